Background: an optimization exercise with open tools, aiming at small area and a short achievable clock period. Do not read the settings as production practice.
The RTL was checked by simulation tests, not by an equivalence proof against the original design.
Runs are listed by start time; runs that overlapped did not see each other's results, and the first one shown may already differ from the original design.
The series may have gaps, and a smaller design here may also do less where the tests do not look.
Power is estimated from default activity; no workload was simulated.

==> design.v <==
`timescale 1ns/1ps
package riscv_core_pkg;
    typedef logic [32-1:0] word_t;
    typedef logic [5-1:0] reg_addr_t;
    typedef enum logic [2:0] {
        ALU_ADD,
        ALU_SUB,
        ALU_AND,
        ALU_OR,
        ALU_XOR,
        ALU_SLT,
        ALU_PASS_B
    } alu_op_t;
endpackage
`timescale 1ns/1ps
module fetch_stage (
    input  logic                  clk,
    input  logic                  rst_n,
    input  logic                  stall,
    input  riscv_core_pkg::word_t instr,
    output riscv_core_pkg::word_t pc,
    output riscv_core_pkg::word_t dec_instr,
    output riscv_core_pkg::word_t dec_pc
);
    riscv_core_pkg::word_t fetch_pc;
    riscv_core_pkg::word_t held_instr;
    riscv_core_pkg::word_t held_pc;
    logic                  fetch_valid;
    logic                  use_held;
    always_ff @(posedge clk) begin
        if (!rst_n) begin
            pc          <= '0;
            fetch_valid <= 1'b0;
            use_held    <= 1'b0;
        end else begin
            if (!stall) begin
                pc <= pc + riscv_core_pkg::word_t'(4);
            end
            fetch_valid <= 1'b1;
            use_held    <= stall;
        end
    end
    always_ff @(posedge clk) begin
        fetch_pc   <= pc;
        held_instr <= dec_instr;
        held_pc    <= dec_pc;
    end
    assign dec_instr = !fetch_valid ? 32'h0000_0013 : (use_held ? held_instr : instr);
    assign dec_pc    = use_held ? held_pc : fetch_pc;
endmodule
`timescale 1ns/1ps
module decode_stage (
    input  logic                      clk,
    input  logic                      rst_n,
    input  riscv_core_pkg::word_t     dec_instr,
    input  riscv_core_pkg::word_t     rs1_value,
    input  riscv_core_pkg::word_t     rs2_value,
    output riscv_core_pkg::reg_addr_t rs1_addr,
    output riscv_core_pkg::reg_addr_t rs2_addr,
    output logic                      stall,
    output riscv_core_pkg::reg_addr_t id_ex_rd,
    output logic                      id_ex_rd_we,
    output riscv_core_pkg::reg_addr_t id_ex_rs1,
    output riscv_core_pkg::reg_addr_t id_ex_rs2,
    output logic                      id_ex_rs1_used,
    output logic                      id_ex_rs2_used,
    output riscv_core_pkg::word_t     id_ex_op1,
    output riscv_core_pkg::word_t     id_ex_op2,
    output riscv_core_pkg::word_t     id_ex_imm,
    output riscv_core_pkg::alu_op_t   id_ex_alu_op,
    output logic                      id_ex_is_load,
    output logic                      id_ex_is_store
);
    logic [6:0]              opcode;
    logic [2:0]              funct3;
    logic [6:0]              funct7;
    riscv_core_pkg::word_t   imm_i;
    riscv_core_pkg::word_t   imm_s;
    logic                    dec_valid;
    logic                    dec_rd_we;
    logic                    dec_rs1_used;
    logic                    dec_rs2_used;
    logic                    dec_load;
    logic                    dec_store;
    riscv_core_pkg::alu_op_t dec_alu_op;
    riscv_core_pkg::word_t   dec_imm;
    assign opcode   = dec_instr[6:0];
    assign funct3   = dec_instr[14:12];
    assign funct7   = dec_instr[31:25];
    assign rs1_addr = dec_instr[19:15];
    assign rs2_addr = dec_instr[24:20];
    assign imm_i = {{20{dec_instr[31]}}, dec_instr[31:20]};
    assign imm_s = {{20{dec_instr[31]}}, dec_instr[31:25], dec_instr[11:7]};
    always_comb begin
        dec_valid    = 1'b0;
        dec_rd_we    = 1'b0;
        dec_rs1_used = 1'b0;
        dec_rs2_used = 1'b0;
        dec_load     = 1'b0;
        dec_store    = 1'b0;
        dec_alu_op   = riscv_core_pkg::ALU_ADD;
        dec_imm      = imm_i;
        case (opcode)
            7'b0110011: begin
                dec_valid = (funct7 == 7'b0) ||
                            (funct7 == 7'b0100000 && funct3 == 3'b000);
                case (funct3)
                    3'b000: dec_alu_op = (funct7 == 7'b0100000) ? riscv_core_pkg::ALU_SUB
                                                              : riscv_core_pkg::ALU_ADD;
                    3'b010: dec_alu_op = riscv_core_pkg::ALU_SLT;
                    3'b100: dec_alu_op = riscv_core_pkg::ALU_XOR;
                    3'b110:  dec_alu_op = riscv_core_pkg::ALU_OR;
                    3'b111: dec_alu_op = riscv_core_pkg::ALU_AND;
                    default: dec_valid  = 1'b0;
                endcase
                dec_rd_we    = 1'b1;
                dec_rs1_used = 1'b1;
                dec_rs2_used = 1'b1;
            end
            7'b0010011: begin
                dec_valid    = (funct3 == 3'b000);
                dec_rd_we    = 1'b1;
                dec_rs1_used = 1'b1;
            end
            7'b0000011: begin
                dec_valid    = (funct3 == 3'b010);
                dec_rd_we    = 1'b1;
                dec_rs1_used = 1'b1;
                dec_load     = 1'b1;
            end
            7'b0100011: begin
                dec_valid    = (funct3 == 3'b010);
                dec_rs1_used = 1'b1;
                dec_rs2_used = 1'b1;
                dec_store    = 1'b1;
                dec_imm      = imm_s;
            end
            default: dec_valid = 1'b0;
        endcase
    end
    assign stall = dec_valid && id_ex_is_load && id_ex_rd != '0 &&
                   ((dec_rs1_used && rs1_addr == id_ex_rd) ||
                    (dec_rs2_used && rs2_addr == id_ex_rd));
    always_ff @(posedge clk) begin
        if (!rst_n || stall || !dec_valid) begin
            id_ex_rd       <= '0;
            id_ex_rd_we    <= 1'b0;
            id_ex_rs1_used <= 1'b0;
            id_ex_rs2_used <= 1'b0;
            id_ex_is_load  <= 1'b0;
            id_ex_is_store <= 1'b0;
            id_ex_alu_op   <= riscv_core_pkg::ALU_PASS_B;
        end else begin
            id_ex_rd       <= dec_instr[11:7];
            id_ex_rd_we    <= dec_rd_we;
            id_ex_rs1_used <= dec_rs1_used;
            id_ex_rs2_used <= dec_rs2_used;
            id_ex_is_load  <= dec_load;
            id_ex_is_store <= dec_store;
            id_ex_alu_op   <= dec_alu_op;
        end
    end
    always_ff @(posedge clk) begin
        id_ex_rs1 <= rs1_addr;
        id_ex_rs2 <= rs2_addr;
        id_ex_op1 <= rs1_value;
        id_ex_op2 <= rs2_value;
        id_ex_imm <= dec_imm;
    end
endmodule
`timescale 1ns/1ps
module register_file (
    input  logic                      clk,
    input  riscv_core_pkg::reg_addr_t rs1_addr,
    input  riscv_core_pkg::reg_addr_t rs2_addr,
    input  riscv_core_pkg::reg_addr_t wb_rd,
    input  logic                      wb_we,
    input  riscv_core_pkg::word_t     wb_value,
    output riscv_core_pkg::word_t     rs1_value,
    output riscv_core_pkg::word_t     rs2_value
);
    riscv_core_pkg::word_t regs [32];
    always_ff @(posedge clk) begin
        if (wb_we && wb_rd != 5'd0) begin
            regs[wb_rd] <= wb_value;
        end
    end
    always_comb begin
        if (rs1_addr == 5'd0) begin
            rs1_value = 32'd0;
        end else if (wb_we && wb_rd == rs1_addr) begin
            rs1_value = wb_value;
        end else begin
            rs1_value = regs[rs1_addr];
        end
        if (rs2_addr == 5'd0) begin
            rs2_value = 32'd0;
        end else if (wb_we && wb_rd == rs2_addr) begin
            rs2_value = wb_value;
        end else begin
            rs2_value = regs[rs2_addr];
        end
    end
endmodule
`timescale 1ns/1ps
module execute_stage (
    input  logic                      clk,
    input  logic                      rst_n,
    input  riscv_core_pkg::reg_addr_t wb_rd,
    input  logic                      wb_we,
    input  riscv_core_pkg::word_t     wb_value,
    input  riscv_core_pkg::reg_addr_t id_ex_rd,
    input  logic                      id_ex_rd_we,
    input  riscv_core_pkg::reg_addr_t id_ex_rs1,
    input  riscv_core_pkg::reg_addr_t id_ex_rs2,
    input  logic                      id_ex_rs1_used,
    input  logic                      id_ex_rs2_used,
    input  riscv_core_pkg::word_t     id_ex_op1,
    input  riscv_core_pkg::word_t     id_ex_op2,
    input  riscv_core_pkg::word_t     id_ex_imm,
    input  riscv_core_pkg::alu_op_t   id_ex_alu_op,
    input  logic                      id_ex_is_load,
    input  logic                      id_ex_is_store,
    output riscv_core_pkg::reg_addr_t ex_mem_rd,
    output logic                      ex_mem_rd_we,
    output logic                      ex_mem_is_load,
    output logic                      ex_mem_is_store,
    output riscv_core_pkg::word_t     ex_mem_op1,
    output riscv_core_pkg::word_t     ex_mem_op2
);
    riscv_core_pkg::word_t fwd_a;
    riscv_core_pkg::word_t fwd_b;
    riscv_core_pkg::word_t alu_b;
    riscv_core_pkg::word_t alu_result;
    always_comb begin
        fwd_a = id_ex_op1;
        if (id_ex_rs1_used && id_ex_rs1 != 5'd0) begin
            if (ex_mem_rd_we && !ex_mem_is_load && ex_mem_rd == id_ex_rs1) begin
                fwd_a = ex_mem_op1;
            end else if (wb_we && wb_rd == id_ex_rs1) begin
                fwd_a = wb_value;
            end
        end
        fwd_b = id_ex_op2;
        if (id_ex_rs2_used && id_ex_rs2 != 5'd0) begin
            if (ex_mem_rd_we && !ex_mem_is_load && ex_mem_rd == id_ex_rs2) begin
                fwd_b = ex_mem_op1;
            end else if (wb_we && wb_rd == id_ex_rs2) begin
                fwd_b = wb_value;
            end
        end
    end
    assign alu_b = (id_ex_rs2_used && !id_ex_is_store) ? fwd_b : id_ex_imm;
    always_comb begin
        case (id_ex_alu_op)
            riscv_core_pkg::ALU_ADD: alu_result = fwd_a + alu_b;
            riscv_core_pkg::ALU_SUB: alu_result = fwd_a - alu_b;
            riscv_core_pkg::ALU_AND: alu_result = fwd_a & alu_b;
            riscv_core_pkg::ALU_OR:  alu_result = fwd_a | alu_b;
            riscv_core_pkg::ALU_XOR: alu_result = fwd_a ^ alu_b;
            riscv_core_pkg::ALU_SLT: begin
                alu_result = {31'b0, $signed(fwd_a) < $signed(alu_b)};
            end
            default: alu_result = alu_b;
        endcase
    end
    always_ff @(posedge clk) begin
        if (!rst_n) begin
            ex_mem_rd       <= '0;
            ex_mem_rd_we    <= 1'b0;
            ex_mem_is_load  <= 1'b0;
            ex_mem_is_store <= 1'b0;
        end else begin
            ex_mem_rd       <= id_ex_rd;
            ex_mem_rd_we    <= id_ex_rd_we;
            ex_mem_is_load  <= id_ex_is_load;
            ex_mem_is_store <= id_ex_is_store;
        end
    end
    always_ff @(posedge clk) begin
        ex_mem_op1 <= alu_result;
        ex_mem_op2 <= fwd_b;
    end
endmodule
`timescale 1ns/1ps
module memory_stage (
    input  logic                      clk,
    input  logic                      rst_n,
    input  riscv_core_pkg::word_t     read_data,
    input  riscv_core_pkg::reg_addr_t ex_mem_rd,
    input  logic                      ex_mem_rd_we,
    input  logic                      ex_mem_is_load,
    input  logic                      ex_mem_is_store,
    input  riscv_core_pkg::word_t     ex_mem_op1,
    input  riscv_core_pkg::word_t     ex_mem_op2,
    output logic                      mem_rd_en,
    output logic                      mem_wr_en,
    output riscv_core_pkg::word_t     read_addr,
    output riscv_core_pkg::word_t     write_addr,
    output riscv_core_pkg::word_t     wr_data,
    output riscv_core_pkg::reg_addr_t wb_rd,
    output logic                      wb_we,
    output riscv_core_pkg::word_t     wb_value
);
    logic                  wb_load;
    riscv_core_pkg::word_t wb_result;
    assign mem_rd_en  = ex_mem_is_load;
    assign read_addr  = ex_mem_op1;
    assign mem_wr_en  = ex_mem_is_store;
    assign write_addr = ex_mem_op1;
    assign wr_data    = ex_mem_op2;
    always_ff @(posedge clk) begin
        if (!rst_n) begin
            wb_rd   <= '0;
            wb_we   <= 1'b0;
            wb_load <= 1'b0;
        end else begin
            wb_rd   <= ex_mem_rd;
            wb_we   <= ex_mem_rd_we;
            wb_load <= ex_mem_is_load;
        end
    end
    always_ff @(posedge clk) begin
        wb_result <= ex_mem_op1;
    end
    assign wb_value = wb_load ? read_data : wb_result;
endmodule
`timescale 1ns/1ps
module riscv_core (
    input  logic        clk,
    input  logic        rst_n,
    input  logic [31:0] instr,
    input  logic [31:0] read_data,
    output logic [31:0] pc,
    output logic        mem_rd_en,
    output logic [31:0] read_addr,
    output logic        mem_wr_en,
    output logic [31:0] write_addr,
    output logic [31:0] wr_data
);
    logic                      stall;
    riscv_core_pkg::word_t     dec_instr;
    riscv_core_pkg::reg_addr_t rs1_addr;
    riscv_core_pkg::reg_addr_t rs2_addr;
    riscv_core_pkg::word_t     rs1_value;
    riscv_core_pkg::word_t     rs2_value;
    riscv_core_pkg::reg_addr_t wb_rd;
    logic                      wb_we;
    riscv_core_pkg::word_t     wb_value;
    riscv_core_pkg::reg_addr_t id_ex_rd;
    logic                      id_ex_rd_we;
    riscv_core_pkg::reg_addr_t id_ex_rs1;
    riscv_core_pkg::reg_addr_t id_ex_rs2;
    logic                      id_ex_rs1_used;
    logic                      id_ex_rs2_used;
    riscv_core_pkg::word_t     id_ex_op1;
    riscv_core_pkg::word_t     id_ex_op2;
    riscv_core_pkg::word_t     id_ex_imm;
    riscv_core_pkg::alu_op_t   id_ex_alu_op;
    logic                      id_ex_is_load;
    logic                      id_ex_is_store;
    riscv_core_pkg::reg_addr_t ex_mem_rd;
    logic                      ex_mem_rd_we;
    logic                      ex_mem_is_load;
    logic                      ex_mem_is_store;
    riscv_core_pkg::word_t     ex_mem_op1;
    riscv_core_pkg::word_t     ex_mem_op2;
    fetch_stage u_fetch (
        .clk       (clk),
        .rst_n     (rst_n),
        .stall     (stall),
        .instr     (instr),
        .pc        (pc),
        .dec_instr (dec_instr),
        .dec_pc    ()
    );
    decode_stage u_decode (
        .clk            (clk),
        .rst_n          (rst_n),
        .dec_instr      (dec_instr),
        .rs1_value      (rs1_value),
        .rs2_value      (rs2_value),
        .rs1_addr       (rs1_addr),
        .rs2_addr       (rs2_addr),
        .stall          (stall),
        .id_ex_rd       (id_ex_rd),
        .id_ex_rd_we    (id_ex_rd_we),
        .id_ex_rs1      (id_ex_rs1),
        .id_ex_rs2      (id_ex_rs2),
        .id_ex_rs1_used (id_ex_rs1_used),
        .id_ex_rs2_used (id_ex_rs2_used),
        .id_ex_op1      (id_ex_op1),
        .id_ex_op2      (id_ex_op2),
        .id_ex_imm      (id_ex_imm),
        .id_ex_alu_op   (id_ex_alu_op),
        .id_ex_is_load  (id_ex_is_load),
        .id_ex_is_store (id_ex_is_store)
    );
    register_file u_regs (
        .clk       (clk),
        .rs1_addr  (rs1_addr),
        .rs2_addr  (rs2_addr),
        .wb_rd     (wb_rd),
        .wb_we     (wb_we),
        .wb_value  (wb_value),
        .rs1_value (rs1_value),
        .rs2_value (rs2_value)
    );
    execute_stage u_execute (
        .clk             (clk),
        .rst_n           (rst_n),
        .wb_rd           (wb_rd),
        .wb_we           (wb_we),
        .wb_value        (wb_value),
        .id_ex_rd        (id_ex_rd),
        .id_ex_rd_we     (id_ex_rd_we),
        .id_ex_rs1       (id_ex_rs1),
        .id_ex_rs2       (id_ex_rs2),
        .id_ex_rs1_used  (id_ex_rs1_used),
        .id_ex_rs2_used  (id_ex_rs2_used),
        .id_ex_op1       (id_ex_op1),
        .id_ex_op2       (id_ex_op2),
        .id_ex_imm       (id_ex_imm),
        .id_ex_alu_op    (id_ex_alu_op),
        .id_ex_is_load   (id_ex_is_load),
        .id_ex_is_store  (id_ex_is_store),
        .ex_mem_rd       (ex_mem_rd),
        .ex_mem_rd_we    (ex_mem_rd_we),
        .ex_mem_is_load  (ex_mem_is_load),
        .ex_mem_is_store (ex_mem_is_store),
        .ex_mem_op1      (ex_mem_op1),
        .ex_mem_op2      (ex_mem_op2)
    );
    memory_stage u_memory (
        .clk             (clk),
        .rst_n           (rst_n),
        .read_data       (read_data),
        .ex_mem_rd       (ex_mem_rd),
        .ex_mem_rd_we    (ex_mem_rd_we),
        .ex_mem_is_load  (ex_mem_is_load),
        .ex_mem_is_store (ex_mem_is_store),
        .ex_mem_op1      (ex_mem_op1),
        .ex_mem_op2      (ex_mem_op2),
        .mem_rd_en       (mem_rd_en),
        .mem_wr_en       (mem_wr_en),
        .read_addr       (read_addr),
        .write_addr      (write_addr),
        .wr_data         (wr_data),
        .wb_rd           (wb_rd),
        .wb_we           (wb_we),
        .wb_value        (wb_value)
    );
endmodule
==> run.sh <==
#!/bin/bash
# synth_recipe.tcl (not shown) runs the flow's synth.tcl, then flattens the netlist and writes it again
# the make line also repeats each setting of config.mk as NAME=value (left out here)
make -C /OpenROAD-flow-scripts/flow DESIGN_CONFIG=/design/flow/config.mk WORK_HOME=/design/flow/orfs CLKGATE_MAP_FILE= SYNTH_SCRIPT=/design/flow/synth_recipe.tcl finish
==> config.mk <==
export PLATFORM = sky130hd
export DESIGN_NAME = riscv_core
export DESIGN_NICKNAME = riscv_core
export VERILOG_FILES = /design/flow/design.v
export SDC_FILE = /design/flow/constraint.sdc
export NUM_CORES = 4
export LEC_CHECK = 0
export CAP_MARGIN = 20
export CORE_MARGIN = 2
export CORE_UTILIZATION = 40
export SLEW_MARGIN = 20
==> constraint.sdc <==
create_clock -name core_clock -period 6.5 [get_ports {clk}]
set_input_delay 1.3000 -clock core_clock [delete_from_list [all_inputs] [get_ports {clk}]]
set_output_delay 1.3000 -clock core_clock [all_outputs]
set_load 0.01 [all_outputs]
==> impl_metrics.csv, run 1 <==
group,metric,value,unit
clock_tree,cts_tree,"done",
placement,dpl.hpwl,151000,um
sta,setup_viol_count_final,0,
clock_tree,cts-resized-gates,0,
synth,synthArstFlopShare,0,
floorplanning,ios,196,
clock_tree,ctsHoldBuffers,0,
power,power_density,273,nW/um^2
synth,synth_warnings,5,
floorplanning,initial_utilization,0.403,
sta,setup_tns,0,ns
synth,synth.distinct_cells,97,
drt,postRouteAntennaNets,0,
placement,place_ws,0.304,ns
clock_tree,clock-root-buffer,"clkbuf_16",
drt,remaining_drc_errors,0,
clock_tree,htree_levels,4,
global_routing,overflow,0,
clock_tree,clk_latency,0.80,ns
worst_setup_path,crit_end,"u_execute.ex_mem_op1[24]",
placement,place_congestion,0.931,
synth,synthAdderAreaFrac,0.0203,
drt,route.vias.total,57837,
job,maxCapViolations,0,
sta,slew_viol_final,0,
finish,multi_input_area,26900,um^2
synth,synth_area_per_cell,9.12,um^2
power,power.leakage,27.9,nW
global_routing,grt_pass1_vias,54339,
finish,seq_area,35900,um^2
synth,synth_area,65500,um^2
worst_setup_path,endpoint_kind,"flip-flop",
worst_setup_path,cp.arrival,6.42,ns
power,p_int,14.8,mW
synth,synth_compound_area_frac,0.108,
floorplanning,die_h,409,um
synth,synth_comb_area_leader,"simple AND/OR/NAND/NOR gates",
clock_tree,numCtsBuffers,142,
power,p_seq_frac,0.456,
worst_setup_path,worstPathRequired,7.11,ns
sta,whs,0.410,ns
power,p_total,20.4,mW
synth,synth.area.top_cells,"edfxtp_1 47%, nand2_1 13%, nand3_1 8.3%",
power,p_sw_frac,0.276,
sta,slew_headroom,0.187,
sta,rsz0062_at_grt,"false",
worst_setup_path,crit_path_start,"u_memory.wb_rd[3]",
clock_tree,cts.path.max_buffers,3,
sta,fmax,172,MHz
power,combinationalPowerShare,0.148,
worst_setup_path,critPathKind,"reg2reg",
clock_tree,post_cts_buffers,0,
finish,nFillCells,15070,
power,clkPwrFrac,0.397,
finish,nNetsFinal,7334,
global_routing,grt_pass1_wl,366000,um
clock_tree,clk_pin_slew,0.06,ns
synth,synth-seq-area-share,0.548,
sta,finalClockSkew,0.0257,ns
synth,synthSimpleGateAreaFrac,0.251,
floorplanning,die_w,409,um
finish,post-route-util,0.460,
worst_setup_path,path_max_fanout,13,
drt,wire_per_inst,26.8,um
synth,yosysTopAreaCell,"edfxtp_1",
synth,synthMuxAreaShare,0.0125,
global_routing,grt_max_degree,145,
run_status,status,"no timing/DRC/antenna violations",
floorplanning,core,163000,um^2
synth,synthFlopType,"edfxtp_1",
finish,area_growth,14.1,%
synth,synth_edf_count,1024,
sta,worstMarginPinSlew,1.22,ns
drt,vias_per_cell,6.12,
clock_tree,cts_num_sinks,1281,
drt,routed_wl,253000,um
synth,synth_seq_cells,1281,
synth,yosys.area_share.xor_xnor,0.0106,
floorplanning,fp-row-count,148,
drt,dr.first_iter.drc_count,8362,
sta,period_needed,5.81,ns
placement,port_buffers,193,
sta,finalHoldViolCount,0,
worst_setup_path,r2r_cells,20,
power,ir_worst_vdd,285,uV
synth,synth_top_area_frac,0.470,
worst_setup_path,startpoint_type,"flip-flop",
power,netSwitchingPower,5.63,mW
floorplanning,die_area,167000,um^2
worst_setup_path,r2r_setup_slack,0.69,ns
worst_setup_path,reg2reg_from,"u_memory.wb_rd[3]",
worst_setup_path,worstReg2RegEnd,"u_execute.ex_mem_op1[24]",
sta,finalCritPeriodShare,0.894,
global_routing,antenna_found_initial,12,
sta,timing.final.ws_setup,0.687,ns
drt,first_pass_iters,6,
finish,drive_above_1_share,0.0710,
worst_hold_path,holdCritPathClass,"reg2reg",
synth,synthCells,7181,
global_routing,grt.total_usage,0.293,
-- cell usage after synthesis (91+ instances only) --
library cell and n:
nand2_1 2187, o21ai_0 156, nor2_1 209, and3_1 106, ha_1 103, nand3_1 1085, inv_1 189, buf_2 91
edfxtp_1 1024, dfxtp_1 257, a311oi_1 193, a21oi_1 302, clkbuf_1 417
-- worst min-delay path by stage --
stage                     slack, ns               startpoint                     end  depth (start not counted)
after floorplan                0.41     u_decode.id_ex_rd_we  u_execute.ex_mem_rd_we                          1
after global placement         0.40  u_execute.ex_mem_op1[9]   u_memory.wb_result[9]                          0
after detailed placement       0.40  u_execute.ex_mem_op1[9]   u_memory.wb_result[9]                          0
after CTS                      0.41  u_execute.ex_mem_op1[9]   u_memory.wb_result[9]                          0
after global routing           0.43  u_execute.ex_mem_op1[9]   u_memory.wb_result[9]                          0
final                          0.41  u_execute.ex_mem_op1[9]   u_memory.wb_result[9]                          0
-- placed cells by master, fill, tap and decap left out, types with 19 or more instances in the layout --
| cell | synthesis | layout |
|---|---|---|
| nor2_1 | 209 | 174 |
| xnor2_1 | 55 | 55 |
| a311oi_1 | 193 | 193 |
| nor3_1 | 49 | 48 |
| a22o_1 | 39 | 39 |
| and2_1 | 20 | 20 |
| edfxtp_1 | 1024 | 1024 |
| clkbuf_1 | 417 | 26 |
| conb_1 | 1 | 34 |
| nor4_1 | 46 | 46 |
| clkdlybuf4s50_1 | 0 | 193 |
| clkbuf_16 | 0 | 148 |
| a21oi_1 | 302 | 300 |
| o22ai_1 | 74 | 74 |
| clkinv_1 | 3 | 35 |
| o21ai_0 | 156 | 156 |
| a32oi_1 | 35 | 35 |
| buf_4 | 34 | 165 |
| a31oi_1 | 74 | 74 |
| nand3_1 | 1085 | 1083 |
| dfxtp_1 | 257 | 252 |
| nand4_1 | 23 | 23 |
| nor2_4 | 0 | 34 |
| and3_1 | 106 | 106 |
| clkinv_2 | 0 | 19 |
| o21a_1 | 21 | 21 |
| nand2_1 | 2187 | 2178 |
| mux2i_1 | 59 | 57 |
| inv_1 | 189 | 175 |
| xor2_1 | 24 | 24 |
| buf_12 | 1 | 30 |
| ha_1 | 103 | 103 |
-- state kept, by name, summed over array words and instances (netlist names), 3 cells and up --
| register | count |
|---|---|
| u_decode.id_ex_alu_op | 3 |
| u_decode.id_ex_imm | 12 |
| u_decode.id_ex_op1 | 32 |
| u_decode.id_ex_op2 | 32 |
| u_decode.id_ex_rd | 5 |
| u_decode.id_ex_rs1 | 4 |
| u_decode.id_ex_rs2 | 4 |
| u_execute.ex_mem_op1 | 32 |
| u_execute.ex_mem_op2 | 32 |
| u_execute.ex_mem_rd | 5 |
| u_fetch.held_instr | 17 |
| u_fetch.pc | 30 |
| u_memory.wb_rd | 5 |
| u_memory.wb_result | 32 |
| u_regs.regs | 1024 |
-- power by group through the flow --
stage / clock network, mW / registers [mW] / logic, mW
floorplan: 0 / 9.43 / 1.72
global route: 8.47 / 9.31 / 3.21
detailed placement: 0 / 9.46 / 2.91
finish: 8.09 / 9.29 / 3.01
CTS: 8.17 / 9.29 / 2.92
global placement: 0 / 9.46 / 2.91
-- metal layers --
layer  up-vias  share of wire  track usage
li1      25402              -            -
met1     27868           0.38        0.385
met2      3838           0.45        0.460
met3       725           0.12       0.0627
met4         4          0.050        0.143
met5         -       0.000091            0
-- metrics by stage --
stage | cell area, um^2 | std cells
3_3_place_gp | 70000 | 9187
3_5_place_dp | 70100 | 9190
4_1_cts | 74700 | 9442
5_1_grt | 74700 | 9446
2_1_floorplan | 65600 | 7214
6_report | 74800 | 9448
-- critical path, stage by stage, from the launching register on --
cell and delay (ns):
dfxtp_1 0.60, xor2_1 0.13, nor4_1 0.24, and3_1 0.20, and2_1 0.53, buf_4 0.33, a21oi_1 0.09, o22ai_1 0.21
nor2_1 0.07, a21oi_1 0.32, ha_1 0.34, o21a_1 0.16, o21ai_0 0.12, o2bb2ai_1 0.26, o32ai_1 0.77, a21oi_1 0.24
buf_4 0.22, o41ai_2 0.33, xnor2_1 0.13, a211oi_1 0.26, a221oi_1 0.08
-- logic make-up (layout without fill, tap and decap cells) --
kind of cell / count (synthesis) / in the layout
other: 1 / 36
muxes: 79 / 79
buffers and inverters: 781 / 838
xor gates and xnor gates: 79 / 79
DFF: 1281 / 1281
adders and majority gates: 105 / 105
and+or+nand+nor: 3799 / 3799
AOI/OAI and AO/OA: 1056 / 1056
-- layout make-up --
type / count / area share
clock inverters: 76 / 0.00977
inverters: 194 / 0.0102
clock buffers: 176 / 0.0512
well taps: 2175 / 0.0364
diodes: 2 / 0.0000670
flip-flops and latches: 1281 / 0.480
multi-input cells: 5152 / 0.360
repair buffers: 392 / 0.0518
==> run 2: changes to the inputs <==
==> design.v (replaced) <==
`timescale 1ns/1ps
module riscv_core (
    input  logic        clk,
    input  logic        rst_n,
    input  logic [31:0] instr,
    input  logic [31:0] read_data,
    output logic [31:0] pc,
    output logic        mem_rd_en,
    output logic [31:0] read_addr,
    output logic        mem_wr_en,
    output logic [31:0] write_addr,
    output logic [31:0] wr_data
);
    logic [31:2] pc_q;
    logic        fetch_valid;
    logic        use_held;
    logic [31:0] held_instr;
    logic [31:0] dec_instr;
    logic        stall;
    always_ff @(posedge clk) begin
        if (!rst_n) begin
            pc_q        <= '0;
            fetch_valid <= 1'b0;
            use_held    <= 1'b0;
        end else begin
            if (!stall) begin
                pc_q <= pc_q + 30'd1;
            end
            fetch_valid <= 1'b1;
            use_held    <= stall;
        end
    end
    always_ff @(posedge clk) begin
        held_instr <= dec_instr;
    end
    assign pc        = {pc_q, 2'b00};
    assign dec_instr = use_held ? held_instr : instr;
    logic [6:0] opcode;
    logic [2:0] f3;
    logic [6:0] f7;
    logic [4:0] rd, rs1, rs2;
    assign opcode = dec_instr[6:0];
    assign f3     = dec_instr[14:12];
    assign f7     = dec_instr[31:25];
    assign rd     = dec_instr[11:7];
    assign rs1    = dec_instr[19:15];
    assign rs2    = dec_instr[24:20];
    logic is_op, op_ok, is_addi, is_lw, is_sw, valid, rs2_used, wen;
    assign is_op   = opcode == 7'b0110011;
    assign op_ok   = (f7 == 7'b0000000 && (f3 == 3'b000 || f3 == 3'b010 || f3 == 3'b100 ||
                                           f3 == 3'b110 || f3 == 3'b111)) ||
                     (f7 == 7'b0100000 && f3 == 3'b000);
    assign is_addi = opcode == 7'b0010011 && f3 == 3'b000;
    assign is_lw   = opcode == 7'b0000011 && f3 == 3'b010;
    assign is_sw   = opcode == 7'b0100011 && f3 == 3'b010;
    assign valid   = fetch_valid && ((is_op && op_ok) || is_addi || is_lw || is_sw);
    assign rs2_used = is_op || is_sw;
    assign wen     = !is_sw && rd != 5'd0;
    logic [4:0]  id_ex_rd;
    logic        id_ex_wen;        
    logic        id_ex_load;
    logic        id_ex_store;
    logic [31:0] alu_result;
    logic [4:0]  ex_mem_rd;
    logic        ex_mem_wen;
    logic        ex_mem_load;
    logic        ex_mem_store;
    logic [31:0] ex_mem_op1;
    logic [31:0] ex_mem_op2;
    logic [4:0]  wb_rd;
    logic        wb_wen;
    logic        wb_load;
    logic [31:0] wb_result;
    logic [31:0] wb_value;
    assign wb_value = wb_load ? read_data : wb_result;
    assign stall = valid && id_ex_load && id_ex_wen &&
                   (rs1 == id_ex_rd || (rs2_used && rs2 == id_ex_rd));
    logic [31:0] regs [1:31];
    always_ff @(posedge clk) begin
        for (int i = 1; i < 32; i++) begin
            if (wb_wen && wb_rd == 5'(i)) begin
                regs[i] <= wb_value;
            end
        end
    end
    logic        a_ex, a_mem, a_wb, b_ex, b_mem, b_wb;
    logic        a_ld, b_ld;
    logic [31:0] a_rest, b_rest, a_val, b_val;
    assign a_ex  = id_ex_wen && !id_ex_load && id_ex_rd == rs1;
    assign a_mem = ex_mem_wen && ex_mem_rd == rs1;
    assign a_wb  = wb_wen && wb_rd == rs1;
    assign b_ex  = id_ex_wen && !id_ex_load && id_ex_rd == rs2;
    assign b_mem = ex_mem_wen && ex_mem_rd == rs2;
    assign b_wb  = wb_wen && wb_rd == rs2;
    assign a_ld  = a_mem && ex_mem_load && !a_ex;
    assign b_ld  = b_mem && ex_mem_load && !b_ex;
    always_comb begin
        a_rest = '0;
        b_rest = '0;
        for (int i = 1; i < 32; i++) begin
            a_rest |= {32{rs1 == 5'(i) && !a_mem && !a_wb}} & regs[i];
            b_rest |= {32{rs2 == 5'(i) && !b_mem && !b_wb}} & regs[i];
        end
        a_rest |= {32{a_mem && !ex_mem_load}} & ex_mem_op1;
        b_rest |= {32{b_mem && !ex_mem_load}} & ex_mem_op1;
        a_rest |= {32{a_wb && !a_mem}} & wb_value;
        b_rest |= {32{b_wb && !b_mem}} & wb_value;
        a_val = a_ex ? alu_result : a_rest;
        b_val = b_ex ? alu_result : b_rest;
    end
    logic use_imm, do_sub, r_sum, r_and, r_or, r_xor, r_slt;
    assign use_imm = !is_op;
    assign do_sub  = is_op && (f7[5] || f3 == 3'b010);
    assign r_sum   = !is_op || f3 == 3'b000;
    assign r_slt   = is_op && f3 == 3'b010;
    assign r_xor   = is_op && f3 == 3'b100;
    assign r_or    = is_op && f3 == 3'b110;
    assign r_and   = is_op && f3 == 3'b111;
    logic        id_ex_a_ld, id_ex_b_ld;
    logic [31:0] id_ex_op1, id_ex_op2;
    logic [11:0] id_ex_imm;
    logic        id_ex_use_imm, id_ex_sub;
    logic        id_ex_r_sum, id_ex_r_and, id_ex_r_or, id_ex_r_xor, id_ex_r_slt;
    always_ff @(posedge clk) begin
        if (!rst_n || stall || !valid) begin
            id_ex_wen   <= 1'b0;
            id_ex_load  <= 1'b0;
            id_ex_store <= 1'b0;
        end else begin
            id_ex_wen   <= wen;
            id_ex_load  <= is_lw;
            id_ex_store <= is_sw;
        end
    end
    always_ff @(posedge clk) begin
        id_ex_rd      <= rd;
        id_ex_a_ld    <= a_ld;
        id_ex_b_ld    <= b_ld;
        id_ex_op1     <= a_val;
        id_ex_op2     <= b_val;
        id_ex_imm     <= is_sw ? {f7, rd} : dec_instr[31:20];
        id_ex_use_imm <= use_imm;
        id_ex_sub     <= do_sub;
        id_ex_r_sum   <= r_sum;
        id_ex_r_and   <= r_and;
        id_ex_r_or    <= r_or;
        id_ex_r_xor   <= r_xor;
        id_ex_r_slt   <= r_slt;
    end
    logic [31:0] ex_a, ex_b, alu_b, b_inv, sum;
    logic        slt;
    assign ex_a  = id_ex_a_ld ? read_data : id_ex_op1;
    assign ex_b  = id_ex_b_ld ? read_data : id_ex_op2;
    assign alu_b = id_ex_use_imm ? {{20{id_ex_imm[11]}}, id_ex_imm} : ex_b;
    assign b_inv = alu_b ^ {32{id_ex_sub}};
    assign sum   = ex_a + b_inv + {31'b0, id_ex_sub};
    assign slt   = (ex_a[31] ^ alu_b[31]) ? ex_a[31] : sum[31];
    assign alu_result = ({32{id_ex_r_sum}} & sum) |
                        ({32{id_ex_r_and}} & (ex_a & alu_b)) |
                        ({32{id_ex_r_or}}  & (ex_a | alu_b)) |
                        ({32{id_ex_r_xor}} & (ex_a ^ alu_b)) |
                        {31'b0, id_ex_r_slt & slt};
    always_ff @(posedge clk) begin
        if (!rst_n) begin
            ex_mem_wen   <= 1'b0;
            ex_mem_load  <= 1'b0;
            ex_mem_store <= 1'b0;
        end else begin
            ex_mem_wen   <= id_ex_wen;
            ex_mem_load  <= id_ex_load;
            ex_mem_store <= id_ex_store;
        end
    end
    always_ff @(posedge clk) begin
        ex_mem_rd  <= id_ex_rd;
        ex_mem_op1 <= alu_result;
        ex_mem_op2 <= ex_b;
    end
    assign mem_rd_en  = ex_mem_load;
    assign read_addr  = ex_mem_op1;
    assign mem_wr_en  = ex_mem_store;
    assign write_addr = ex_mem_op1;
    assign wr_data    = ex_mem_op2;
    always_ff @(posedge clk) begin
        if (!rst_n) begin
            wb_wen  <= 1'b0;
            wb_load <= 1'b0;
        end else begin
            wb_wen  <= ex_mem_wen;
            wb_load <= ex_mem_load;
        end
    end
    always_ff @(posedge clk) begin
        wb_rd     <= ex_mem_rd;
        wb_result <= ex_mem_op1;
    end
endmodule
==> impl_metrics.csv, run 2 <==
group,metric,value,unit
sta,finalHoldViolCount,0,
synth,synthFlopType,"edfxtp_1",
finish,area_growth,18.6,%
finish,largest_register_ffs,992,
clock_tree,cts.path.max_buffers,3,
synth,yosysTopAreaCell,"edfxtp_1",
floorplanning,initial_utilization,0.402,
floorplanning,core,139000,um^2
finish,post-route-util,0.477,
clock_tree,clock-root-buffer,"clkbuf_16",
synth,synth_area,56000,um^2
clock_tree,cts_tree,"done",
worst_setup_path,crit_chain,"mux2i_4 -> xnor2_1 -> nor4_2 -> a22o_2 -> buf_4 -> nor3_2 -> buf_12 -> a22oi_1 -> o211ai_1 -> nor3_1 -> a22oi_1",
worst_hold_path,hold_end,"wb_rd[0]",
global_routing,overflow,0,
clock_tree,numCtsBuffers,130,
drt,vias_per_cell,7.31,
floorplanning,die_area,143000,um^2
finish,fin_cells,6769,
synth,synthArstFlopShare,0,
finish,final_common_cell,"edfxtp_1",
synth,yosysMostFrequentCell,"edfxtp_1",
floorplanning,die_h,378,um
synth,synth-seq-area-share,0.623,
worst_hold_path,holdCritPathClass,"reg2reg",
worst_setup_path,path_common_cell,"a22oi_1",
global_routing,grt_pass1_wl,385000,um
placement,place_ws,0.407,ns
global_routing,grt_max_degree,42,
sta,period_needed,5.62,ns
sta,finalCritPeriodShare,0.865,
global_routing,antenna_found_initial,19,
placement,dp.cells,6511,
power,power.leakage,23.6,nW
worst_setup_path,critPathKind,"reg2reg",
worst_setup_path,cp.arrival,6.24,ns
finish,nFillCells,12299,
finish,top_register,"regs",
global_routing,grt.total_usage,0.397,
worst_setup_path,startpoint_type,"flip-flop",
power,ir_worst_vdd,184,uV
worst_setup_path,cp_slowest_cell,"a22o_2",
synth,synth_warnings,2,
drt,first_pass_iters,22,
synth,synth.area.top_cells,"edfxtp_1 53%, a22oi_1 11%, dfxtp_1 9.1%",
sta,fmax,178,MHz
drt,route.vias.total,49473,
synth,synth_area_per_cell,12.4,um^2
clock_tree,ctsHoldBuffers,0,
worst_setup_path,worstPathRequired,7.12,ns
global_routing,grt_pass1_vias,45570,
worst_setup_path,slowest_delay,0.81,ns
placement,place_congestion,1.01,
synth,synth.distinct_cells,81,
clock_tree,clk_latency,0.82,ns
worst_setup_path,r2r_setup_slack,0.88,ns
clock_tree,htree_levels,4,
clock_tree,post_cts_buffers,0,
worst_setup_path,path_max_fanout,31,
clock_tree,clk_pin_slew,0.06,ns
worst_hold_path,whs_path_depth,0,
drt,dr.first_iter.drc_count,11421,
worst_setup_path,cpLargestDelayFamily,"compound AO/OA/AOI/OAI gates",
sta,worstMarginPinSlew,1.35,ns
clock_tree,cts-resized-gates,0,
sta,whs,0.393,ns
power,power_density,324,nW/um^2
finish,nNetsFinal,4935,
sta,setup_viol_count_final,0,
drt,wire_per_inst,43.0,um
finish,final_cell_area,66500,um^2
worst_setup_path,path_buf_inv,2,
job,maxCapViolations,0,
sta,slew_headroom,0.0918,
synth,synth_edf_count,992,
sta,finalClockSkew,0.0434,ns
placement,dpl.hpwl,177000,um
floorplanning,ios,196,
drt,postRouteAntennaNets,0,
finish,final_cell_mix,"992 x edfxtp_1, 853 x a22oi_1, 446 x nand2_1, 250 x dfxtp_1, 207 x buf_4",
worst_setup_path,r2r_cells,11,
sta,slew_viol_final,0,
power,p_total,21.5,mW
clock_tree,cts_num_sinks,1248,
drt,routed_wl,291000,um
sta,setup_tns,0,ns
run_status,status,"no timing/DRC/antenna violations",
worst_hold_path,hp-start,"ex_mem_rd[0]",
worst_setup_path,reg2reg_from,"use_held",
sta,timing.final.ws_setup,0.879,ns
synth,synth_seq_cells,1248,
synth,synthTopCellsByCount,"992 x edfxtp_1, 853 x a22oi_1, 447 x nand2_1",
synth,synthCells,4528,
finish,drive_above_1_share,0.139,
worst_setup_path,crit_path_start,"use_held",
floorplanning,die_w,378,um
placement,port_buffers,193,
drt,remaining_drc_errors,0,
placement,dpl_cell_area,61900,um^2
worst_setup_path,worstReg2RegEnd,"id_ex_op1[16]",
synth,synth_top_area_frac,0.531,
sta,rsz0062_at_grt,"false",
worst_setup_path,endpoint_kind,"flip-flop",
floorplanning,fp-row-count,137,
-- run 2: worst reg2reg max path: cells and delay by family, from the launching register on --
kind,cells,cell delay (ns)
xor+xnor,1,0.15
compound gates,4,2.06
mux,1,0.64
simple gates,3,1.20
buf+inv,2,0.60
flops,1,0.80
-- run 2: cell families (layout without fill, tap and decap cells) --
group / after synthesis / count (layout) / synth area share
buf+inv: 449 / 801 / 0.0338
fa+ha+maj: 96 / 96 / 0.0216
compound gates: 1354 / 1354 / 0.178
simple gates: 1124 / 1124 / 0.0979
flops: 1248 / 1248 / 0.623
xor+xnor: 107 / 107 / 0.0167
mux: 149 / 149 / 0.0296
other cells: 1 / 14 / 0.0000669
-- run 2: area by class of cell --
cell class | instances | area (um^2) | share of cell area
flip-flops and latches | 1248 | 34900 | 0.525
diodes | 12 | 30.0 | 0.000452
well taps | 1876 | 2350 | 0.0353
repair buffers | 439 | 4290 | 0.0645
multi-input cells | 2832 | 20000 | 0.300
clock inverters | 75 | 863 | 0.0130
inverters | 122 | 458 | 0.00689
clock buffers | 165 | 3610 | 0.0544
-- run 2: power breakdown --
| group | total, mW | switching, mW | leakage, nW | internal [mW] |
|---|---|---|---|---|
| logic | 3.43 | 2.42 | 10.4 | 1.01 |
| clock network | 7.94 | 3.34 | 2.19 | 4.60 |
| registers | 10.2 | 0.464 | 11.1 | 9.70 |
-- run 2: worst max-delay path by stage --
stage               cells past startpoint             to
floorplan                              14  id_ex_op1[30]
global placement                       13  id_ex_op2[14]
detailed placement                     13  id_ex_op2[14]
CTS                                    13  id_ex_op2[14]
global route                           14  id_ex_op2[14]
finish                                 11  id_ex_op1[16]
-- run 2: layer usage --
layer / routed length, um / GRT usage / up-vias / part of all wire
met5: 387 / 0.0175 / - / 0.0013
met4: 26700 / 0.289 / 24 / 0.092
met3: 53000 / 0.205 / 1625 / 0.18
met2: 115000 / 0.545 / 5705 / 0.39
met1: 96400 / 0.470 / 23779 / 0.33
li1: - / - / 18340 / -
==> run 3: changes to the inputs <==
--- a/design.v
+++ b/design.v
@@ -14,7 +14,4 @@
     logic [31:2] pc_q;
     logic        fetch_valid;
-    logic        use_held;
-    logic [31:0] held_instr;
-    logic [31:0] dec_instr;
     logic        stall;
     always_ff @(posedge clk) begin
@@ -22,5 +19,4 @@
             pc_q        <= '0;
             fetch_valid <= 1'b0;
-            use_held    <= 1'b0;
         end else begin
             if (!stall) begin
@@ -28,22 +24,17 @@
             end
             fetch_valid <= 1'b1;
-            use_held    <= stall;
-        end
-    end
-    always_ff @(posedge clk) begin
-        held_instr <= dec_instr;
-    end
-    assign pc        = {pc_q, 2'b00};
-    assign dec_instr = use_held ? held_instr : instr;
+        end
+    end
+    assign pc = {pc_q, 2'b00};
     logic [6:0] opcode;
     logic [2:0] f3;
     logic [6:0] f7;
     logic [4:0] rd, rs1, rs2;
-    assign opcode = dec_instr[6:0];
-    assign f3     = dec_instr[14:12];
-    assign f7     = dec_instr[31:25];
-    assign rd     = dec_instr[11:7];
-    assign rs1    = dec_instr[19:15];
-    assign rs2    = dec_instr[24:20];
+    assign opcode = instr[6:0];
+    assign f3     = instr[14:12];
+    assign f7     = instr[31:25];
+    assign rd     = instr[11:7];
+    assign rs1    = instr[19:15];
+    assign rs2    = instr[24:20];
     logic is_op, op_ok, is_addi, is_lw, is_sw, valid, rs2_used, wen;
     assign is_op   = opcode == 7'b0110011;
@@ -57,4 +48,5 @@
     assign rs2_used = is_op || is_sw;
     assign wen     = !is_sw && rd != 5'd0;
+    logic        id_ex_hold;       
     logic [4:0]  id_ex_rd;
     logic        id_ex_wen;        
@@ -74,6 +66,18 @@
     logic [31:0] wb_value;
     assign wb_value = wb_load ? read_data : wb_result;
-    assign stall = valid && id_ex_load && id_ex_wen &&
-                   (rs1 == id_ex_rd || (rs2_used && rs2 == id_ex_rd));
+    logic a_ex, a_mem, a_wb, b_ex, b_mem, b_wb;
+    assign a_ex  = id_ex_wen && id_ex_rd == rs1;
+    assign a_mem = ex_mem_wen && ex_mem_rd == rs1;
+    assign a_wb  = wb_wen && wb_rd == rs1;
+    assign b_ex  = id_ex_wen && id_ex_rd == rs2;
+    assign b_mem = ex_mem_wen && ex_mem_rd == rs2;
+    assign b_wb  = wb_wen && wb_rd == rs2;
+    assign stall = valid && !id_ex_hold && id_ex_load &&
+                   (a_ex || (rs2_used && b_ex));
+    logic a_ld, b_ld, a_ld2, b_ld2;
+    assign a_ld  = a_mem && ex_mem_load && !a_ex;
+    assign b_ld  = b_mem && ex_mem_load && !b_ex;
+    assign a_ld2 = a_ex && id_ex_load;
+    assign b_ld2 = b_ex && id_ex_load;
     logic [31:0] regs [1:31];
     always_ff @(posedge clk) begin
@@ -84,15 +88,5 @@
         end
     end
-    logic        a_ex, a_mem, a_wb, b_ex, b_mem, b_wb;
-    logic        a_ld, b_ld;
     logic [31:0] a_rest, b_rest, a_val, b_val;
-    assign a_ex  = id_ex_wen && !id_ex_load && id_ex_rd == rs1;
-    assign a_mem = ex_mem_wen && ex_mem_rd == rs1;
-    assign a_wb  = wb_wen && wb_rd == rs1;
-    assign b_ex  = id_ex_wen && !id_ex_load && id_ex_rd == rs2;
-    assign b_mem = ex_mem_wen && ex_mem_rd == rs2;
-    assign b_wb  = wb_wen && wb_rd == rs2;
-    assign a_ld  = a_mem && ex_mem_load && !a_ex;
-    assign b_ld  = b_mem && ex_mem_load && !b_ex;
     always_comb begin
         a_rest = '0;
@@ -117,15 +111,24 @@
     assign r_or    = is_op && f3 == 3'b110;
     assign r_and   = is_op && f3 == 3'b111;
-    logic        id_ex_a_ld, id_ex_b_ld;
+    logic        id_ex_a_ld, id_ex_b_ld, id_ex_a_ld2, id_ex_b_ld2;
     logic [31:0] id_ex_op1, id_ex_op2;
     logic [11:0] id_ex_imm;
     logic        id_ex_use_imm, id_ex_sub;
     logic        id_ex_r_sum, id_ex_r_and, id_ex_r_or, id_ex_r_xor, id_ex_r_slt;
-    always_ff @(posedge clk) begin
-        if (!rst_n || stall || !valid) begin
+    logic [31:0] ex_a, ex_b;
+    always_ff @(posedge clk) begin
+        if (!rst_n) begin
+            id_ex_hold  <= 1'b0;
             id_ex_wen   <= 1'b0;
             id_ex_load  <= 1'b0;
             id_ex_store <= 1'b0;
-        end else begin
+        end else if (id_ex_hold) begin
+            id_ex_hold  <= 1'b0;
+        end else if (!valid) begin
+            id_ex_wen   <= 1'b0;
+            id_ex_load  <= 1'b0;
+            id_ex_store <= 1'b0;
+        end else begin
+            id_ex_hold  <= stall;
             id_ex_wen   <= wen;
             id_ex_load  <= is_lw;
@@ -134,19 +137,28 @@
     end
     always_ff @(posedge clk) begin
-        id_ex_rd      <= rd;
-        id_ex_a_ld    <= a_ld;
-        id_ex_b_ld    <= b_ld;
-        id_ex_op1     <= a_val;
-        id_ex_op2     <= b_val;
-        id_ex_imm     <= is_sw ? {f7, rd} : dec_instr[31:20];
-        id_ex_use_imm <= use_imm;
-        id_ex_sub     <= do_sub;
-        id_ex_r_sum   <= r_sum;
-        id_ex_r_and   <= r_and;
-        id_ex_r_or    <= r_or;
-        id_ex_r_xor   <= r_xor;
-        id_ex_r_slt   <= r_slt;
-    end
-    logic [31:0] ex_a, ex_b, alu_b, b_inv, sum;
+        if (id_ex_hold) begin
+            id_ex_op1  <= ex_a;
+            id_ex_op2  <= ex_b;
+            id_ex_a_ld <= id_ex_a_ld2;
+            id_ex_b_ld <= id_ex_b_ld2;
+        end else begin
+            id_ex_rd      <= rd;
+            id_ex_a_ld    <= a_ld;
+            id_ex_b_ld    <= b_ld;
+            id_ex_a_ld2   <= a_ld2;
+            id_ex_b_ld2   <= b_ld2;
+            id_ex_op1     <= a_val;
+            id_ex_op2     <= b_val;
+            id_ex_imm     <= is_sw ? {f7, rd} : instr[31:20];
+            id_ex_use_imm <= use_imm;
+            id_ex_sub     <= do_sub;
+            id_ex_r_sum   <= r_sum;
+            id_ex_r_and   <= r_and;
+            id_ex_r_or    <= r_or;
+            id_ex_r_xor   <= r_xor;
+            id_ex_r_slt   <= r_slt;
+        end
+    end
+    logic [31:0] alu_b, b_inv, sum;
     logic        slt;
     assign ex_a  = id_ex_a_ld ? read_data : id_ex_op1;
@@ -162,5 +174,5 @@
                         {31'b0, id_ex_r_slt & slt};
     always_ff @(posedge clk) begin
-        if (!rst_n) begin
+        if (!rst_n || id_ex_hold) begin
             ex_mem_wen   <= 1'b0;
             ex_mem_load  <= 1'b0;
--- a/config.mk
+++ b/config.mk
@@ -9,3 +9,4 @@
 export CORE_MARGIN = 2
 export CORE_UTILIZATION = 40
+export SETUP_SLACK_MARGIN = 2.0
 export SLEW_MARGIN = 20
==> impl_metrics.csv, run 3 <==
group,metric,value,unit
run_status,status,"no timing/DRC/antenna violations",
finish,area_growth,22.9,%
power,p_seq_frac,0.455,
drt,remaining_drc_errors,0,
worst_setup_path,cp_slowest_cell,"a21boi_2",
synth,synth_seq_cells,1230,
power,ir_worst_vdd,234,uV
power,power_density,318,nW/um^2
worst_setup_path,crit_end,"id_ex_op1[27]",
sta,period_needed,4.69,ns
drt,vias_per_cell,7.67,
worst_hold_path,hp-start,"ex_mem_rd[0]",
finish,drive_above_1_share,0.204,
synth,synth_top_area_frac,0.540,
finish,top_register,"regs",
drt,route.vias.total,53510,
worst_setup_path,cp.arrival,5.42,ns
finish,final_common_cell,"edfxtp_1",
worst_setup_path,worstPathRequired,7.23,ns
clock_tree,htree_levels,4,
sta,finalCritPeriodShare,0.722,
floorplanning,fp-row-count,138,
placement,dpl.hpwl,247000,um
worst_setup_path,path_max_fanout,16,
worst_setup_path,critPathKind,"in2reg",
job,maxCapViolations,0,
floorplanning,ios,196,
floorplanning,core,141000,um^2
placement,place_congestion,1.04,
sta,finalClockSkew,0.0349,ns
clock_tree,ctsHoldBuffers,0,
drt,wire_per_inst,53.4,um
clock_tree,clock-root-buffer,"clkbuf_16",
worst_setup_path,reg2reg_from,"id_ex_b_ld",
clock_tree,clk_latency,0.81,ns
placement,port_buffers,193,
drt,first_pass_iters,13,
worst_setup_path,endpoint_kind,"flip-flop",
clock_tree,cts.path.max_buffers,3,
global_routing,grt_pass1_wl,477000,um
worst_setup_path,startpoint_type,"input pin",
worst_setup_path,worstReg2RegEnd,"id_ex_op1[27]",
synth,synth_warnings,2,
finish,largest_register_ffs,992,
worst_setup_path,path_common_cell,"buf_4",
synth,yosysMostFrequentCell,"edfxtp_1",
drt,routed_wl,373000,um
sta,slew_viol_final,0,
power,p_total,22.2,mW
global_routing,antenna_found_initial,56,
sta,fmax,213,MHz
power,p_int,15.4,mW
worst_hold_path,holdCritPathClass,"reg2reg",
sta,setup_viol_count_final,0,
sta,worstMarginPinSlew,1.31,ns
power,p_sw_frac,0.307,
synth,synthTopCellsByCount,"1,018 x edfxtp_1, 649 x a22oi_1, 262 x nand2_1",
finish,nNetsFinal,5100,
worst_setup_path,slowest_delay,1.03,ns
synth,synth_area_per_cell,12.6,um^2
synth,synth-seq-area-share,0.614,
floorplanning,initial_utilization,0.402,
sta,finalHoldViolCount,0,
floorplanning,die_w,380,um
power,netSwitchingPower,6.80,mW
synth,synthFlopType,"edfxtp_1",
power,power.leakage,23.4,nW
power,combinationalPowerShare,0.181,
clock_tree,cts_tree,"done",
drt,dr.first_iter.drc_count,12032,
global_routing,grt.total_usage,0.499,
finish,post-route-util,0.494,
power,clkPwrFrac,0.364,
global_routing,grt_max_degree,54,
clock_tree,numCtsBuffers,141,
synth,synthCells,4479,
worst_setup_path,crit_path_start,"instr[16]",
sta,setup_tns,0,ns
clock_tree,cts_num_sinks,1230,
floorplanning,die_h,380,um
clock_tree,clk_pin_slew,0.06,ns
synth,synthArstFlopShare,0,
synth,yosysTopAreaCell,"edfxtp_1",
sta,slew_headroom,0.124,
synth,synth.area.top_cells,"edfxtp_1 54%, a22oi_1 8.6%, dfxtp_1 7.5%",
worst_setup_path,crit_chain,"buf_2 -> buf_4 -> nand2b_1 -> nor2_1 -> a21boi_2 -> buf_4 -> a22oi_1 -> o22ai_1 -> a2111oi_0 -> nand3_1 -> o221a_2",
worst_setup_path,r2r_setup_slack,2.15,ns
synth,synth.distinct_cells,95,
floorplanning,die_area,145000,um^2
synth,synth_area,56700,um^2
synth,synth_edf_count,1018,
sta,rsz0062_at_grt,"true",
drt,postRouteAntennaNets,0,
global_routing,overflow,0,
finish,final_cell_mix,"1,018 x edfxtp_1, 649 x a22oi_1, 389 x buf_4, 257 x nand2_1, 208 x dfxtp_1",
global_routing,grt_pass1_vias,48546,
worst_setup_path,r2r_cells,16,
## run 3: cell count changes after synthesis, sizes merged, moves of 34 or more
cell    previous run  this run
nand2            447       263
o22ai              3        51
inv              119        85
a222oi             2        63
nor2             138       258
a31oi             54        18
nand4             57       104
a21oi             61       138
and3              95        22
nor4              90        37
dfxtp            256       212
a22oi            853       649
a221o              2        39
## run 3: kinds of logic (layout without fill, tap and decap cells)
family                   after synthesis  after routing  synth area share
AO/OA/AOI/OAI                       1477           1477             0.198
buffers and inverters                421            993            0.0322
multiplexers                         178            178            0.0337
XOR/XNOR                             119            119            0.0189
flip-flops                          1230           1230             0.614
AND/OR/NAND/NOR                      957            957            0.0819
other                                  1             39         0.0000662
adder cells (fa/ha/maj)               96             96            0.0213
## run 3: routing by layer
| metal | track usage | up-vias | part of all wire |
|---|---|---|---|
| met4 | 0.380 | 48 | 0.098 |
| li1 | - | 19116 | - |
| met5 | 0.00860 | - | 0.00095 |
| met1 | 0.595 | 26511 | 0.34 |
| met2 | 0.679 | 5969 | 0.39 |
| met3 | 0.255 | 1866 | 0.17 |
## run 3: critical path: cells and delay by family
| family | cells | cell delay (ns) |
|---|---|---|
| and+or+nand+nor | 3 | 1.17 |
| AOI/OAI and AO/OA | 5 | 1.77 |
| buffers and inverters | 3 | 1.14 |
## run 3: power groups by stage
stage          logic [mW]  registers [mW]  clock network, mW
6_report             4.01            10.1               8.07
5_1_grt              4.02            10.1               8.34
4_1_cts              3.67            10.0               8.03
3_5_place_dp         3.63            10.2                  0
3_3_place_gp         3.61            10.2                  0
2_1_floorplan        1.69            9.94                  0
## run 3: worst min path at each step
stage | end | slack (ns) | depth (start not counted)
floorplan | wb_rd[0] | 0.37 | 0
global placement | wb_rd[0] | 0.42 | 0
detailed placement | wb_rd[0] | 0.41 | 0
CTS | wb_rd[0] | 0.42 | 0
global route | wb_rd[0] | 0.42 | 0
finish | wb_rd[0] | 0.42 | 0
## run 3: what timing repair did
action	CTS	global route
gates cloned	0	1
setup buffers	30	33
pin swaps	9	33
setup endpoints to repair	76	58
resized for setup	49	95
hold endpoints to repair	0	0
## run 3: final cells by class
class / count / area (um^2)
Clock buffer: 174 / 3820
Antenna cell: 37 / 92.6
Timing Repair Buffer: 646 / 6060
Multi-Input combinational cell: 2829 / 21400
Tap cell: 1890 / 2360
Sequential cell: 1230 / 34800
Fill cell: 12432 / 71400
Inverter: 90 / 340
Clock inverter: 83 / 724
## run 3: through the flow
stage	cell area [um^2]	std cells	setup WS, ns	hold slack (ns)
finish	69700	6979	1.81	0.425
global route	69600	6950	1.90	0.425
CTS	68800	6906	1.94	0.423
detailed placement	63800	6619	0.607	0.406
global placement	63600	6610	0.374	0.424
floorplan	56700	4480	2.04	0.375
==> run 4: changes to the inputs <==
--- a/config.mk
+++ b/config.mk
@@ -9,4 +9,5 @@
 export CORE_MARGIN = 2
 export CORE_UTILIZATION = 40
+export CTS_BUF_LIST = sky130_fd_sc_hd__clkbuf_8
 export SETUP_SLACK_MARGIN = 2.0
 export SLEW_MARGIN = 20
==> impl_metrics.csv, run 4 <==
group,metric,value,unit
run_status,status,"no timing/DRC/antenna violations",
worst_hold_path,holdCritPathClass,"reg2reg",
worst_setup_path,endpoint_kind,"flip-flop",
synth,yosysMostFrequentCell,"edfxtp_1",
sta,fmax,210,MHz
drt,vias_per_cell,7.60,
worst_hold_path,hold_end,"wb_rd[0]",
global_routing,grt_pass1_wl,477000,um
worst_setup_path,r2r_setup_slack,2.14,ns
worst_hold_path,hp-start,"ex_mem_rd[0]",
sta,finalClockSkew,0.0376,ns
clock_tree,cts.path.max_buffers,3,
finish,area_growth,21.4,%
sta,slew_headroom,0.0419,
sta,finalHoldViolCount,0,
worst_hold_path,whs_path_depth,0,
clock_tree,clk_latency,0.99,ns
clock_tree,numCtsBuffers,209,
floorplanning,die_area,145000,um^2
power,power.leakage,23.3,nW
synth,synth_top_area_frac,0.540,
worst_setup_path,startpoint_type,"input pin",
floorplanning,die_w,380,um
worst_setup_path,path_max_fanout,17,
drt,postRouteAntennaNets,0,
worst_setup_path,critPathKind,"in2reg",
worst_setup_path,reg2reg_from,"id_ex_b_ld",
global_routing,grt.total_usage,0.499,
synth,synth_edf_count,1018,
floorplanning,ios,196,
synth,synth_area_per_cell,12.6,um^2
sta,setup_viol_count_final,0,
sta,setup_tns,0,ns
synth,synth-seq-area-share,0.614,
floorplanning,die_h,380,um
placement,dpl.hpwl,247000,um
global_routing,overflow,0,
finish,top_register,"regs",
worst_setup_path,worstReg2RegEnd,"id_ex_op1[27]",
finish,drive_above_1_share,0.205,
synth,synthArstFlopShare,0,
global_routing,grt_util_met3,0.246,
global_routing,gr-max-usage-layer,"met2",
global_routing,grt_use_met1,0.601,
drt,remaining_drc_errors,0,
worst_setup_path,cp.arrival,5.69,ns
drt,route.vias.total,53781,
drt,routed_wl,373000,um
clock_tree,clock-root-buffer,"clkbuf_8",
placement,place_congestion,1.04,
synth,synth_seq_cells,1230,
global_routing,antenna_found_initial,51,
synth,synth_warnings,2,
finish,final_common_cell,"edfxtp_1",
sta,period_needed,4.77,ns
power,ir_worst_vdd,233,uV
sta,worstMarginPinSlew,1.43,ns
synth,synthTopCellsByCount,"1,018 x edfxtp_1, 649 x a22oi_1, 262 x nand2_1",
power,power_density,310,nW/um^2
synth,synth_area,56700,um^2
job,maxCapViolations,0,
synth,synthFlopType,"edfxtp_1",
drt,first_pass_iters,17,
floorplanning,initial_utilization,0.402,
sta,finalCritPeriodShare,0.734,
power,p_total,21.3,mW
floorplanning,fp-row-count,138,
drt,wire_per_inst,52.8,um
clock_tree,htree_levels,4,
global_routing,grt_pass1_vias,48872,
sta,slew_viol_final,0,
drt,dr.first_iter.drc_count,12770,
finish,largest_register_ffs,992,
placement,dpl_cell_area,63800,um^2
finish,final_cell_mix,"1,018 x edfxtp_1, 649 x a22oi_1, 366 x buf_4, 259 x nand2_1, 214 x clkbuf_8",
synth,synth.distinct_cells,95,
floorplanning,core,141000,um^2
worst_setup_path,r2r_cells,16,
placement,port_buffers,193,
clock_tree,cts_num_sinks,1230,
finish,final_cell_area,68800,um^2
synth,synthCells,4479,
sta,rsz0062_at_grt,"true",
synth,synth.area.top_cells,"edfxtp_1 54%, a22oi_1 8.6%, dfxtp_1 7.5%",
worst_setup_path,worstPathRequired,7.42,ns
finish,nNetsFinal,5138,
global_routing,grt_max_degree,54,
clock_tree,clk_pin_slew,0.06,ns
synth,yosysTopAreaCell,"edfxtp_1",
clock_tree,cts_tree,"done",
global_routing,gr-usage-met2,0.682,
[run 4: cell counts after synthesis]
No cell type changed its count.
[run 4: area by class of cell]
class | instances | area (um^2)
flip-flops and latches | 1230 | 34800
fillers | 12561 | 72300
clock buffers | 214 | 2950
inverters | 90 | 343
clock inverters | 165 | 1230
well taps | 1890 | 2360
diodes | 38 | 95.1
multi-input cells | 2829 | 21200
repair buffers | 616 | 5790
[run 4: cell families after synthesis]
| family | count (synthesis) | synth area share |
|---|---|---|
| XOR/XNOR | 119 | 0.0189 |
| buffers and inverters | 421 | 0.0322 |
| AO/OA/AOI/OAI | 1477 | 0.198 |
| adder cells (fa/ha/maj) | 96 | 0.0213 |
| flip-flops | 1230 | 0.614 |
| other | 1 | 0.0000662 |
| multiplexers | 178 | 0.0337 |
| AND/OR/NAND/NOR | 957 | 0.0819 |
[run 4: worst max path at each step]
stage,depth (start not counted),end,startpoint,slack [ns]
global placement,12,id_ex_op1[13],instr[17],0.37
detailed placement,15,id_ex_op1[17],read_data[11],0.61
CTS,9,id_ex_op1[17],instr[19],1.95
global route,14,id_ex_op2[26],instr[24],1.97
finish,12,id_ex_op1[28],instr[15],1.73
floorplan,13,id_ex_op1[29],read_data[6],2.04
[run 4: power breakdown]
| group | internal [mW] | switching, mW | total (mW) | leakage (nW) |
|---|---|---|---|---|
| clock network | 3.76 | 3.51 | 7.27 | 2.33 |
| logic | 1.13 | 2.85 | 3.97 | 9.96 |
| registers | 9.62 | 0.449 | 10.1 | 11.0 |
| total | 14.5 | 6.81 | 21.3 | 23.3 |
[run 4: metrics by stage]
stage	hold slack, ns	worst slack [ns]	std cells	util
after global routing	0.425	1.97	7040	0.487
after global placement	0.424	0.374	6610	0.451
after floorplan	0.375	2.04	4480	-
final	0.423	1.73	7072	0.487
after detailed placement	0.406	0.607	6619	0.452
after CTS	0.418	1.95	7011	0.483
[run 4: critical path: stages]
cell and delay, ns:
buf_2 0.40, buf_4 0.52, and2_1 0.97, o211ai_2 0.19
buf_4 0.25, nor2_2 0.57, buf_4 0.35, a22oi_1 0.09
nand4_1 0.09, a2111oi_0 0.09, nand3_1 0.53, o221a_2 0.30
[run 4: metal layers]
metal / vias up / share of wire
met4: 34 / 0.094
met5: - / 0.00081
met1: 26535 / 0.34
met3: 1791 / 0.17
li1: 19215 / -
met2: 6206 / 0.39
[run 4: timing repair]
action / in CTS / in global routing
pin swaps: 6 / 13
setup buffers: 13 / 20
gates resized for setup: 23 / 50
hold buffers: 0 / 0
endpoints found under the setup margin: 61 / 41
==> run 5: changes to the inputs <==
--- a/config.mk
+++ b/config.mk
@@ -9,5 +9,4 @@
 export CORE_MARGIN = 2
 export CORE_UTILIZATION = 40
-export CTS_BUF_LIST = sky130_fd_sc_hd__clkbuf_8
-export SETUP_SLACK_MARGIN = 2.0
+export SETUP_SLACK_MARGIN = 3.0
 export SLEW_MARGIN = 20
==> impl_metrics.csv, run 5 <==
group,metric,value,unit
sta,rsz0062_at_grt,"true",
synth,synthArstFlopShare,0,
finish,largest_register_ffs,992,
synth,synth-seq-area-share,0.614,
sta,slew_viol_final,0,
power,power_density,307,nW/um^2
worst_setup_path,crit_chain,"buf_8 -> mux2_4 -> o211ai_1 -> buf_4 -> and2_4 -> inv_2 -> fa_2 -> nand2b_4 -> a211oi_4 -> o31ai_4 -> a31o_4 -> a311oi_4 -> nor3_2 -> a31oi_1 -> o2111ai_2 -> o221a_2",
floorplanning,fp-row-count,138,
synth,synth_area_per_cell,12.6,um^2
drt,first_pass_iters,11,
job,maxCapViolations,0,
synth,synth_top_area_frac,0.540,
synth,synth.distinct_cells,95,
worst_hold_path,holdCritPathClass,"reg2reg",
clock_tree,clock-root-buffer,"clkbuf_16",
floorplanning,die_w,380,um
synth,synth.area.top_cells,"edfxtp_1 54%, a22oi_1 8.6%, dfxtp_1 7.5%",
worst_setup_path,path_max_fanout,3,
synth,synth_warnings,2,
placement,place_ws,0.719,ns
finish,drive_above_1_share,0.295,
sta,whs,0.411,ns
finish,area_growth,32.2,%
power,power.leakage,25.9,nW
clock_tree,clk_latency,0.80,ns
floorplanning,ios,196,
worst_setup_path,cp_slowest_cell,"a311oi_4",
finish,final_cell_area,74900,um^2
placement,place_congestion,1.08,
placement,dpl.hpwl,241000,um
worst_setup_path,cp.arrival,4.58,ns
clock_tree,htree_levels,4,
synth,synthTopCellsByCount,"1,018 x edfxtp_1, 649 x a22oi_1, 262 x nand2_1",
global_routing,antenna_found_initial,37,
worst_setup_path,startpoint_type,"input pin",
finish,final_cell_mix,"1,018 x edfxtp_1, 639 x a22oi_1, 599 x buf_4, 250 x nand2_1, 203 x dfxtp_1",
finish,multi_input_area,23400,um^2
finish,nNetsFinal,5406,
finish,nFillCells,11940,
placement,port_buffers,193,
clock_tree,numCtsBuffers,139,
drt,routed_wl,381000,um
synth,yosysTopAreaCell,"edfxtp_1",
sta,finalCritPeriodShare,0.601,
synth,synth_seq_cells,1230,
worst_setup_path,path_buf_inv,3,
synth,yosysMostFrequentCell,"edfxtp_1",
synth,synthCells,4479,
sta,fmax,256,MHz
placement,dpl_cell_area,63900,um^2
sta,finalClockSkew,0.0297,ns
clock_tree,clk_pin_slew,0.06,ns
worst_setup_path,cpLargestDelayFamily,"compound AO/OA/AOI/OAI gates",
run_status,status,"no timing/DRC/antenna violations",
drt,vias_per_cell,7.68,
sta,slew_headroom,0.165,
drt,postRouteAntennaNets,0,
global_routing,grt.total_usage,0.505,
global_routing,grt_pass1_wl,484000,um
floorplanning,die_area,145000,um^2
global_routing,grt_pass1_vias,50486,
finish,seq_area,34800,um^2
clock_tree,cts_tree,"done",
clock_tree,cts.path.max_buffers,3,
finish,top_register,"regs",
sta,period_needed,3.91,ns
floorplanning,die_h,380,um
synth,synth_area,56700,um^2
floorplanning,core,141000,um^2
floorplanning,initial_utilization,0.402,
global_routing,grt_max_degree,41,
worst_setup_path,critPathKind,"in2reg",
sta,setup_viol_count_final,0,
sta,setup_tns,0,ns
worst_setup_path,worstPathRequired,7.17,ns
drt,route.vias.total,55902,
worst_setup_path,endpoint_kind,"flip-flop",
clock_tree,cts_num_sinks,1230,
drt,dr.first_iter.drc_count,13199,
sta,timing.final.ws_setup,2.59,ns
sta,worstMarginPinSlew,1.25,ns
worst_setup_path,slowest_delay,0.40,ns
synth,synthFlopType,"edfxtp_1",
synth,synth_edf_count,1018,
finish,final_common_cell,"edfxtp_1",
drt,wire_per_inst,52.3,um
global_routing,overflow,0,
sta,finalHoldViolCount,0,
power,ir_worst_vdd,248,uV
drt,remaining_drc_errors,0,
run 5: cell types whose count changed in the layout (fill, tap and decap cells not counted), sizes merged, moves of 8 or more:
cell           change
dlygate4sd2        +8
buf              +346
inv               -52
clkinv            -41
clkdlybuf4s50     -33
clkbuf            -30
run 5: report_power, final:
| part | total, mW | switching, mW | internal, mW | leakage, nW |
|---|---|---|---|---|
| Combinational | 4.73 | 3.13 | 1.59 | 12.7 |
| Clock | 8.15 | 3.46 | 4.69 | 2.23 |
| Sequential | 10.1 | 0.482 | 9.62 | 11.0 |
| Total | 23.0 | 7.07 | 15.9 | 25.9 |
run 5: kinds of logic after synthesis:
logic type	after synthesis	synth area share
AOI/OAI and AO/OA	1477	0.198
xor gates and xnor gates	119	0.0189
adders and majority gates	96	0.0213
buffers and inverters	421	0.0322
DFF	1230	0.614
muxes	178	0.0337
other	1	0.0000662
and+or+nand+nor	957	0.0819
run 5: layout make-up:
class	count	share of cell area
Inverter	90	0.00468
Timing Repair Buffer	953	0.125
Sequential cell	1230	0.465
Multi-Input combinational cell	2830	0.312
Clock inverter	72	0.0108
Clock buffer	178	0.0501
Tap cell	1890	0.0316
Antenna cell	38	0.00127
run 5: final timing paths:
kind	start	endpoint	slack, ns	cells past startpoint
max	read_data[0]	id_ex_op1[24]	2.59	16
min	ex_mem_op1[31]	wb_result[31]	0.41	0
max reg2reg	id_ex_b_ld	id_ex_op1[24]	2.61	16
min reg2reg	ex_mem_op1[31]	wb_result[31]	0.41	0
run 5: layer usage:
| metal | track usage | routed length (um) | part of all wire | vias up |
|---|---|---|---|---|
| met3 | 0.278 | 65900 | 0.17 | 2059 |
| met2 | 0.680 | 147000 | 0.39 | 6524 |
| met4 | 0.386 | 38900 | 0.10 | 39 |
| met5 | 0.0367 | 1220 | 0.0032 | - |
| li1 | - | - | - | 19727 |
| met1 | 0.591 | 128000 | 0.34 | 27553 |
run 5: worst register-to-register path, stage by stage, from the launching register on:
cell and delay (ns):
dfxtp_4 0.39, buf_12 0.15, mux2_4 0.32, o211ai_1 0.17
buf_4 0.20, and2_4 0.17, inv_2 0.04, fa_2 0.36
nand2b_4 0.16, a211oi_4 0.29, o31ai_4 0.12, a31o_4 0.26
a311oi_4 0.40, nor3_2 0.09, a31oi_1 0.20, o2111ai_2 0.17
o221a_2 0.28
run 5: timing repair:
action                     CTS  global route
hold buffers                 0             0
gates cloned                 7             5
setup buffers              263            94
pin swaps                  142           124
setup endpoints to repair  128           105
gates resized for setup    503           199
run 5: through the flow:
stage                     instances  utilization  power (mW)
after floorplan                4480            -        11.7
after global placement         6614        0.452        13.9
after detailed placement       6621        0.453        13.9
after CTS                      7141        0.516        22.3
after global routing           7247        0.530        23.2
final                          7281        0.531        23.0
==> run 6: changes to the inputs <==
==> flow/run.sh (new file) <==
#!/bin/bash
# Standard ORFS layout with two changes: ports get buf_2 buffers instead of the
# default delay buffer, and clock tree synthesis inserts no dummy loads and
# clusters more sinks per leaf buffer.
set -euo pipefail
bash standard.sh finish \
  "BUFFER_PORTS_ARGS=-buffer_cell sky130_fd_sc_hd__buf_2" \
  "CTS_ARGS=-sink_clustering_enable -repair_clock_nets -dont_use_dummy_load -buf_list sky130_fd_sc_hd__clkbuf_16 -sink_clustering_size 25 -sink_clustering_max_diameter 60" \
  > run_make.log 2>&1
==> standard.sh (new file) <==
#!/bin/bash
# synth_recipe.tcl (not shown) runs the flow's synth.tcl, then flattens the netlist and writes it again
# the make line also repeats each setting of config.mk as NAME=value (left out here)
make -C /OpenROAD-flow-scripts/flow DESIGN_CONFIG=/design/flow/config.mk WORK_HOME=/design/flow/orfs CLKGATE_MAP_FILE= SYNTH_SCRIPT=/design/flow/synth_recipe.tcl "${@:-finish}"
removed: run.sh
==> impl_metrics.csv, run 6 <==
group,metric,value,unit
worst_setup_path,cp.arrival,4.70,ns
global_routing,grt_pass1_vias,49466,
finish,drive_above_1_share,0.304,
worst_setup_path,endpoint_kind,"flip-flop",
sta,slew_headroom,0.174,
synth,synthCells,4479,
floorplanning,die_w,380,um
clock_tree,clk_latency,0.76,ns
synth,synthFlopType,"edfxtp_1",
global_routing,grt.total_usage,0.521,
power,p_seq_frac,0.490,
sta,slew_viol_final,0,
finish,final_common_cell,"edfxtp_1",
power,p_total,20.5,mW
drt,dr.first_iter.drc_count,12642,
sta,finalCritPeriodShare,0.630,
synth,synth.distinct_cells,95,
sta,finalClockSkew,0.0655,ns
floorplanning,initial_utilization,0.402,
sta,period_needed,4.09,ns
synth,synth_top_area_frac,0.540,
synth,synth_warnings,2,
synth,synthArstFlopShare,0,
drt,first_pass_iters,9,
power,p_sw_frac,0.316,
job,maxCapViolations,0,
worst_setup_path,path_max_fanout,24,
global_routing,grt_pass1_wl,495000,um
worst_setup_path,path_buf_inv,6,
drt,postRouteAntennaNets,0,
drt,route.vias.total,55012,
power,p_int,14.0,mW
synth,synth.area.top_cells,"edfxtp_1 54%, a22oi_1 8.6%, dfxtp_1 7.5%",
sta,setup_viol_count_final,0,
global_routing,overflow,0,
placement,port_buffers,193,
worst_setup_path,path_common_cell,"buf_4",
worst_setup_path,startpoint_type,"input pin",
clock_tree,cts_tree,"done",
finish,top_register,"regs",
run_status,status,"no timing/DRC/antenna violations",
worst_setup_path,cp_slowest_cell,"nor4_1",
floorplanning,core,141000,um^2
floorplanning,fp-row-count,138,
synth,yosysMostFrequentCell,"edfxtp_1",
synth,synth_area,56700,um^2
worst_setup_path,worstPathRequired,7.11,ns
clock_tree,clock-root-buffer,"clkbuf_16",
finish,largest_register_ffs,992,
clock_tree,clk_pin_slew,0.08,ns
sta,finalHoldViolCount,0,
placement,place_ws,0.798,ns
power,ir_worst_vdd,285,uV
drt,routed_wl,391000,um
power,combinationalPowerShare,0.208,
synth,synth_area_per_cell,12.6,um^2
drt,remaining_drc_errors,0,
worst_setup_path,cpLargestDelayFamily,"buffers and inverters",
global_routing,antenna_found_initial,34,
drt,wire_per_inst,55.3,um
power,netSwitchingPower,6.48,mW
clock_tree,htree_levels,3,
placement,dpl.hpwl,257000,um
clock_tree,cts_num_sinks,1230,
global_routing,grt_max_degree,36,
worst_setup_path,slowest_delay,0.54,ns
synth,synthTopCellsByCount,"1,018 x edfxtp_1, 649 x a22oi_1, 262 x nand2_1",
clock_tree,numCtsBuffers,120,
synth,yosysTopAreaCell,"edfxtp_1",
synth,synth_seq_cells,1230,
floorplanning,die_h,380,um
sta,setup_tns,0,ns
worst_setup_path,crit_chain,"buf_8 -> buf_4 -> clkinv_1 -> buf_4 -> nand2_1 -> a211oi_4 -> buf_4 -> a22oi_1 -> a21oi_1 -> nor4_1 -> nor4bb_1 -> buf_4 -> a211oi_1",
sta,worstMarginPinSlew,1.24,ns
synth,synth_edf_count,1018,
clock_tree,cts.path.max_buffers,3,
drt,vias_per_cell,7.78,
sta,whs,0.421,ns
floorplanning,die_area,145000,um^2
floorplanning,ios,196,
sta,fmax,244,MHz
placement,place_congestion,1.06,
sta,rsz0062_at_grt,"true",
worst_setup_path,critPathKind,"in2reg",
worst_hold_path,holdCritPathClass,"reg2reg",
power,clkPwrFrac,0.301,
synth,synth-seq-area-share,0.614,
finish,nNetsFinal,5316,
finish,area_growth,26.2,%
power,power.leakage,24.7,nW
power,power_density,287,nW/um^2
finish,final_cell_mix,"1,018 x edfxtp_1, 636 x a22oi_1, 515 x buf_4, 247 x nand2_1, 205 x dfxtp_1",
sta,timing.final.ws_setup,2.41,ns
-- run 6: what timing repair did --
action,CTS,global route
hold buffers,0,0
endpoints found under the setup margin,120,103
pin swaps,119,129
gates resized for setup,342,240
setup buffers,191,118
gates cloned,4,2
-- run 6: path summary, 6_finish.rpt --
path / from / end / slack [ns] / depth (start not counted)
worst min register to register: ex_mem_op1[24] / wb_result[24] / 0.42 / 0
worst max-delay path: instr[22] / id_ex_op2[30] / 2.41 / 13
worst min-delay path: ex_mem_op1[24] / wb_result[24] / 0.42 / 0
worst max register to register: id_ex_b_ld / id_ex_op1[27] / 2.47 / 17
-- run 6: cell families after synthesis --
| family | synth area share |
|---|---|
| buffers and inverters | 0.0322 |
| other | 0.0000662 |
| multiplexers | 0.0337 |
| flip-flops | 0.614 |
| XOR/XNOR | 0.0189 |
| AND/OR/NAND/NOR | 0.0819 |
| AO/OA/AOI/OAI | 0.198 |
| adder cells (fa/ha/maj) | 0.0213 |
-- run 6: through the flow --
step,area [um^2],instances,utilization
after floorplan,56800,4480,-
after global placement,62400,6590,0.443
after detailed placement,62800,6606,0.445
after CTS,69200,6921,0.491
after global routing,71500,7046,0.507
final,71500,7072,0.507
-- run 6: layout make-up --
cell class	instances	area [um^2]
diodes	30	75.1
clock buffers	120	3000
fillers	12227	69500
inverters	90	340
multi-input cells	2829	23000
flip-flops and latches	1230	34800
well taps	1890	2360
repair buffers	883	7890
-- run 6: power groups by stage --
stage / combinational (mW) / clock [mW] / sequential (mW)
6_report: 4.27 / 6.18 / 10.1
5_1_grt: 4.27 / 6.41 / 10.0
4_1_cts: 3.76 / 6.15 / 10.0
3_5_place_dp: 3.44 / 0 / 10.2
3_3_place_gp: 3.44 / 0 / 10.2
2_1_floorplan: 1.72 / 0 / 9.94
-- run 6: routing by layer --
metal	global-route usage	vias up	wire (um)
met5	0.0192	-	542
met4	0.401	16	40000
li1	-	19438	-
met2	0.695	6493	150000
met1	0.628	27117	134000
met3	0.268	1948	66400
==> run 7: changes to the inputs <==
--- a/design.v
+++ b/design.v
@@ -88,18 +88,14 @@
         end
     end
-    logic [31:0] a_rest, b_rest, a_val, b_val;
+    logic [31:0] a_reg, b_reg, a_val, b_val;
     always_comb begin
-        a_rest = '0;
-        b_rest = '0;
-        for (int i = 1; i < 32; i++) begin
-            a_rest |= {32{rs1 == 5'(i) && !a_mem && !a_wb}} & regs[i];
-            b_rest |= {32{rs2 == 5'(i) && !b_mem && !b_wb}} & regs[i];
-        end
-        a_rest |= {32{a_mem && !ex_mem_load}} & ex_mem_op1;
-        b_rest |= {32{b_mem && !ex_mem_load}} & ex_mem_op1;
-        a_rest |= {32{a_wb && !a_mem}} & wb_value;
-        b_rest |= {32{b_wb && !b_mem}} & wb_value;
-        a_val = a_ex ? alu_result : a_rest;
-        b_val = b_ex ? alu_result : b_rest;
+        a_reg = (rs1 == 5'd0) ? 32'd0 : regs[rs1];
+        b_reg = (rs2 == 5'd0) ? 32'd0 : regs[rs2];
+        a_val = a_ex  ? alu_result :
+                a_mem ? ex_mem_op1 :
+                a_wb  ? wb_value : a_reg;
+        b_val = b_ex  ? alu_result :
+                b_mem ? ex_mem_op1 :
+                b_wb  ? wb_value : b_reg;
     end
     logic use_imm, do_sub, r_sum, r_and, r_or, r_xor, r_slt;
==> run.sh (new file) <==
#!/bin/bash
# synth_recipe.tcl (not shown) runs the flow's synth.tcl, then flattens the netlist and writes it again
# the make line also repeats each setting of config.mk as NAME=value (left out here)
make -C /OpenROAD-flow-scripts/flow DESIGN_CONFIG=/design/flow/config.mk WORK_HOME=/design/flow/orfs CLKGATE_MAP_FILE= SYNTH_SCRIPT=/design/flow/synth_recipe.tcl finish
--- a/config.mk
+++ b/config.mk
@@ -9,4 +9,4 @@
 export CORE_MARGIN = 2
 export CORE_UTILIZATION = 40
-export SETUP_SLACK_MARGIN = 3.0
+export SETUP_SLACK_MARGIN = 3.2
 export SLEW_MARGIN = 20
removed: flow/run.sh
removed: standard.sh
==> impl_metrics.csv, run 7 <==
group,metric,value,unit
placement,dpl.hpwl,170000,um
synth,synth_area_per_cell,12.5,um^2
run_status,status,"no timing/DRC/antenna violations",
global_routing,grt_pass1_wl,391000,um
finish,final_cell_mix,"1,018 x edfxtp_1, 796 x a22oi_1, 382 x buf_4, 231 x nand2_1, 200 x dfxtp_1",
clock_tree,clk_pin_slew,0.06,ns
sta,slew_headroom,0.130,
synth,synthFlopType,"edfxtp_1",
drt,postRouteAntennaNets,0,
floorplanning,fp-row-count,137,
placement,dp.cells,6357,
clock_tree,clock-root-buffer,"clkbuf_16",
synth,synth_area,55900,um^2
synth,synthTopCellsByCount,"1,018 x edfxtp_1, 801 x a22oi_1, 242 x nand2_1",
sta,worstMarginPinSlew,1.30,ns
clock_tree,cts_tree,"done",
sta,fmax,256,MHz
clock_tree,numCtsBuffers,132,
worst_setup_path,cp.arrival,4.59,ns
clock_tree,cts_num_sinks,1230,
worst_setup_path,path_max_fanout,5,
finish,top_register,"regs",
drt,route.vias.total,50365,
drt,remaining_drc_errors,0,
placement,place_congestion,1.00,
sta,setup_viol_count_final,0,
global_routing,grt_pass1_vias,46836,
worst_hold_path,holdCritPathClass,"reg2reg",
finish,drive_above_1_share,0.231,
sta,finalCritPeriodShare,0.600,
worst_hold_path,hp-start,"ex_mem_rd[2]",
worst_setup_path,worstPathRequired,7.19,ns
global_routing,grt_max_degree,56,
synth,synth_edf_count,1018,
finish,largest_register_ffs,992,
synth,synthCells,4459,
clock_tree,cts.path.max_buffers,3,
synth,synth_seq_cells,1230,
clock_tree,clk_latency,0.83,ns
global_routing,antenna_found_initial,15,
power,power.leakage,24.2,nW
sta,finalClockSkew,0.0435,ns
clock_tree,htree_levels,4,
sta,period_needed,3.90,ns
synth,synthArstFlopShare,0,
floorplanning,die_w,378,um
global_routing,grt.total_usage,0.402,
floorplanning,ios,196,
finish,final_cell_area,70000,um^2
global_routing,overflow,0,
drt,wire_per_inst,42.6,um
worst_setup_path,crit_path_start,"read_data[19]",
synth,synth_warnings,34,
synth,yosysMostFrequentCell,"edfxtp_1",
clock_tree,ctsHoldBuffers,0,
sta,timing.final.ws_setup,2.60,ns
worst_setup_path,reg2reg_from,"id_ex_b_ld",
worst_setup_path,critPathKind,"in2reg",
sta,rsz0062_at_grt,"true",
worst_setup_path,endpoint_kind,"flip-flop",
floorplanning,core,139000,um^2
drt,first_pass_iters,14,
drt,routed_wl,295000,um
placement,place_ws,0.885,ns
finish,final_common_cell,"edfxtp_1",
floorplanning,die_area,143000,um^2
synth,synth_top_area_frac,0.547,
placement,dpl_cell_area,61100,um^2
floorplanning,die_h,378,um
finish,fin_cells,6906,
power,p_total,21.6,mW
finish,post-route-util,0.503,
finish,area_growth,25.2,%
synth,synth.distinct_cells,91,
job,maxCapViolations,0,
worst_setup_path,startpoint_type,"input pin",
synth,synth.area.top_cells,"edfxtp_1 55%, a22oi_1 11%, dfxtp_1 7.6%",
sta,setup_tns,0,ns
sta,finalHoldViolCount,0,
sta,slew_viol_final,0,
finish,nNetsFinal,5080,
placement,port_buffers,193,
power,power_density,309,nW/um^2
drt,dr.first_iter.drc_count,12066,
sta,whs,0.395,ns
power,ir_worst_vdd,292,uV
synth,synth-seq-area-share,0.623,
synth,yosysTopAreaCell,"edfxtp_1",
floorplanning,initial_utilization,0.402,
drt,vias_per_cell,7.29,
run 7: critical path, stage by stage:
cell             delay [ns]
clkdlybuf4s15_1        0.24
mux2_4                 0.33
o21ai_4                0.15
xnor2_1                0.15
ha_2                   0.32
and3_4                 0.20
and2_4                 0.16
a221oi_4               0.25
buf_4                  0.17
nor3_2                 0.04
a2111oi_4              0.21
o31a_1                 0.30
xnor2_2                0.09
a221o_2                0.37
a221o_1                0.29
run 7: worst paths after layout:
kind | slack [ns] | cells after the start | to
hold / removal | 0.40 | 0 | wb_rd[2]
hold reg to reg | 0.40 | 0 | wb_rd[2]
setup / recovery | 2.60 | 15 | id_ex_op2[31]
setup reg to reg | 2.64 | 16 | id_ex_op2[31]
run 7: area by class of cell:
type / count / area [um^2]
timing repair buffer: 679 / 6690
clock inverter: 71 / 706
tap: 1876 / 2350
fill: 11826 / 69000
inverter: 96 / 360
antenna: 12 / 30.0
multi-input combinational: 2772 / 21500
sequential: 1230 / 34800
clock buffer: 170 / 3520
run 7: routing by layer:
| metal | part of all wire | GRT usage | vias up |
|---|---|---|---|
| met5 | 0.00070 | 0.00858 | - |
| met4 | 0.11 | 0.323 | 18 |
| met3 | 0.17 | 0.188 | 1811 |
| met2 | 0.40 | 0.569 | 5531 |
| met1 | 0.32 | 0.462 | 24288 |
| li1 | - | - | 18717 |
run 7: power breakdown:
group | internal (mW) | total (mW) | switching [mW]
logic | 1.38 | 4.04 | 2.67
clock network | 4.16 | 7.55 | 3.39
registers | 9.70 | 10.0 | 0.315
run 7: kinds of logic (layout without fill, tap and decap cells):
kind of cell               after synthesis  count (layout)  synth area share
DFF                                   1230            1230             0.623
AOI/OAI and AO/OA                     1455            1455             0.189
buffers and inverters                  470            1016            0.0361
and+or+nand+nor                        965             977            0.0870
muxes                                  116             116            0.0230
other                                    1              14         0.0000671
adders and majority gates              103             103            0.0232
xor gates and xnor gates               119             119            0.0187
run 7: repair_timing:
action                                  CTS  global route
resized for setup                       462            77
setup buffers                           228            52
cloned                                   15             1
endpoints found under the setup margin  139            90
pin swaps                               145            49
==> run 8: changes to the inputs <==
==> flow/run.sh (new file) <==
#!/bin/bash
# Standard ORFS layout with two changes: ports get buf_2 buffers instead of the
# default delay buffer, and clock tree synthesis inserts no dummy loads and
# clusters more sinks per leaf buffer.
set -euo pipefail
bash standard.sh finish \
  "BUFFER_PORTS_ARGS=-buffer_cell sky130_fd_sc_hd__buf_2" \
  "CTS_ARGS=-sink_clustering_enable -repair_clock_nets -dont_use_dummy_load -buf_list sky130_fd_sc_hd__clkbuf_16 -sink_clustering_size 30 -sink_clustering_max_diameter 70" \
  > run_make.log 2>&1
==> standard.sh (new file) <==
#!/bin/bash
# synth_recipe.tcl (not shown) runs the flow's synth.tcl, then flattens the netlist and writes it again
# the make line also repeats each setting of config.mk as NAME=value (left out here)
make -C /OpenROAD-flow-scripts/flow DESIGN_CONFIG=/design/flow/config.mk WORK_HOME=/design/flow/orfs CLKGATE_MAP_FILE= SYNTH_SCRIPT=/design/flow/synth_recipe.tcl "${@:-finish}"
removed: run.sh
==> impl_metrics.csv, run 8 <==
group,metric,value,unit
run_status,status,"no timing/DRC/antenna violations",
finish,top_register,"regs",
clock_tree,cts_tree,"done",
sta,slew_headroom,0.163,
global_routing,overflow,0,
clock_tree,ctsHoldBuffers,0,
synth,synthTopCellsByCount,"1,018 x edfxtp_1, 801 x a22oi_1, 242 x nand2_1",
sta,worstMarginPinSlew,1.25,ns
drt,dr.first_iter.drc_count,12691,
power,power.leakage,22.7,nW
worst_setup_path,critical_path_depth,14,
finish,post-route-util,0.474,
synth,synth_warnings,34,
global_routing,antenna_found_initial,25,
floorplanning,fp-row-count,137,
drt,route.vias.total,49927,
synth,synthArstFlopShare,0,
synth,synth_comb_area_leader,"compound AO/OA/AOI/OAI gates",
finish,area_growth,18.0,%
synth,synthCells,4459,
clock_tree,numCtsBuffers,79,
worst_setup_path,worstPathRequired,7.07,ns
synth,synth_seq_cells,1230,
sta,setup_viol_count_final,0,
worst_setup_path,cp.arrival,4.51,ns
placement,place_ws,1.36,ns
finish,final_cell_area,65900,um^2
drt,routed_wl,288000,um
sta,timing.final.ws_setup,2.55,ns
power,power_density,281,nW/um^2
synth,synth_area_per_cell,12.5,um^2
global_routing,grt_max_degree,47,
sta,period_needed,3.95,ns
worst_setup_path,slowest_delay,0.48,ns
clock_tree,cts.path.max_buffers,3,
finish,final_common_cell,"edfxtp_1",
drt,vias_per_cell,7.46,
worst_setup_path,r2r_setup_slack,2.55,ns
placement,port_buffers,193,
floorplanning,core,139000,um^2
finish,nNetsFinal,4967,
synth,synthFlopType,"edfxtp_1",
synth,synthSimpleGateAreaFrac,0.0870,
sta,rsz0062_at_grt,"true",
synth,synth-seq-area-share,0.623,
power,p_total,18.5,mW
synth,synth_compound_area_frac,0.189,
job,maxCapViolations,0,
floorplanning,die_h,378,um
placement,place_congestion,1.04,
clock_tree,clock-root-buffer,"clkbuf_16",
sta,finalCritPeriodShare,0.607,
sta,setup_tns,0,ns
global_routing,grt.total_usage,0.390,
worst_hold_path,holdCritPathClass,"reg2reg",
worst_setup_path,cp_slowest_cell,"dfxtp_4",
worst_setup_path,crit_chain,"buf_12 -> mux2_4 -> mux2i_4 -> xnor2_2 -> ha_1 -> a21oi_2 -> o211ai_1 -> nand2_2 -> a31oi_4 -> o2111ai_2 -> o31a_1 -> xnor2_2 -> a221o_2 -> a221o_1",
worst_setup_path,r2r_cells,14,
placement,dpl_cell_area,59700,um^2
drt,wire_per_inst,43.1,um
worst_setup_path,path_common_cell,"xnor2_2",
power,ir_worst_vdd,260,uV
placement,dpl.hpwl,165000,um
floorplanning,initial_utilization,0.402,
synth,synth_edf_count,1018,
clock_tree,clk_pin_slew,0.09,ns
worst_setup_path,endpoint_kind,"flip-flop",
worst_setup_path,cpLargestDelayFamily,"compound AO/OA/AOI/OAI gates",
synth,synth_area,55900,um^2
synth,synth.distinct_cells,91,
clock_tree,clk_latency,0.76,ns
global_routing,grt_pass1_vias,45414,
global_routing,grt_pass1_wl,381000,um
worst_setup_path,path_max_fanout,7,
clock_tree,htree_levels,3,
floorplanning,die_area,143000,um^2
sta,finalClockSkew,0.0983,ns
synth,yosysMostFrequentCell,"edfxtp_1",
drt,first_pass_iters,14,
floorplanning,ios,196,
finish,final_cell_mix,"1,018 x edfxtp_1, 794 x a22oi_1, 346 x buf_4, 230 x nand2_1, 208 x dfxtp_1",
clock_tree,cts_num_sinks,1230,
sta,fmax,253,MHz
finish,drive_above_1_share,0.241,
drt,postRouteAntennaNets,0,
synth,yosys.area_share.xor_xnor,0.0187,
synth,synth.area.top_cells,"edfxtp_1 55%, a22oi_1 11%, dfxtp_1 7.6%",
finish,largest_register_ffs,992,
synth,yosysTopAreaCell,"edfxtp_1",
synth,synthMuxAreaShare,0.0230,
synth,synthAdderAreaFrac,0.0232,
worst_setup_path,critPathKind,"reg2reg",
worst_setup_path,path_buf_inv,1,
floorplanning,die_w,378,um
sta,slew_viol_final,0,
synth,synth_top_area_frac,0.547,
sta,finalHoldViolCount,0,
drt,remaining_drc_errors,0,
worst_setup_path,startpoint_type,"flip-flop",
worst_hold_path,whs_path_depth,0,
## run 8: cell counts after synthesis
Identical to the previous run, type by type.
## run 8: area by class of cell
| type | instances | area [um^2] |
|---|---|---|
| antenna | 18 | 45.0 |
| sequential | 1230 | 34800 |
| clock buffer | 79 | 1980 |
| timing repair buffer | 619 | 4960 |
| tap | 1876 | 2350 |
| fill | 12090 | 73100 |
| multi-input combinational | 2772 | 21400 |
| inverter | 96 | 360 |
## run 8: final timing paths
check / startpoint / end
setup / recovery: id_ex_b_ld / id_ex_op1[31]
hold / removal: ex_mem_rd[4] / wb_rd[4]
setup reg to reg: id_ex_b_ld / id_ex_op1[31]
hold reg to reg: ex_mem_rd[4] / wb_rd[4]
## run 8: kinds of logic after synthesis
kind of cell	after synthesis
buffers and inverters	470
AO/OA/AOI/OAI	1455
adder cells (fa/ha/maj)	103
XOR/XNOR	119
other	1
AND/OR/NAND/NOR	965
multiplexers	116
flip-flops	1230
## run 8: stage by stage
step | std cells | hold slack [ns]
final | 6690 | 0.378
after global routing | 6677 | 0.383
after CTS | 6585 | 0.387
after detailed placement | 6326 | 0.386
after global placement | 6325 | 0.384
after floorplan | 4460 | 0.373
## run 8: report_power, final
part / leakage (nW) / total [mW] / internal [mW] / switching (mW)
combinational: 10.8 / 3.76 / 1.12 / 2.65
clock: 0.974 / 4.77 / 2.15 / 2.62
sequential: 11.0 / 9.99 / 9.69 / 0.301
total: 22.7 / 18.5 / 13.0 / 5.57
## run 8: worst register-to-register path, stage by stage, from the launching register on
cell and delay, ns:
dfxtp_4 0.48, buf_12 0.19, mux2_4 0.36, mux2i_4 0.24, xnor2_2 0.09, ha_1 0.37
a21oi_2 0.08, o211ai_1 0.29, nand2_2 0.13, a31oi_4 0.28, o2111ai_2 0.17, o31a_1 0.31
xnor2_2 0.15, a221o_2 0.38, a221o_1 0.30
## run 8: timing repair
item,in CTS,in global routing
pin swaps,97,62
resized for setup,286,129
setup endpoints to repair,119,95
setup buffers,167,83
gates cloned,13,3
## run 8: metal layers
metal  up-vias  GRT usage  routed length (um)
met3      2015      0.194               51100
met2      5848      0.548              114000
met4        14      0.313               32700
met5         -     0.0127                 311
met1     23700      0.445               89900
li1      18350          -                   -
==> run 9: changes to the inputs <==
--- a/design.v
+++ b/design.v
@@ -75,9 +75,11 @@
     assign stall = valid && !id_ex_hold && id_ex_load &&
                    (a_ex || (rs2_used && b_ex));
-    logic a_ld, b_ld, a_ld2, b_ld2;
+    logic a_ld, b_ld, s_ld, a_ld2, b_ld2, s_ld2;
     assign a_ld  = a_mem && ex_mem_load && !a_ex;
-    assign b_ld  = b_mem && ex_mem_load && !b_ex;
+    assign b_ld  = is_op && b_mem && ex_mem_load && !b_ex;
+    assign s_ld  = is_sw && b_mem && ex_mem_load && !b_ex;
     assign a_ld2 = a_ex && id_ex_load;
-    assign b_ld2 = b_ex && id_ex_load;
+    assign b_ld2 = is_op && b_ex && id_ex_load;
+    assign s_ld2 = is_sw && b_ex && id_ex_load;
     logic [31:0] regs [1:31];
     always_ff @(posedge clk) begin
@@ -88,5 +90,8 @@
         end
     end
-    logic [31:0] a_reg, b_reg, a_val, b_val;
+    logic [31:0] alu_sum, alu_logic;
+    logic        id_ex_r_sum;
+    logic [31:0] a_reg, b_reg, a_val, b_val, imm;
+    assign imm = is_sw ? {{20{f7[6]}}, f7, rd} : {{20{instr[31]}}, instr[31:20]};
     always_comb begin
         a_reg = (rs1 == 5'd0) ? 32'd0 : regs[rs1];
@@ -99,6 +104,5 @@
                 b_wb  ? wb_value : b_reg;
     end
-    logic use_imm, do_sub, r_sum, r_and, r_or, r_xor, r_slt;
-    assign use_imm = !is_op;
+    logic do_sub, r_sum, r_and, r_or, r_xor, r_slt;
     assign do_sub  = is_op && (f7[5] || f3 == 3'b010);
     assign r_sum   = !is_op || f3 == 3'b000;
@@ -107,10 +111,9 @@
     assign r_or    = is_op && f3 == 3'b110;
     assign r_and   = is_op && f3 == 3'b111;
-    logic        id_ex_a_ld, id_ex_b_ld, id_ex_a_ld2, id_ex_b_ld2;
-    logic [31:0] id_ex_op1, id_ex_op2;
-    logic [11:0] id_ex_imm;
-    logic        id_ex_use_imm, id_ex_sub;
-    logic        id_ex_r_sum, id_ex_r_and, id_ex_r_or, id_ex_r_xor, id_ex_r_slt;
-    logic [31:0] ex_a, ex_b;
+    logic        id_ex_a_ld, id_ex_b_ld, id_ex_s_ld, id_ex_a_ld2, id_ex_b_ld2, id_ex_s_ld2;
+    logic [31:0] id_ex_op1, id_ex_op2, id_ex_sd;
+    logic        id_ex_sub;
+    logic        id_ex_r_and, id_ex_r_or, id_ex_r_xor, id_ex_r_slt;
+    logic [31:0] ex_a, ex_b, ex_sd;
     always_ff @(posedge clk) begin
         if (!rst_n) begin
@@ -136,16 +139,19 @@
             id_ex_op1  <= ex_a;
             id_ex_op2  <= ex_b;
+            id_ex_sd   <= ex_sd;
             id_ex_a_ld <= id_ex_a_ld2;
             id_ex_b_ld <= id_ex_b_ld2;
+            id_ex_s_ld <= id_ex_s_ld2;
         end else begin
             id_ex_rd      <= rd;
             id_ex_a_ld    <= a_ld;
             id_ex_b_ld    <= b_ld;
+            id_ex_s_ld    <= s_ld;
             id_ex_a_ld2   <= a_ld2;
             id_ex_b_ld2   <= b_ld2;
+            id_ex_s_ld2   <= s_ld2;
             id_ex_op1     <= a_val;
-            id_ex_op2     <= b_val;
-            id_ex_imm     <= is_sw ? {f7, rd} : instr[31:20];
-            id_ex_use_imm <= use_imm;
+            id_ex_op2     <= is_op ? b_val : imm;
+            id_ex_sd      <= b_val;
             id_ex_sub     <= do_sub;
             id_ex_r_sum   <= r_sum;
@@ -156,17 +162,17 @@
         end
     end
-    logic [31:0] alu_b, b_inv, sum;
+    logic [31:0] b_inv;
     logic        slt;
     assign ex_a  = id_ex_a_ld ? read_data : id_ex_op1;
     assign ex_b  = id_ex_b_ld ? read_data : id_ex_op2;
-    assign alu_b = id_ex_use_imm ? {{20{id_ex_imm[11]}}, id_ex_imm} : ex_b;
-    assign b_inv = alu_b ^ {32{id_ex_sub}};
-    assign sum   = ex_a + b_inv + {31'b0, id_ex_sub};
-    assign slt   = (ex_a[31] ^ alu_b[31]) ? ex_a[31] : sum[31];
-    assign alu_result = ({32{id_ex_r_sum}} & sum) |
-                        ({32{id_ex_r_and}} & (ex_a & alu_b)) |
-                        ({32{id_ex_r_or}}  & (ex_a | alu_b)) |
-                        ({32{id_ex_r_xor}} & (ex_a ^ alu_b)) |
-                        {31'b0, id_ex_r_slt & slt};
+    assign ex_sd = id_ex_s_ld ? read_data : id_ex_sd;
+    assign b_inv = ex_b ^ {32{id_ex_sub}};
+    assign alu_sum = ex_a + b_inv + {31'b0, id_ex_sub};
+    assign slt   = (ex_a[31] ^ ex_b[31]) ? ex_a[31] : alu_sum[31];
+    assign alu_logic = ({32{id_ex_r_and}} & (ex_a & ex_b)) |
+                       ({32{id_ex_r_or}}  & (ex_a | ex_b)) |
+                       ({32{id_ex_r_xor}} & (ex_a ^ ex_b)) |
+                       {31'b0, id_ex_r_slt & slt};
+    assign alu_result = id_ex_r_sum ? alu_sum : alu_logic;
     always_ff @(posedge clk) begin
         if (!rst_n || id_ex_hold) begin
@@ -183,5 +189,5 @@
         ex_mem_rd  <= id_ex_rd;
         ex_mem_op1 <= alu_result;
-        ex_mem_op2 <= ex_b;
+        ex_mem_op2 <= ex_sd;
     end
     assign mem_rd_en  = ex_mem_load;
==> impl_metrics.csv, run 9 <==
group,metric,value,unit
finish,nNetsFinal,5397,
power,clkPwrFrac,0.251,
power,power.leakage,24.8,nW
job,maxCapViolations,0,
sta,worstMarginPinSlew,1.26,ns
placement,place_ws,1.09,ns
synth,synth.area.top_cells,"edfxtp_1 52%, a22oi_1 9.6%, dfxtp_1 8.5%",
power,p_seq_frac,0.540,
placement,dpl.hpwl,171000,um
drt,met3_length,56900,um
synth,synth_comb_area_leader,"compound AO/OA/AOI/OAI gates",
power,ir_worst_vdd,238,uV
worst_setup_path,r2r_setup_slack,2.78,ns
synth,synth_top_area_frac,0.524,
placement,place_congestion,1.00,
clock_tree,numCtsBuffers,71,
drt,dr.first_iter.drc_count,14149,
worst_setup_path,path_max_fanout,9,
drt,routed_wl,315000,um
drt,route.vias.total,54386,
floorplanning,core,143000,um^2
synth,synthMuxAreaShare,0.0322,
power,power_density,261,nW/um^2
finish,drive_above_1_share,0.275,
finish,final_common_cell,"edfxtp_1",
worst_setup_path,critPathKind,"in2reg",
synth,synth-seq-area-share,0.609,
run_status,status,"no timing/DRC/antenna violations",
finish,final_cell_area,70900,um^2
floorplanning,die_area,147000,um^2
synth,synthFlopType,"edfxtp_1",
clock_tree,cts_num_sinks,1251,
floorplanning,ios,196,
synth,synth_compound_area_frac,0.180,
clock_tree,clock-root-buffer,"clkbuf_16",
worst_setup_path,worstPathRequired,7.09,ns
clock_tree,clk_latency,0.77,ns
power,p_int,12.9,mW
floorplanning,die_h,384,um
global_routing,grt.total_usage,0.407,
drt,first_pass_iters,15,
drt,dr.max_layer_used,"met5",
synth,synth.distinct_cells,79,
sta,finalHoldViolCount,0,
power,netSwitchingPower,5.62,mW
sta,rsz0062_at_grt,"true",
global_routing,grt_max_degree,65,
sta,period_needed,3.80,ns
placement,port_buffers,193,
sta,timing.final.ws_setup,2.70,ns
synth,synth_area_per_cell,12.1,um^2
synth,synth_area,57700,um^2
synth,yosysMostFrequentCell,"edfxtp_1",
clock_tree,htree_levels,3,
global_routing,antenna_found_initial,30,
synth,synthSimpleGateAreaFrac,0.108,
synth,synthTopCellsByCount,"1,006 x edfxtp_1, 739 x a22oi_1, 288 x clkbuf_1",
finish,multi_input_area,24100,um^2
worst_setup_path,endpoint_kind,"flip-flop",
clock_tree,clk_pin_slew,0.09,ns
synth,yosysTopAreaCell,"edfxtp_1",
global_routing,grt_pass1_vias,48320,
worst_hold_path,holdCritPathClass,"reg2reg",
synth,synth_edf_count,1006,
sta,finalCritPeriodShare,0.584,
global_routing,grt_pass1_wl,411000,um
sta,slew_viol_final,0,
sta,setup_tns,0,ns
finish,top_register,"regs",
sta,finalClockSkew,0.0987,ns
floorplanning,fp-row-count,139,
worst_setup_path,startpoint_type,"input pin",
sta,slew_headroom,0.159,
synth,synthAdderAreaFrac,0.0210,
drt,wl_met1,100000,um
synth,synthCells,4782,
drt,vias_per_cell,7.59,
finish,final_cell_mix,"1,006 x edfxtp_1, 694 x a22oi_1, 387 x buf_4, 240 x dfxtp_1, 236 x nand2_1",
finish,fin_cells,7163,
worst_setup_path,cp.arrival,4.38,ns
drt,wire_per_inst,44.0,um
floorplanning,die_w,384,um
power,p_sw_frac,0.304,
drt,postRouteAntennaNets,0,
global_routing,overflow,0,
synth,synthArstFlopShare,0,
power,combinationalPowerShare,0.209,
sta,setup_viol_count_final,0,
placement,dp.cells,6639,
synth,synth_seq_cells,1251,
finish,area_growth,22.9,%
clock_tree,cts.path.max_buffers,3,
drt,remaining_drc_errors,0,
sta,fmax,263,MHz
floorplanning,initial_utilization,0.403,
placement,dpl_cell_area,62200,um^2
synth,yosys.area_share.xor_xnor,0.0149,
finish,nFillCells,12390,
synth,synth_warnings,34,
finish,seq_area,35100,um^2
finish,largest_register_ffs,992,
drt,wl_met2,125000,um
clock_tree,cts_tree,"done",
## run 9: stage by stage
step	util	hold WS (ns)	power, mW
after floorplan	-	0.373	11.9
after global placement	0.434	0.384	13.1
after detailed placement	0.434	0.383	13.2
after CTS	0.479	0.399	17.9
after global routing	0.494	0.416	18.8
final	0.495	0.405	18.5
## run 9: metal layers
metal / vias to the layer above / track usage
met4: 34 / 0.296
met5: - / 0.0328
met2: 6363 / 0.570
li1: 19759 / -
met3: 2098 / 0.220
met1: 26132 / 0.468
## run 9: power by group through the flow
| stage | Sequential, mW | Clock (mW) | Combinational, mW |
|---|---|---|---|
| 2_1_floorplan | 10.1 | 0 | 1.79 |
| 3_3_place_gp | 10.1 | 0 | 3.01 |
| 3_5_place_dp | 10.2 | 0 | 3.03 |
| 4_1_cts | 9.98 | 4.55 | 3.42 |
| 5_1_grt | 10.0 | 4.81 | 3.93 |
| 6_report | 9.98 | 4.64 | 3.86 |
## run 9: cells by family (layout without fill, tap and decap cells)
group | after synthesis | count (layout)
adders and majority gates | 96 | 96
xor gates and xnor gates | 98 | 98
DFF | 1251 | 1251
AOI/OAI and AO/OA | 1456 | 1456
other | 1 | 29
muxes | 173 | 173
and+or+nand+nor | 1208 | 1243
buffers and inverters | 499 | 914
## run 9: area by class of cell
| type | count | area share |
|---|---|---|
| diodes | 27 | 0.000953 |
| well taps | 1903 | 0.0336 |
| flip-flops and latches | 1251 | 0.496 |
| clock buffers | 71 | 0.0251 |
| inverters | 92 | 0.00487 |
| multi-input cells | 3068 | 0.340 |
| repair buffers | 751 | 0.0994 |
## run 9: what timing repair did
| action | in CTS | in global routing |
|---|---|---|
| gates resized for setup | 366 | 200 |
| hold buffers | 0 | 0 |
| setup buffers | 265 | 118 |
| gates cloned | 35 | 7 |
| pin swaps | 106 | 104 |
| endpoints found under the setup margin | 152 | 123 |
## run 9: worst paths after layout
path / from / endpoint / cells after the start
worst max-delay path: instr[24] / id_ex_sd[24] / 12
worst min-delay path: ex_mem_rd[1] / wb_rd[1] / 0
worst max register to register: id_ex_sub / id_ex_op2[0] / 14
worst min register to register: ex_mem_rd[1] / wb_rd[1] / 0
## run 9: worst max-delay path, cell delays in order
cell	delay, ns
buf_16	0.13
buf_12	0.14
nand2_1	0.23
nor2_4	0.20
buf_4	0.25
a2111oi_0	0.74
nand3_1	0.17
or4_4	0.61
a22oi_1	0.20
o21ai_0	0.10
mux2i_1	0.20
a21oi_1	0.09
==> run 10: changes to the inputs <==
==> design.v: back to that of run 7 <==
--- a/config.mk
+++ b/config.mk
@@ -6,7 +6,7 @@
 export NUM_CORES = 4
 export LEC_CHECK = 0
-export CAP_MARGIN = 20
+export CAP_MARGIN = 10
 export CORE_MARGIN = 2
 export CORE_UTILIZATION = 40
 export SETUP_SLACK_MARGIN = 3.2
-export SLEW_MARGIN = 20
+export SLEW_MARGIN = 10
==> impl_metrics.csv, run 10 <==
group,metric,value,unit
drt,routed_wl,291000,um
worst_setup_path,r2r_cells,13,
drt,first_pass_iters,14,
sta,slew_viol_final,0,
synth,synthCells,4459,
floorplanning,initial_utilization,0.402,
sta,rsz0062_at_grt,"true",
global_routing,antenna_found_initial,32,
worst_setup_path,endpoint_kind,"flip-flop",
synth,synth_warnings,34,
clock_tree,clock-root-buffer,"clkbuf_16",
worst_setup_path,critPathKind,"reg2reg",
finish,nNetsFinal,5013,
clock_tree,cts_tree,"done",
global_routing,overflow,0,
synth,synth.distinct_cells,91,
global_routing,grt_pass1_vias,45214,
sta,fmax,259,MHz
power,combinationalPowerShare,0.207,
power,ir_worst_vdd,205,uV
clock_tree,ctsHoldBuffers,0,
worst_hold_path,hold_end,"wb_rd[3]",
sta,finalClockSkew,0.0859,ns
run_status,status,"no timing/DRC/antenna violations",
finish,top_register,"regs",
synth,synth-seq-area-share,0.623,
clock_tree,numCtsBuffers,73,
worst_setup_path,r2r_setup_slack,2.64,ns
sta,worstMarginPinSlew,1.43,ns
worst_setup_path,worstPathRequired,7.07,ns
sta,finalHoldViolCount,0,
synth,yosysMostFrequentCell,"edfxtp_1",
synth,synth_area,55900,um^2
drt,dr.first_iter.drc_count,12574,
sta,timing.final.ws_setup,2.64,ns
placement,place_ws,1.37,ns
sta,slew_headroom,0.0378,
floorplanning,ios,196,
placement,dpl.hpwl,165000,um
job,maxCapViolations,0,
sta,whs,0.393,ns
clock_tree,clk_latency,0.75,ns
floorplanning,core,139000,um^2
finish,drive_above_1_share,0.252,
floorplanning,fp-row-count,137,
drt,remaining_drc_errors,0,
floorplanning,die_area,143000,um^2
floorplanning,die_h,378,um
finish,area_growth,19.1,%
global_routing,grt_pass1_wl,382000,um
drt,vias_per_cell,7.48,
finish,seq_area,34800,um^2
worst_hold_path,whs_path_depth,0,
drt,route.vias.total,50460,
worst_hold_path,holdCritPathClass,"reg2reg",
worst_setup_path,cp.arrival,4.43,ns
placement,port_buffers,193,
clock_tree,clk_pin_slew,0.09,ns
finish,nFillCells,12045,
power,netSwitchingPower,5.56,mW
worst_setup_path,worstReg2RegEnd,"id_ex_op1[31]",
clock_tree,cts_num_sinks,1230,
power,power.leakage,23.1,nW
sta,finalCritPeriodShare,0.593,
sta,setup_tns,0,ns
clock_tree,htree_levels,3,
finish,final_common_cell,"edfxtp_1",
worst_setup_path,path_max_fanout,6,
floorplanning,die_w,378,um
sta,setup_viol_count_final,0,
worst_setup_path,reg2reg_from,"id_ex_a_ld",
drt,wire_per_inst,43.2,um
drt,postRouteAntennaNets,0,
power,power_density,277,nW/um^2
power,p_seq_frac,0.542,
finish,multi_input_area,21600,um^2
finish,largest_register_ffs,992,
worst_hold_path,hp-start,"ex_mem_rd[3]",
power,clkPwrFrac,0.250,
synth,synthArstFlopShare,0,
power,p_sw_frac,0.302,
sta,period_needed,3.86,ns
global_routing,grt_max_degree,47,
synth,synth_edf_count,1018,
synth,yosysTopAreaCell,"edfxtp_1",
clock_tree,cts.path.max_buffers,3,
synth,synth_top_area_frac,0.547,
synth,synthTopCellsByCount,"1,018 x edfxtp_1, 801 x a22oi_1, 242 x nand2_1",
finish,post-route-util,0.479,
synth,synth_seq_cells,1230,
worst_setup_path,startpoint_type,"flip-flop",
synth,synth_area_per_cell,12.5,um^2
finish,final_cell_mix,"1,018 x edfxtp_1, 792 x a22oi_1, 386 x buf_4, 227 x nand2_1, 208 x dfxtp_1",
synth,synth.area.top_cells,"edfxtp_1 55%, a22oi_1 11%, dfxtp_1 7.6%",
synth,synthFlopType,"edfxtp_1",
global_routing,grt.total_usage,0.391,
power,p_int,12.8,mW
placement,place_congestion,1.04,
run 10: cell types whose count changed in the layout (fill, tap and decap cells not counted), sizes merged, moves of 29 or more:
cell	previous run	this run
and3	153	39
buf	743	664
a22oi	739	801
nor2	248	199
nand3	149	104
mux2i	74	30
a2111oi	51	12
dfxtp	245	212
a21oi	202	173
run 10: per-layer routing:
metal,GRT usage,vias to the layer above,routed length [um]
li1,-,18467,-
met1,0.445,23802,90700
met2,0.550,6017,116000
met3,0.198,2134,51600
met4,0.311,40,32400
met5,0.0285,-,808
run 10: through the flow:
| step | area [um^2] | power, mW | instances |
|---|---|---|---|
| after floorplan | 56300 | 11.8 | 4460 |
| after global placement | 59700 | 13.2 | 6325 |
| after detailed placement | 59700 | 13.2 | 6325 |
| after CTS | 64700 | 17.9 | 6587 |
| after global routing | 66500 | 18.7 | 6725 |
| final | 66500 | 18.4 | 6743 |
run 10: cell type report:
class,count,share of cell area
flip-flops and latches,1230,0.523
multi-input cells,2773,0.324
repair buffers,670,0.0834
well taps,1876,0.0353
clock buffers,73,0.0275
inverters,96,0.00542
diodes,25,0.000940
run 10: worst max path at each step:
stage | to | depth (start not counted) | from
global route | id_ex_op1[31] | 15 | id_ex_b_ld
CTS | id_ex_op1[31] | 16 | id_ex_b_ld
global placement | id_ex_op1[28] | 14 | read_data[9]
finish | id_ex_op1[31] | 13 | id_ex_a_ld
detailed placement | id_ex_op1[28] | 14 | read_data[9]
floorplan | id_ex_op1[31] | 13 | read_data[8]
run 10: power by group through the flow:
stage / logic, mW / clock network (mW) / registers, mW
after CTS: 3.41 / 4.55 / 9.98
final: 3.82 / 4.60 / 9.98
after floorplan: 1.76 / 0 / 10.0
after detailed placement: 3.02 / 0 / 10.2
after global routing: 3.91 / 4.80 / 10.0
after global placement: 3.00 / 0 / 10.1
run 10: repair_timing:
action	in CTS	in global routing
pin swaps	123	88
gates cloned	12	6
hold endpoints to repair	0	0
setup endpoints to repair	120	92
setup buffers	177	125
gates resized for setup	336	133
run 10: kinds of logic after synthesis:
family,count (synthesis),share of synthesized area
AO/OA/AOI/OAI,1455,0.189
flip-flops,1230,0.623
AND/OR/NAND/NOR,965,0.0870
buffers and inverters,470,0.0361
XOR/XNOR,119,0.0187
multiplexers,116,0.0230
adder cells (fa/ha/maj),103,0.0232
other,1,0.0000671
run 10: critical path: stages (launching register included):
cell	delay, ns
dfxtp_4	0.44
buf_4	0.24
buf_4	0.23
mux2_2	0.41
ha_1	0.34
nand2_2	0.08
o211ai_1	0.26
nand2_2	0.14
a31oi_4	0.28
o2111ai_2	0.16
o31a_1	0.31
xnor2_2	0.15
a221o_2	0.38
a221o_1	0.29

==> static timing again, ports no longer ideal <==
The flow's constraints put no driver on any port. The routed layouts listed below were extracted and timed again, unchanged, in two steps.
Step 1 assumes that a clkbuf_16 drives the clock port and a buf_2 every other input.
Step 2 times the ports against the registers' clock, not the clock port: input delays grow and output delays shrink by t, the midpoint of the rising clock arrivals with the driver on.
Three values: ideal ports, drivers, drivers and shift; two values: the first two.
| run | t (ns) | slack for setup (ns) | hold slack, ns | worst data-port slew with drivers (ns) | pins driven straight from the clock port |
|---|---|---|---|---|---|
| run 1 | 0.879 | 0.687 / 0.687 / 0.210 | 0.410 / 0.410 / 0.410 | 0.07 | 1 |
| run 2 | 0.877 | 0.879 / 0.879 / 0.069 | 0.393 / 0.393 / 0.393 | 0.13 | 1 |
| run 3 | 0.888 | 1.810 / 1.876 / 0.988 | 0.425 / 0.425 / 0.425 | 0.13 | 1 |
| run 4 | 1.044 | 1.729 / 1.780 / 0.736 | 0.423 / 0.423 / 0.423 | 0.13 | 1 |
| run 5 | 0.863 | 2.592 / 2.613 / 1.750 | 0.411 / 0.411 / 0.411 | 0.12 | 1 |
| run 6 | 0.819 | 2.406 / 2.426 / 1.607 | 0.421 / 0.421 / 0.421 | 0.13 | 1 |
| run 7 | 0.885 | 2.600 / 2.608 / 1.722 | 0.395 / 0.395 / 0.395 | 0.11 | 1 |
| run 8 | 0.790 | 2.554 / 2.554 / 1.834 | 0.378 / 0.378 / 0.378 | 0.18 | 1 |
| run 9 | 0.789 | 2.704 / 2.601 / 1.811 | 0.405 / 0.405 / 0.405 | 0.35 | 1 |
| run 10 | 0.784 | 2.642 / 2.642 / 1.882 | 0.393 / 0.393 / 0.393 | 0.18 | 1 |
After both steps setup and hold are still met in every run listed. The setup slack of run 4, which loses most, moves by +0.051 ns with the drivers and by -0.993 ns with both steps.
